What follows belongs to an exercise in optimizing a design on an open flow for small area; a production flow would make more cautious choices.
Only simulation tests tie the RTL to the original design; equivalence was not proved.
The runs stand in the order in which they began. Some may have run side by side, so a run need not build on the results above it, and the first need not be the original design.
The series may have gaps, and a smaller design here may also do less where the tests do not look.
Power figures rest on the tool's default switching activity, not on a simulated workload.

`flow/config.mk`:
```
export PLATFORM = sky130hd
export DESIGN_NAME = wb_retire_unit
export DESIGN_NICKNAME = wb_retire_unit
export VERILOG_FILES = /design/flow/design.v
export SDC_FILE = /design/flow/constraint.sdc
export NUM_CORES = 4
export LEC_CHECK = 0
export CAP_MARGIN = 20
export CORE_MARGIN = 2
export CORE_UTILIZATION = 40
export SLEW_MARGIN = 20
```
`flow/constraint.sdc`:
```
create_clock -name core_clock -period 4.0 [get_ports {clk}]
set_input_delay 0.8000 -clock core_clock [delete_from_list [all_inputs] [get_ports {clk}]]
set_output_delay 0.8000 -clock core_clock [all_outputs]
set_load 0.01 [all_outputs]
```
`flow/design.v`:
```
module wb_retire_unit #(
  parameter int DATA_W = 64,
  parameter int DEPTH  = 8,
  localparam int TAG_W = $clog2(DEPTH),
  localparam int OW    = TAG_W + 1
) (
  input  logic              clk,
  input  logic              rst_n,
  input  logic              flush,
  input  logic [1:0]        alloc_req,
  output logic              alloc_ready,
  output logic [TAG_W-1:0]  alloc_tag0,
  output logic [TAG_W-1:0]  alloc_tag1,
  input  logic              comp_valid1,
  input  logic [TAG_W-1:0]  comp_tag1,
  input  logic              comp_wr1,
  input  logic [4:0]        comp_rd1,
  input  logic [DATA_W-1:0] comp_data1,
  input  logic              comp_valid2,
  input  logic [TAG_W-1:0]  comp_tag2,
  input  logic              comp_wr2,
  input  logic [4:0]        comp_rd2,
  input  logic [DATA_W-1:0] comp_data2,
  output logic              wen1,
  output logic              wen2,
  output logic [4:0]        rd_addr1,
  output logic [4:0]        rd_addr2,
  output logic [DATA_W-1:0] write_data1,
  output logic [DATA_W-1:0] write_data2,
  output logic [1:0]        retire_cnt,
  output logic              empty
);
  localparam int EW = DATA_W + 6;   
  logic [TAG_W-1:0]  head, tail, h1, ph;
  logic [OW-1:0]     occ;
  logic [DEPTH-1:0]  busy, done;
  logic              v1, v2;
  logic [EW-1:0]     ent [DEPTH];
  logic              r0, r1;
  logic [1:0]        grant, rcnt;
  logic [DEPTH-1:0]  ret, alloc, hit1, hit2, we1, we2, hold;
  logic [EW-1:0]     lane1, lane2;
  assign h1          = head + TAG_W'(1);
  assign alloc_ready = occ <= OW'(DEPTH - 2);
  assign alloc_tag0  = tail;
  assign alloc_tag1  = tail + TAG_W'(1);
  assign empty       = occ == '0;
  assign grant       = (alloc_ready && alloc_req != 2'd3) ? alloc_req : 2'd0;
  assign r0          = busy[head] & done[head];
  assign r1          = r0 & busy[h1] & done[h1];
  assign rcnt        = {r1, r0 & ~r1};
  assign lane1       = {comp_wr1, comp_rd1, comp_data1};
  assign lane2       = {comp_wr2, comp_rd2, comp_data2};
  always_comb begin
    for (int i = 0; i < DEPTH; i++) begin
      ret[i]   = (r0 && head == TAG_W'(i)) || (r1 && h1 == TAG_W'(i));
      alloc[i] = (grant != 2'd0 && tail == TAG_W'(i)) || (grant == 2'd2 && alloc_tag1 == TAG_W'(i));
      hit1[i]  = comp_valid1 && comp_tag1 == TAG_W'(i);
      hit2[i]  = comp_valid2 && comp_tag2 == TAG_W'(i);
      we1[i]   = hit1[i] & ~ret[i];
      we2[i]   = hit2[i] & ~hit1[i] & ~ret[i];
      hold[i]  = ~(we1[i] | we2[i]);
    end
  end
  always_ff @(posedge clk) begin
    for (int i = 0; i < DEPTH; i++)
      ent[i] <= ({EW{we1[i]}} & lane1) | ({EW{we2[i]}} & lane2) | ({EW{hold[i]}} & ent[i]);
  end
  always_ff @(posedge clk) begin
    for (int i = 0; i < DEPTH; i++)
      if (alloc[i]) done[i] <= 1'b0;
      else if (hit1[i] | hit2[i]) done[i] <= 1'b1;
  end
  always_ff @(posedge clk) ph <= head;
  always_ff @(posedge clk or negedge rst_n) begin
    if (!rst_n) begin
      head <= '0;
      tail <= '0;
      occ  <= '0;
      busy <= '0;
      v1   <= 1'b0;
      v2   <= 1'b0;
    end else if (flush) begin
      head <= '0;
      tail <= '0;
      occ  <= '0;
      busy <= '0;
      v1   <= 1'b0;
      v2   <= 1'b0;
    end else begin
      head <= head + TAG_W'(rcnt);
      tail <= tail + TAG_W'(grant);
      occ  <= occ + OW'(grant) - OW'(rcnt);
      busy <= (busy & ~ret) | alloc;
      v1   <= r0;
      v2   <= r1;
    end
  end
  logic [1:0]    ie, io;
  logic [3:0]    se, so;
  logic [EW-1:0] be, bo, p1, p2;
  logic          s1e, s1o, s2e, s2o;
  assign io  = ph[2:1];
  assign ie  = ph[0] ? ph[2:1] + 2'd1 : ph[2:1];
  assign s1e = v1 & ~ph[0];
  assign s1o = v1 & ph[0];
  assign s2e = v2 & ph[0];
  assign s2o = v2 & ~ph[0];
  always_comb begin
    be = '0;
    bo = '0;
    for (int k = 0; k < 4; k++) begin
      se[k] = ie == 2'(k);
      so[k] = io == 2'(k);
      be = be | ({EW{se[k]}} & ent[2*k]);
      bo = bo | ({EW{so[k]}} & ent[2*k+1]);
    end
  end
  assign p1 = ({EW{s1e}} & be) | ({EW{s1o}} & bo);
  assign p2 = ({EW{s2e}} & be) | ({EW{s2o}} & bo);
  logic wr1, wr2;
  assign {wr1, rd_addr1, write_data1} = p1;
  assign {wr2, rd_addr2, write_data2} = p2;
  assign wen1       = wr1 & (|rd_addr1) & ~(wr2 & (rd_addr1 == rd_addr2));
  assign wen2       = wr2 & (|rd_addr2);
  assign retire_cnt = {v2, v1 & ~v2};
endmodule
```
`flow/run.sh`:
```
#!/bin/bash
# synth_recipe.tcl (not shown) runs the flow's synth.tcl, then flattens the netlist and writes it again
# the make line also repeats each setting of config.mk as NAME=value (left out here)
make -C /OpenROAD-flow-scripts/flow DESIGN_CONFIG=/design/flow/config.mk WORK_HOME=/design/flow/orfs CLKGATE_MAP_FILE= SYNTH_SCRIPT=/design/flow/synth_recipe.tcl finish
```
==> out/metrics.yaml, run 1 <==
synthCells: 2949
die_w_um: 275.4
clock_skew_ns: 0.02156
layout.nets: 3155
finalSetupViolations: 0
drive_above_1_share_pct: 12.13
cts.sinks: 591
crit_type: "register to output pin"
first_pass_iters: 6
crit_fanout: 10
yosysUniqueCellTypes: 62
final.setup.tns_ns: 0
synth_top_area_share_pct: 38.79
worst_slew_pin_slew_ns: 0.9833
cts_tree: "built"
cts_root_buffer: "clkbuf_16"
seqPwrFrac_pct: 43.2
die_area_um2: 75850
row_count: 99
yosysMostFrequentCell: "dfxtp_1"
report.final.slew_viol_count: 0
core_um2: 72960
worst_path_most_repeated_cell: "buf_4"
min_path_type: "input pin to async pin"
cp-end-kind: "output pin"
cts_buffer_depth: 3
crit_required_ns: 3.20
synth_area_um2: 29470
avgSynthCellArea_um2: 9.992
finalHoldViolations: 0
instances_no_fill: 3985
synth_edf_count: 0
yosys_warnings: 2
cp.arrival_ns: 3.17
worst-path-buf-inv: 6
ir_drop_uv: 283.4
max_stage_delay_ns: 0.53
power_frac_comb_pct: 23.0
via_per_inst: 6.987
synth.largest_area_cell: "dfxtp_1"
drt-total-wl_um: 122300
leakagePower_nw: 13.94
yosys_most_used_dff: "dfxtp_1"
io_buffers: 302
rsz0062_at_grt: "yes"
synthTopCellsByCount: "dfxtp_1 (571), a22oi_1 (431), o2bb2ai_1 (420)"
ys_ff_latch: 591
grt_pass1_vias: 28120
critPathLaunchType: "register"
fmax_mhz: 251.7
drtIter0Drc: 3300
io_pins: 303
final_core_util_pct: 48.92
slew_headroom_pct: 34.45
internal-power_mw: 13.15
outcome: "complete, no violations"
drc: 0
numCtsBuffers: 67
grt_overflow: 0
clkTransAtPathRegs_ns: 0.06
clk_latency_ns: 0.60
cp_slowest_cell: "clkdlybuf4s50_1"
routed-via-count: 27840
maxCapViolCount: 0
total_power_mw: 18.52
finalCriticalPeriod_ns: 3.973
ys_async_sr_fraction_pct: 3.384
p_sw_mw: 5.366
r2r_slack_ns: 0.41
cts_hold_buf: 0
crit_chain: "inv_2 -> ha_4 -> buf_8 -> mux2i_4 -> buf_4 -> buf_12 -> mux4_2 -> nor2_1 -> a211oi_1 -> buf_4 -> clkdlybuf4s50_1"
htree_levels: 3
drtAntennaViolNets: 0
place_ws_ns: 0.3326
wl_per_cell_um: 30.70
start_util_pct: 40.39
syn_to_final_growth_pct: 21.13
p_per_area_nw_per_um2: 518.9
ys_seq_area_share_pct: 40.49
period_share_pct: 99.32
grtUsageTotal_pct: 31.34
syn_nets: 3132
grt_max_degree: 77
swShare_pct: 28.98
ys_top_cells_by_area: "dfxtp_1 (39%), o2bb2ai_1 (12%), a22oi_1 (11%), mux4_2 (5.6%), a221o_1 (4.8%)"
hpwlAfterDp_um: 70940
grt_pass1_wl_um: 181400
cp_top_family: "buffers and inverters"
die_h_um: 275.4
dpl.cell_count: 3850
clockPowerShare_pct: 33.7
antenna_found_initial: 16
setup_slack_ns: 0.02704
routabilityCongestion: 0.8528
==> sequential cells by signal, indices dropped and copies added, names as in the netlist <==
signal,flops
busy,8
v2,1
occ,4
head,3
tail,3
ph,3
ent,560
done,8
v1,1
==> layout make-up <==
| cell class | instances | area [µm²] |
|---|---|---|
| fill | 6513 | 37270 |
| multi-input combinational | 1866 | 15840 |
| sequential | 591 | 11940 |
| timing repair buffer | 415 | 4355 |
| clock buffer | 101 | 2090 |
| tap | 959 | 1200 |
| clock inverter | 13 | 128.9 |
| inverter | 31 | 118.9 |
| antenna | 9 | 22.52 |
==> placed cells by master (no fill, tap or decap), types with 20 or more instances in the layout <==
cell type,count
dlygate4sd2_1,68
ha_1,22
nor2_1,83
dfxtp_1,570
clkdlybuf4s50_1,213
mux4_2,73
nor2b_1,152
o211a_1,66
a22o_1,66
a221o_1,140
nand2_1,104
buf_12,33
buf_4,72
a22oi_1,431
clkbuf_16,72
clkbuf_8,20
inv_1,26
o2bb2ai_1,420
a211oi_1,48
a221oi_1,62
==> worst register-to-register path: cells and delay by family (launching register included) <==
family                     cells  cell delay, ns
AOI/OAI and AO/OA              2            0.34
xor gates and xnor gates       1            0.14
adders and majority gates      4            1.39
buffers and inverters          3            0.48
DFF                            1            0.38
muxes                          2            0.53
and+or+nand+nor                2            0.17
==> repair_timing <==
item | in CTS | in global routing
gates cloned | 1 | 1
resized for setup | 101 | 27
setup buffers | 7 | 4
pin swaps | 4 | 3
endpoints found under the setup margin | 125 | 47
==> worst paths after layout <==
kind,start,to,cells past startpoint
worst max-delay path,ph[2]$_DFF_P_,write_data2[4],11
worst min-delay path,rst_n,occ[2]$_DFF_PN0_,1
max in group asynchronous,rst_n,v1$_DFF_PN0_,1
worst max register to register,head[0]$_DFF_PN0_,occ[3]$_DFF_PN0_,14
worst min register to register,ent[2][42]$_DFF_P_,ent[2][42]$_DFF_P_,1
min in group core_clock,ent[2][42]$_DFF_P_,ent[2][42]$_DFF_P_,1
==> metrics by stage <==
step,hold slack [ns],instance area (µm²)
floorplan,0.3716,29470
global placement,0.4387,33160
detailed placement,0.4431,33160
CTS,0.4593,35550
global route,0.1988,35680
finish,0.1746,35690
==> cell families after synthesis <==
kind of cell	count (synthesis)	synth area share (%)
xor gates and xnor gates	10	0.3227
adders and majority gates	30	1.376
muxes	91	6.263
DFF	591	40.49
buffers and inverters	492	6.807
AOI/OAI and AO/OA	1331	37.81
and+or+nand+nor	404	6.930
==> layer usage <==
metal / vias up / global-route usage [%] / wire length (µm)
li1: 11750 / - / -
met1: 13870 / 40.93 / 48340
met2: 1860 / 49.33 / 55390
met3: 347 / 7.229 / 13580
met4: 22 / 14.08 / 4878
met5: - / 0 / 140
==> power by group through the flow <==
stage	Sequential (mW)	Clock, mW	Combinational (mW)
final	8.01	6.25	4.27
after global routing	8.13	6.52	4.58
after global placement	8.04	0	4.01
after CTS	7.98	6.31	4.22
after floorplan	7.83	0	3.02
after detailed placement	8.07	0	4.13
==> run 2: changes to the inputs <==
==> flow/design.v (replaced) <==
module wb_retire_unit #(
  parameter int DATA_W = 64,
  parameter int DEPTH  = 8,
  localparam int TAG_W = $clog2(DEPTH),
  localparam int OW    = TAG_W + 1
) (
  input  logic              clk,
  input  logic              rst_n,
  input  logic              flush,
  input  logic [1:0]        alloc_req,
  output logic              alloc_ready,
  output logic [TAG_W-1:0]  alloc_tag0,
  output logic [TAG_W-1:0]  alloc_tag1,
  input  logic              comp_valid1,
  input  logic [TAG_W-1:0]  comp_tag1,
  input  logic              comp_wr1,
  input  logic [4:0]        comp_rd1,
  input  logic [DATA_W-1:0] comp_data1,
  input  logic              comp_valid2,
  input  logic [TAG_W-1:0]  comp_tag2,
  input  logic              comp_wr2,
  input  logic [4:0]        comp_rd2,
  input  logic [DATA_W-1:0] comp_data2,
  output logic              wen1,
  output logic              wen2,
  output logic [4:0]        rd_addr1,
  output logic [4:0]        rd_addr2,
  output logic [DATA_W-1:0] write_data1,
  output logic [DATA_W-1:0] write_data2,
  output logic [1:0]        retire_cnt,
  output logic              empty
);
  localparam int EW = DATA_W + 6;   
  localparam int NB = DEPTH / 2;    
  logic [TAG_W-1:0]  head, tail;
  logic [OW-1:0]     occ;
  logic [DEPTH-1:0]  rdy;
  logic [DEPTH-1:0]  par;           
  logic [EW-1:0]     ent [DEPTH];
  logic              s1e, s1o, s2e, s2o;
  logic [NB-1:0]     se, so;        
  logic [DEPTH-1:0]  hd, hd1, td, td1, ret, alloc, hit1, hit2, we1, we2, hold;
  logic              r0, r1;
  logic [1:0]        grant, rcnt;
  logic [EW-1:0]     lane1, lane2;
  assign alloc_ready = occ <= OW'(DEPTH - 2);
  assign alloc_tag0  = tail;
  assign alloc_tag1  = tail + TAG_W'(1);
  assign empty       = occ == '0;
  assign grant       = (alloc_ready && alloc_req != 2'd3) ? alloc_req : 2'd0;
  assign lane1       = {comp_wr1 & (|comp_rd1), comp_rd1, comp_data1};
  assign lane2       = {comp_wr2 & (|comp_rd2), comp_rd2, comp_data2};
  always_comb begin
    for (int i = 0; i < DEPTH; i++) begin
      hd[i]   = head == TAG_W'(i);
      td[i]   = tail == TAG_W'(i);
      hit1[i] = comp_valid1 && comp_tag1 == TAG_W'(i);
      hit2[i] = comp_valid2 && comp_tag2 == TAG_W'(i);
    end
    for (int i = 0; i < DEPTH; i++) begin
      hd1[i] = hd[(i + DEPTH - 1) % DEPTH];   
      td1[i] = td[(i + DEPTH - 1) % DEPTH];
    end
  end
  assign r0   = |(hd & rdy) & (occ != '0);
  assign r1   = r0 & |(hd1 & rdy) & (occ > OW'(1));
  assign rcnt = {r1, r0 & ~r1};
  always_comb begin
    for (int i = 0; i < DEPTH; i++) begin
      ret[i]   = (hd[i] & r0) | (hd1[i] & r1);
      alloc[i] = (grant != 2'd0 && td[i]) || (grant == 2'd2 && td1[i]);
      we1[i]   = hit1[i] & ~ret[i];
      we2[i]   = hit2[i] & ~hit1[i] & ~ret[i];
      hold[i]  = ~((hit1[i] | hit2[i]) & ~ret[i]);
    end
  end
  logic [EW-1:0] ent_d [DEPTH];
  for (genvar i = 0; i < DEPTH; i++) begin : g_slot
    wb_retire_aoi222 #(.W(EW)) u_next (
      .a(we1[i]), .x(lane1), .b(we2[i]), .y(lane2), .c(hold[i]), .z(ent[i]), .o(ent_d[i])
    );
  end
  always_ff @(posedge clk) begin
    for (int i = 0; i < DEPTH; i++) begin
      ent[i] <= ent_d[i];
      par[i] <= ~(hold[i] & par[i]);
    end
  end
  always_ff @(posedge clk) rdy <= ~alloc & ~ret & (rdy | hit1 | hit2);
  always_ff @(posedge clk) begin
    for (int k = 0; k < NB; k++) begin
      so[k] <= hd[2*k] | hd[2*k+1];
      se[k] <= hd[2*k] | hd[(2*k + DEPTH - 1) % DEPTH];
    end
  end
  always_ff @(posedge clk or negedge rst_n) begin
    if (!rst_n) begin
      head <= '0;
      tail <= '0;
      occ  <= '0;
      s1e  <= 1'b0;
      s1o  <= 1'b0;
      s2e  <= 1'b0;
      s2o  <= 1'b0;
    end else if (flush) begin
      head <= '0;
      tail <= '0;
      occ  <= '0;
      s1e  <= 1'b0;
      s1o  <= 1'b0;
      s2e  <= 1'b0;
      s2o  <= 1'b0;
    end else begin
      head <= head + TAG_W'(rcnt);
      tail <= tail + TAG_W'(grant);
      occ  <= occ + OW'(grant) - OW'(rcnt);
      s1e  <= r0 & ~head[0];
      s1o  <= r0 & head[0];
      s2e  <= r1 & head[0];
      s2o  <= r1 & ~head[0];
    end
  end
  logic [EW-1:0] be, bo;
  logic          pe, po;
  always_comb begin
    be = '0;
    bo = '0;
    pe = 1'b0;
    po = 1'b0;
    for (int k = 0; k < NB; k++) begin
      be = be | ({EW{se[k]}} & ent[2*k]);
      bo = bo | ({EW{so[k]}} & ent[2*k+1]);
      pe = pe | (se[k] & par[2*k]);
      po = po | (so[k] & par[2*k+1]);
    end
    be = be ^ {EW{pe}};
    bo = bo ^ {EW{po}};
  end
  logic [EW-2:0] nbe, nbo;
  assign nbe = ~be[EW-2:0];
  assign nbo = ~bo[EW-2:0];
  wb_retire_oai22 #(.W(EW-1)) u_port1 (
    .a(~s1e), .x(nbe), .b(~s1o), .y(nbo), .o({rd_addr1, write_data1})
  );
  wb_retire_oai22 #(.W(EW-1)) u_port2 (
    .a(~s2e), .x(nbe), .b(~s2o), .y(nbo), .o({rd_addr2, write_data2})
  );
  logic wze, wzo, same;
  assign wze  = be[EW-1];
  assign wzo  = bo[EW-1];
  assign same = wze & wzo & (be[EW-2:DATA_W] == bo[EW-2:DATA_W]);
  assign wen1 = ((s1e & wze) | (s1o & wzo)) & ~((s2e | s2o) & same);
  assign wen2 = (s2e & wze) | (s2o & wzo);
  assign retire_cnt = {s2e | s2o, (s1e | s1o) & ~(s2e | s2o)};
endmodule
module wb_retire_aoi222 #(
  parameter int W = 1
) (
  input  logic         a,
  input  logic [W-1:0] x,
  input  logic         b,
  input  logic [W-1:0] y,
  input  logic         c,
  input  logic [W-1:0] z,
  output logic [W-1:0] o
);
  assign o = ~(({W{a}} & x) | ({W{b}} & y) | ({W{c}} & z));
endmodule
module wb_retire_oai22 #(
  parameter int W = 1
) (
  input  logic         a,
  input  logic [W-1:0] x,
  input  logic         b,
  input  logic [W-1:0] y,
  output logic [W-1:0] o
);
  assign o = ~(({W{a}} | x) & ({W{b}} | y));
endmodule
==> flow/flow/run.sh (new file) <==
#!/bin/bash
# The standard layout (standard.sh, unchanged synthesis) with two changes:
#  - ports are buffered with sky130_fd_sc_hd__buf_1 instead of the default clkdlybuf4s50_1
#  - the clock tree uses a clkbuf_16 root, clkbuf_8 elsewhere, larger sink clusters and no
#    dummy loads
# The make output goes to flow_make.log here; ORFS's per-step logs stay under orfs/logs.
set -euo pipefail
cd "$(dirname "$0")/.."
export BUFFER_PORTS_ARGS="-buffer_cell sky130_fd_sc_hd__buf_1"
export CTS_ARGS="-sink_clustering_enable -repair_clock_nets -root_buf sky130_fd_sc_hd__clkbuf_16 -buf_list sky130_fd_sc_hd__clkbuf_8 -sink_clustering_size 20 -sink_clustering_max_diameter 60 -dont_use_dummy_load"
bash standard.sh finish > flow_make.log 2>&1
==> flow/standard.sh (new file) <==
#!/bin/bash
# synth_recipe.tcl (not shown) runs the flow's synth.tcl, then flattens the netlist and writes it again
# the make line also repeats each setting of config.mk as NAME=value (left out here)
make -C /OpenROAD-flow-scripts/flow DESIGN_CONFIG=/design/flow/config.mk WORK_HOME=/design/flow/orfs CLKGATE_MAP_FILE= SYNTH_SCRIPT=/design/flow/synth_recipe.tcl "${@:-finish}"
--- a/flow/config.mk
+++ b/flow/config.mk
@@ -6,6 +6,8 @@
 export NUM_CORES = 4
 export LEC_CHECK = 0
-export CAP_MARGIN = 20
+export CAP_MARGIN = 0
 export CORE_MARGIN = 2
-export CORE_UTILIZATION = 40
-export SLEW_MARGIN = 20
+export CORE_UTILIZATION = 55
+export SLEW_MARGIN = 0
+export SYNTH_HIERARCHICAL = 1
+export SYNTH_MINIMUM_KEEP_SIZE = 0
removed: flow/run.sh
==> run 2 against run 1 <==
  * Still clean on timing, DRC and antenna
  * Hold slack improved by 0.12 ns
  * Final area fell by 22%
  * Final cell count fell by 24%
  * Highest routed layer unchanged
==> out/metrics.yaml, run 2 <==
path_depth: 7  # was 11
fmax_mhz: 252.4  # was 251.7 MHz
cp.arrival_ns: 3.16  # was 3.17 ns
crit_required_ns: 3.20  # about the same
cts_root_buffer: "clkbuf_16"  # unchanged
clk_latency_ns: 0.59  # was 0.60 ns
top_register: "ent"  # unchanged
cp_slowest_cell: "dfxtp_2"  # was clkdlybuf4s50_1
crit_fanout: 16  # was 10
ys_top_cells_by_area: "dfxtp_1 (44%), a222oi_1 (21%), buf_6 (5.5%), a22o_1 (4.9%), a221oi_1 (4.5%)"  # was dfxtp_1 (39%), o2bb2ai_1 (12%), a22oi_1 (11%), mux4_2 (5.6%), a221o_1 (4.8%)
worst_slew_pin_slew_ns: 1.099  # was 0.9833 ns
p_per_area_nw_per_um2: 767.1  # was 518.9 nW/µm²
io_buffers: 302  # unchanged
leakagePower_nw: 10.98  # was 13.94 nW
dpl.cell_count: 2966  # was 3850
setup_slack_ns: 0.03865  # was 0.02704 ns
routabilityCongestion: 0.8836  # was 0.8528
antenna_found_initial: 10  # was 16
die_h_um: 223.2  # was 275.4 µm
cts.sinks: 598  # was 591
layout.nets: 2568  # was 3155
crit_type: "register to output pin"  # unchanged
crit_start: "se[1]$_DFF_P_"  # was ph[2]$_DFF_P_
place_ws_ns: 0.5220  # was 0.3326 ns
r2r_slack_ns: 0.44  # was 0.41 ns
yosys_warnings: 10  # was 2
reg2reg_from: "head[1]$_DFF_PN0_"  # was head[0]$_DFF_PN0_
syn_to_final_growth_pct: 5.249  # was 21.13%
ys_async_sr_fraction_pct: 2.341  # was 3.384%
ys_ff_latch: 598  # was 591
fin_area_um2: 27820  # was 35690 µm²
via_per_inst: 8.343  # was 6.987
drt-total-wl_um: 104700  # was 122300 µm
layout_commonest_cell: "dfxtp_1"  # unchanged
die_w_um: 223.2  # was 275.4 µm
grt_max_degree: 72  # was 77
largest_reg_flops: 560  # unchanged
ys_seq_area_share_pct: 45.55  # was 40.49%
final.setup.tns_ns: 0  # unchanged
syn_nets: 2448  # was 3132
grt_pass1_wl_um: 154000  # was 181400 µm
routed-via-count: 25190  # was 27840
hpwlAfterDp_um: 59650  # was 70940 µm
io_pins: 303  # unchanged
finalHoldViolations: 0  # unchanged
cp-endpoint: "wen1"  # was write_data2[4]
die_area_um2: 49830  # was 75850 µm²
worst_r2r_endpoint: "ent[4][59]$_DFF_P_"  # was occ[3]$_DFF_PN0_
htree_levels: 2  # was 3
max_stage_delay_ns: 0.74  # was 0.53 ns
synth.largest_area_cell: "dfxtp_1"  # unchanged
grtUsageTotal_pct: 40.01  # was 31.34%
layout_common_cells: "dfxtp_1 (576), a222oi_1 (560), buf_1 (302)"  # was dfxtp_1 (570), a22oi_1 (431), o2bb2ai_1 (420)
cts_buffer_depth: 3  # unchanged
grt_pass1_vias: 24360  # was 28120
yosysMostFrequentCell: "dfxtp_1"  # unchanged
numCtsBuffers: 44  # was 67
placed_area_um2: 27130  # was 33160 µm²
slew_headroom_pct: 26.71  # was 34.45%
drtAntennaViolNets: 0  # unchanged
min_path_type: "input pin to async pin"  # unchanged
cts_setup_buffers: 0  # was 7
avgSynthCellArea_um2: 11.61  # was 9.992 µm²
outcome: "complete, no violations"  # unchanged
final_core_util_pct: 58.52  # was 48.92%
maxCapViolCount: 0  # unchanged
worst-path-buf-inv: 2  # was 6
cp-end-kind: "output pin"  # unchanged
finalSetupViolations: 0  # unchanged
critPathLaunchType: "register"  # unchanged
synthCells: 2277  # was 2949
period_share_pct: 99.03  # was 99.32%
reg_top3: "ent (560), par (8), rdy (8)"  # was ent (560), busy (8), done (8)
core_um2: 47550  # was 72960 µm²
report.final.slew_viol_count: 0  # unchanged
synth_area_um2: 26430  # was 29470 µm²
synth_edf_count: 0  # unchanged
clock_skew_ns: 0.06208  # was 0.02156 ns
first_pass_iters: 20  # was 6
instances_no_fill: 3019  # was 3985
drtIter0Drc: 5948  # was 3300
synthTopCellsByCount: "dfxtp_1 (584), a222oi_1 (560), a22o_1 (147)"  # was dfxtp_1 (571), a22oi_1 (431), o2bb2ai_1 (420)
crit_chain: "buf_4 -> a22oi_1 -> a211o_1 -> o211ai_1 -> nand4b_1 -> o41a_1 -> buf_1"  # was inv_2 -> ha_4 -> buf_8 -> mux2i_4 -> buf_4 -> buf_12 -> mux4_2 -> nor2_1 -> a211oi_1 -> buf_4 -> clkdlybuf4s50_1
start_util_pct: 55.60  # was 40.39%
ir_drop_uv: 496.8  # was 283.4 µV
cts_tree: "built"  # unchanged
fill_cells: 4117  # was 6513
synth_top_area_share_pct: 44.23  # was 38.79%
yosys_most_used_dff: "dfxtp_1"  # unchanged
row_count: 80  # was 99
grt_overflow: 0  # unchanged
cp_top_family: "compound AO/OA/AOI/OAI gates"  # was buffers and inverters
clkTransAtPathRegs_ns: 0.08  # was 0.06 ns
yosysUniqueCellTypes: 63  # was 62
wl_per_cell_um: 34.67  # was 30.70 µm
worstRegToRegCells: 7  # was 14
finalCriticalPeriod_ns: 3.961  # was 3.973 ns
rsz0062_at_grt: "no"  # was yes
drc: 0  # unchanged
drive_above_1_share_pct: 8.392  # was 12.13%
## run 2: timing repair
item / in CTS / in global routing
endpoints found under the setup margin: 0 / 5
hold buffers: 0 / 0
resized for setup: 0 / 2
## run 2: worst min path at each step
stage              startpoint           endpoint  slack, ns
6_report                rst_n  head[0]$_DFF_PN0_       0.29
2_1_floorplan  par[4]$_DFF_P_     par[4]$_DFF_P_       0.36
4_1_cts                 rst_n  head[0]$_DFF_PN0_       0.30
5_1_grt                 rst_n  head[0]$_DFF_PN0_       0.33
3_3_place_gp   par[4]$_DFF_P_     par[4]$_DFF_P_       0.37
3_5_place_dp   par[4]$_DFF_P_     par[4]$_DFF_P_       0.37
## run 2: metrics by stage
step	hold WS, ns	total power, mW
after floorplan	0.3582	15.30
after global placement	0.3652	17.81
after detailed placement	0.3725	18.06
after CTS	0.3033	21.09
after global routing	0.3328	22.33
final	0.2898	21.34
## run 2: metal layers
metal	vias to the layer above	part of all wire (%)	wire, µm	global-route usage [%]
li1	10240	-	-	-
met1	12500	38	39720	53.06
met2	2122	45	47200	62.73
met3	326	13	13400	8.073
met4	8	4.1	4311	18.99
met5	-	0.045	47	0
## run 2: layout make-up
| cell class | count | area, µm² | share of cell area, % |
|---|---|---|---|
| Timing Repair Buffer | 386 | 2118 | 7.614 |
| Tap cell | 615 | 769.5 | 2.766 |
| Clock buffer | 44 | 661.9 | 2.379 |
| Sequential cell | 598 | 12050 | 43.32 |
| Multi-Input combinational cell | 1350 | 12130 | 43.61 |
| Inverter | 17 | 63.81 | 0.2294 |
| Antenna cell | 9 | 22.52 | 0.08095 |
## run 2: kinds of logic after synthesis
family	share of synthesized area (%)
simple gates	2.447
compound gates	36.65
xor+xnor	4.705
flops	45.55
buf+inv	9.353
fa+ha+maj	0.9656
mux	0.3313
## run 2: where the power goes
part | total [mW] | internal (mW) | switching [mW] | leakage (nW)
Clock | 3.05 | 1.11 | 1.94 | 0.342
Combinational | 9.24 | 3.59 | 5.65 | 5.52
Sequential | 9.05 | 7.90 | 1.15 | 5.12
==> run 3: changes to the inputs <==
--- a/flow/design.v
+++ b/flow/design.v
@@ -34,5 +34,5 @@
   localparam int NB = DEPTH / 2;    
   logic [TAG_W-1:0]  head, tail;
-  logic [OW-1:0]     occ;
+  logic              full;          
   logic [DEPTH-1:0]  rdy;
   logic [DEPTH-1:0]  par;           
@@ -40,12 +40,17 @@
   logic              s1e, s1o, s2e, s2o;
   logic [NB-1:0]     se, so;        
-  logic [DEPTH-1:0]  hd, hd1, td, td1, ret, alloc, hit1, hit2, we1, we2, hold;
-  logic              r0, r1;
+  logic [DEPTH-1:0]  hd, hd1, td, td1, td2, ret, alloc, hit1, hit2, we1, we2, hold;
+  logic              r0, r1, occ0, occ1, occ6, occ7, occ_ge2;
   logic [1:0]        grant, rcnt;
   logic [EW-1:0]     lane1, lane2;
-  assign alloc_ready = occ <= OW'(DEPTH - 2);
+  assign occ0        = ~full & |(hd & td);     
+  assign occ1        = ~full & |(hd1 & td);    
+  assign occ6        = ~full & |(hd & td2);    
+  assign occ7        = ~full & |(hd & td1);    
+  assign occ_ge2     = ~occ0 & ~occ1;
+  assign alloc_ready = ~full & ~occ7;
   assign alloc_tag0  = tail;
   assign alloc_tag1  = tail + TAG_W'(1);
-  assign empty       = occ == '0;
+  assign empty       = occ0;
   assign grant       = (alloc_ready && alloc_req != 2'd3) ? alloc_req : 2'd0;
   assign lane1       = {comp_wr1 & (|comp_rd1), comp_rd1, comp_data1};
@@ -60,13 +65,14 @@
     for (int i = 0; i < DEPTH; i++) begin
       hd1[i] = hd[(i + DEPTH - 1) % DEPTH];   
-      td1[i] = td[(i + DEPTH - 1) % DEPTH];
+      td1[i] = td[(i + DEPTH - 1) % DEPTH];   
+      td2[i] = td[(i + DEPTH - 2) % DEPTH];   
     end
   end
-  assign r0   = |(hd & rdy) & (occ != '0);
-  assign r1   = r0 & |(hd1 & rdy) & (occ > OW'(1));
+  assign r0   = |(hd & rdy) & ~occ0;
+  assign r1   = r0 & |(hd1 & rdy) & occ_ge2;
   assign rcnt = {r1, r0 & ~r1};
   always_comb begin
     for (int i = 0; i < DEPTH; i++) begin
-      ret[i]   = (hd[i] & r0) | (hd1[i] & r1);
+      ret[i]   = rdy[i] & (hd[i] | (hd1[i] & rdy[(i + DEPTH - 1) % DEPTH]));
       alloc[i] = (grant != 2'd0 && td[i]) || (grant == 2'd2 && td1[i]);
       we1[i]   = hit1[i] & ~ret[i];
@@ -98,5 +104,5 @@
       head <= '0;
       tail <= '0;
-      occ  <= '0;
+      full <= 1'b0;
       s1e  <= 1'b0;
       s1o  <= 1'b0;
@@ -106,5 +112,5 @@
       head <= '0;
       tail <= '0;
-      occ  <= '0;
+      full <= 1'b0;
       s1e  <= 1'b0;
       s1o  <= 1'b0;
@@ -114,5 +120,5 @@
       head <= head + TAG_W'(rcnt);
       tail <= tail + TAG_W'(grant);
-      occ  <= occ + OW'(grant) - OW'(rcnt);
+      full <= ~r0 & (full | (grant == 2'd2 && occ6));
       s1e  <= r0 & ~head[0];
       s1o  <= r0 & head[0];
==> run 3 against run 2 <==
  * Sequential share of layout area barely moved
  * Setup slack improved by 0.065 ns
  * Hold slack got worse by 0.067 ns
  * Critical endpoint is now write_data2[0]
  * Largest cell class unchanged
  * Count of clock-buffer cells in the layout rose by 2
  * Synthesized cell count rose by 0.88%
  * Synthesized area rose by 0.17%
==> out/metrics.yaml, run 3 <==
synthCells: 2297  # was 2277
syn_nets: 2460  # was 2448
regArea_um2: 11980  # was 12050 µm²
wl_per_cell_um: 33.80  # was 34.67 µm
synth-simple-area-share_pct: 2.887  # was 2.447%
grt_max_degree: 72  # unchanged
routed-via-count: 24960  # was 25190
maxCapViolCount: 0  # unchanged
finalHoldViolations: 0  # unchanged
synth_fa_ha_area_share_pct: 0.5292  # was 0.9656%
crit_chain: "buf_12 -> buf_4 -> a221oi_1 -> xor2_1 -> o22ai_1 -> buf_1"  # was buf_4 -> a22oi_1 -> a211o_1 -> o211ai_1 -> nand4b_1 -> o41a_1 -> buf_1
io_pins: 303  # unchanged
synth_xor_area_share_pct: 4.631  # was 4.705%
maxUsedRoutingLayer: "met5"  # unchanged
crit_type: "register to output pin"  # unchanged
wl_met1_um: 39660  # was 39720 µm
met2WireLength_um: 46270  # was 47200 µm
fin_area_um2: 27660  # was 27820 µm²
crit_fanout: 32  # was 16
yosys_most_used_dff: "dfxtp_1"  # unchanged
via_per_inst: 8.273  # was 8.343
final_core_util_pct: 58.05  # was 58.52%
cts_hold_buf: 0  # unchanged
cp-end-kind: "output pin"  # unchanged
synth_top_area_share_pct: 44.15  # was 44.23%
clock_skew_ns: 0.05558  # was 0.06208 ns
synthTopCellsByCount: "dfxtp_1 (584), a222oi_1 (560), a22o_1 (143)"  # was dfxtp_1 (584), a222oi_1 (560), a22o_1 (147)
max_stage_delay_ns: 0.72  # was 0.74 ns
first_pass_iters: 12  # was 20
row_count: 80  # unchanged
ys_async_sr_fraction_pct: 1.849  # was 2.341%
rsz0062_at_grt: "no"  # unchanged
routabilityCongestion: 0.8464  # was 0.8836
power_frac_comb_pct: 27.7  # was 43.3%
finalCriticalPeriod_ns: 3.897  # was 3.961 ns
cts_buffer_depth: 3  # unchanged
drt-total-wl_um: 102000  # was 104700 µm
r2r_slack_ns: 0.90  # was 0.44 ns
seqPwrFrac_pct: 52.7  # was 42.4%
cp_top_family: "buffers and inverters"  # was compound AO/OA/AOI/OAI gates
synth.largest_area_cell: "dfxtp_1"  # unchanged
grt_overflow: 0  # unchanged
period_share_pct: 97.42  # was 99.03%
p_sw_mw: 5.444  # was 8.741 mW
syn_to_final_growth_pct: 4.451  # was 5.249%
numCtsBuffers: 46  # was 44
synth_comb_area_leader: "compound AO/OA/AOI/OAI gates"  # unchanged
report.final.slew_viol_count: 0  # unchanged
drc: 0  # unchanged
cts.sinks: 595  # was 598
synth_compound_area_share_pct: 36.90  # was 36.65%
critPathLaunchType: "register"  # unchanged
layout.nets: 2556  # was 2568
grt_pass1_vias: 24530  # was 24360
ys_ff_latch: 595  # was 598
leakagePower_nw: 10.94  # was 10.98 nW
cts_root_buffer: "clkbuf_16"  # unchanged
worstRegToRegCells: 7  # unchanged
ys_top_cells_by_area: "dfxtp_1 (44%), a222oi_1 (21%), buf_6 (5.7%), a22o_1 (4.7%), xor2_1 (4.6%)"  # was dfxtp_1 (44%), a222oi_1 (21%), buf_6 (5.5%), a22o_1 (4.9%), a221oi_1 (4.5%)
clockPowerShare_pct: 19.6  # was 14.3%
fmax_mhz: 256.6  # was 252.4 MHz
die_h_um: 223.4  # was 223.2 µm
final.setup.tns_ns: 0  # unchanged
fill_cells: 4105  # was 4117
cp_slowest_cell: "dfxtp_2"  # unchanged
multiInputGateArea_um2: 12170  # was 12130 µm²
grtUsageTotal_pct: 39.27  # was 40.01%
layout_commonest_cell: "dfxtp_1"  # unchanged
clkTransAtPathRegs_ns: 0.12  # was 0.08 ns
placed_area_um2: 26940  # was 27130 µm²
top_register: "ent"  # unchanged
yosysUniqueCellTypes: 71  # was 63
largest_reg_flops: 560  # unchanged
cts_setup_buffers: 0  # unchanged
p_per_area_nw_per_um2: 575.5  # was 767.1 nW/µm²
worst_r2r_endpoint: "ent[2][33]$_DFF_P_"  # was ent[4][59]$_DFF_P_
total_power_mw: 15.92  # was 21.34 mW
cp.arrival_ns: 3.10  # was 3.16 ns
min_path_type: "input pin to async pin"  # unchanged
cts_tree: "built"  # unchanged
avgSynthCellArea_um2: 11.53  # was 11.61 µm²
drtIter0Drc: 5623  # was 5948
io_buffers: 302  # unchanged
layout_common_cells: "dfxtp_1 (576), a222oi_1 (560), buf_1 (302)"  # unchanged
die_area_um2: 49910  # was 49830 µm²
reg2reg_from: "head[1]$_DFF_PN0_"  # unchanged
worst-path-buf-inv: 3  # was 2
cts_resized: 0  # unchanged
start_util_pct: 55.58  # was 55.60%
swShare_pct: 34.20  # was 40.96%
grt_pass1_wl_um: 152700  # was 154000 µm
ir_drop_uv: 327.3  # was 496.8 µV
yosys_warnings: 10  # unchanged
synth_area_um2: 26480  # was 26430 µm²
outcome: "complete, no violations"  # unchanged
met3WireLength_um: 12360  # was 13400 µm
worst_slew_pin_slew_ns: 1.229  # was 1.099 ns
reg_top3: "ent (560), par (8), rdy (8)"  # unchanged
antenna_found_initial: 17  # was 10
ys_seq_area_share_pct: 45.19  # was 45.55%
internal-power_mw: 10.47  # was 12.60 mW
yosysMostFrequentCell: "dfxtp_1"  # unchanged
synth.area.mux_share_pct: 0.3355  # was 0.3313%
die_w_um: 223.4  # was 223.2 µm
drive_above_1_share_pct: 7.654  # was 8.392%
crit_required_ns: 3.20  # about the same
htree_levels: 2  # unchanged
drtAntennaViolNets: 0  # unchanged
synth_edf_count: 0  # unchanged
clk_latency_ns: 0.60  # was 0.59 ns
hpwlAfterDp_um: 55710  # was 59650 µm
core_um2: 47650  # was 47550 µm²
finalSetupViolations: 0  # unchanged
slew_headroom_pct: 17.75  # was 26.71%
## run 3: changes by cell type in the layout (fill, tap and decap cells not counted), sizes merged, moves of 6 or more
cell / before / now
buf: 386 / 370
nor3: 5 / 15
nand3: 12 / 4
nor2: 24 / 17
o21ai: 14 / 21
ha: 14 / 8
nor2b: 18 / 12
xnor2: 8 / 2
## run 3: kinds of logic after synthesis
kind of cell | Yosys count
AOI/OAI and AO/OA | 1074
DFF | 595
buffers and inverters | 337
xor gates and xnor gates | 140
and+or+nand+nor | 135
adders and majority gates | 10
muxes | 6
## run 3: worst max-delay path by stage
| stage | startpoint | endpoint | slack (ns) | cells after the start |
|---|---|---|---|---|
| 6_report | se[1]$_DFF_P_ | write_data2[0] | 0.10 | 6 |
| 4_1_cts | se[2]$_DFF_P_ | wen1 | 0.23 | 7 |
| 3_3_place_gp | se[2]$_DFF_P_ | wen1 | 0.88 | 7 |
| 5_1_grt | so[0]$_DFF_P_ | wen1 | 0.04 | 7 |
| 2_1_floorplan | tail[0]$_DFF_PN0_ | tail[2]$_DFF_PN0_ | 1.15 | 12 |
| 3_5_place_dp | se[2]$_DFF_P_ | wen1 | 0.85 | 7 |
## run 3: layout make-up
| class | instances | area share (%) |
|---|---|---|
| Tap cell | 615 | 2.782 |
| Sequential cell | 595 | 43.30 |
| Timing Repair Buffer | 370 | 7.121 |
| Antenna cell | 11 | 0.09952 |
| Clock buffer | 46 | 2.493 |
| Multi-Input combinational cell | 1365 | 44.00 |
| Inverter | 15 | 0.2036 |
## run 3: worst register-to-register path: stages (launching register included)
cell	delay, ns
dfrtp_1	0.54
buf_4	0.27
nor2b_1	0.41
a21oi_1	0.16
nor3b_1	0.53
nor3b_2	0.11
buf_4	0.48
a222oi_1	0.50
## run 3: per-layer routing
metal | up-vias | GRT usage (%)
met3 | 273 | 9.114
met5 | - | 0
met2 | 2002 | 62.25
met4 | 12 | 17.20
li1 | 10290 | -
met1 | 12380 | 51.29
## run 3: stage by stage
step | setup slack (ns) | hold slack [ns] | instances
2_1_floorplan | 1.153 | 0.3581 | 2297
3_3_place_gp | 0.8779 | 0.3653 | 2960
3_5_place_dp | 0.8498 | 0.3776 | 2960
4_1_cts | 0.2270 | 0.2148 | 3006
5_1_grt | 0.04161 | 0.2649 | 3015
6_report | 0.1032 | 0.2231 | 3017
## run 3: power groups by stage
stage / clock network (mW) / registers (mW) / logic (mW)
finish: 3.12 / 8.39 / 4.41
global route: 3.36 / 8.55 / 4.76
CTS: 3.16 / 8.35 / 4.32
detailed placement: 0 / 8.46 / 4.31
global placement: 0 / 8.41 / 4.17
floorplan: 0 / 8.23 / 3.18
==> run 4: changes to the inputs <==
==> flow/flow/run.sh (replaced) <==
#!/bin/bash
# The standard layout (standard.sh, unchanged synthesis) with two changes:
#  - ports are buffered with sky130_fd_sc_hd__buf_1 instead of the default clkdlybuf4s50_1
#  - the clock tree uses a clkbuf_16 root, clkbuf_8 elsewhere, sink clusters of at most 14 and no
#    dummy loads
# The make output goes to flow_make.log here; ORFS's per-step logs stay under orfs/logs.
set -euo pipefail
cd "$(dirname "$0")/.."
export BUFFER_PORTS_ARGS="-buffer_cell sky130_fd_sc_hd__buf_1"
export CTS_ARGS="-sink_clustering_enable -repair_clock_nets -root_buf sky130_fd_sc_hd__clkbuf_16 -buf_list sky130_fd_sc_hd__clkbuf_8 -sink_clustering_size 14 -sink_clustering_max_diameter 50 -dont_use_dummy_load"
bash standard.sh finish > flow_make.log 2>&1
--- a/flow/config.mk
+++ b/flow/config.mk
@@ -7,6 +7,8 @@
 export LEC_CHECK = 0
 export CAP_MARGIN = 0
+export CELL_PAD_IN_SITES_DETAIL_PLACEMENT = 1
+export CELL_PAD_IN_SITES_GLOBAL_PLACEMENT = 1
 export CORE_MARGIN = 2
-export CORE_UTILIZATION = 55
+export CORE_UTILIZATION = 50
 export SLEW_MARGIN = 0
 export SYNTH_HIERARCHICAL = 1
==> run 4 against run 3 <==
  * Clock skew decreased by 0.0082 ns
  * Non-clock buffer count increased by 3
  * Highest routed layer unchanged
  * Largest power group unchanged
  * Count of clock-buffer cells in the layout increased by 21
  * Combinational power increased by 2%
  * Critical endpoint is now write_data2[1]
  * Clock power increased by 22%
  * Still clean
  * Via count increased by 2.0%
  * Final cell count increased by 3.2%
==> out/metrics.yaml, run 4 <==
drtAntennaViolNets: 0  # unchanged
hpwlAfterDp_um: 59930  # was 55710 µm
grt_overflow: 0  # unchanged
crit_fanout: 35  # was 32
clkTransAtPathRegs_ns: 0.09  # was 0.12 ns
synthTopCellsByCount: "dfxtp_1 (584), a222oi_1 (560), a22o_1 (143)"  # unchanged
reg_top3: "ent (560), par (8), rdy (8)"  # unchanged
drive_above_1_share_pct: 8.613  # was 7.654%
drc: 0  # unchanged
grt_pass1_vias: 25080  # was 24530
cts_root_buffer: "clkbuf_16"  # unchanged
ir_drop_uv: 308.0  # was 327.3 µV
clock_skew_ns: 0.04735  # was 0.05558 ns
cts_buffer_depth: 3  # unchanged
die_h_um: 234.1  # was 223.4 µm
synth_top_area_share_pct: 44.15  # unchanged
cts_resized: 0  # unchanged
ys_top_cells_by_area: "dfxtp_1 (44%), a222oi_1 (21%), buf_6 (5.7%), a22o_1 (4.7%), xor2_1 (4.6%)"  # unchanged
core_um2: 52450  # was 47650 µm²
via_per_inst: 8.174  # was 8.273
seqPwrFrac_pct: 50.4  # was 52.7%
regArea_um2: 11980  # unchanged
multiInputGateArea_um2: 12170  # about the same
report.final.slew_viol_count: 0  # unchanged
io_buffers: 302  # unchanged
synth_edf_count: 0  # unchanged
yosys_most_used_dff: "dfxtp_1"  # unchanged
worst_slew_pin_slew_ns: 1.257  # was 1.229 ns
numCtsBuffers: 67  # was 46
fin_area_um2: 28190  # was 27660 µm²
fill_cells: 5543  # was 4105
crit_chain: "buf_4 -> a22o_1 -> a221oi_1 -> xor2_1 -> o22ai_1 -> buf_1"  # was buf_12 -> buf_4 -> a221oi_1 -> xor2_1 -> o22ai_1 -> buf_1
avgSynthCellArea_um2: 11.53  # unchanged
syn_to_final_growth_pct: 6.459  # was 4.451%
p_per_area_nw_per_um2: 594.9  # was 575.5 nW/µm²
grt_max_degree: 72  # unchanged
routabilityCongestion: 0.8610  # was 0.8464
cp-end-kind: "output pin"  # unchanged
max_stage_delay_ns: 0.75  # was 0.72 ns
wl_per_cell_um: 35.54  # was 33.80 µm
drt-total-wl_um: 110700  # was 102000 µm
first_pass_iters: 14  # was 12
synth.largest_area_cell: "dfxtp_1"  # unchanged
cp_slowest_cell: "dfxtp_2"  # unchanged
swShare_pct: 34.16  # was 34.20%
ys_seq_area_share_pct: 45.19  # unchanged
power_frac_comb_pct: 26.8  # was 27.7%
cts_setup_buffers: 0  # unchanged
grtUsageTotal_pct: 38.58  # was 39.27%
maxCapViolCount: 0  # unchanged
p_sw_mw: 5.729  # was 5.444 mW
cp.arrival_ns: 3.13  # was 3.10 ns
antenna_found_initial: 12  # was 17
layout_commonest_cell: "dfxtp_1"  # unchanged
row_count: 84  # was 80
crit_required_ns: 3.20  # about the same
clockPowerShare_pct: 22.8  # was 19.6%
synth_area_um2: 26480  # unchanged
clk_latency_ns: 0.60  # about the same
layout.nets: 2580  # was 2556
outcome: "complete, no violations"  # unchanged
largest_reg_flops: 560  # unchanged
yosysUniqueCellTypes: 71  # unchanged
worst-path-buf-inv: 2  # was 3
cp_top_family: "buffers and inverters"  # unchanged
cts.sinks: 595  # unchanged
die_area_um2: 54810  # was 49910 µm²
syn_nets: 2460  # unchanged
ys_async_sr_fraction_pct: 1.849  # unchanged
crit_type: "register to output pin"  # unchanged
synthCells: 2297  # unchanged
cts_hold_buf: 0  # unchanged
rsz0062_at_grt: "no"  # unchanged
finalSetupViolations: 0  # unchanged
yosysMostFrequentCell: "dfxtp_1"  # unchanged
drtIter0Drc: 5829  # was 5623
io_pins: 303  # unchanged
top_register: "ent"  # unchanged
finalHoldViolations: 0  # unchanged
yosys_warnings: 10  # unchanged
start_util_pct: 50.49  # was 55.58%
period_share_pct: 98.32  # was 97.42%
layout_common_cells: "dfxtp_1 (576), a222oi_1 (560), buf_1 (302)"  # unchanged
grt_pass1_wl_um: 160700  # was 152700 µm
slew_headroom_pct: 16.22  # was 17.75%
final.setup.tns_ns: 0  # unchanged
htree_levels: 3  # was 2
placed_area_um2: 27140  # was 26940 µm²
leakagePower_nw: 11.15  # was 10.94 nW
die_w_um: 234.1  # was 223.4 µm
cts_tree: "built"  # unchanged
ys_ff_latch: 595  # unchanged
routed-via-count: 25450  # was 24960
critPathLaunchType: "register"  # unchanged
internal-power_mw: 11.04  # was 10.47 mW
finalCriticalPeriod_ns: 3.933  # was 3.897 ns
min_path_type: "input pin to async pin"  # unchanged
fmax_mhz: 254.3  # was 256.6 MHz
-- run 4: worst reg2reg max path: cells and delay by family (launching register included) --
| kind | cells | cell delay, ns |
|---|---|---|
| fa+ha+maj | 3 | 0.90 |
| simple gates | 3 | 0.72 |
| flops | 1 | 0.42 |
| mux | 1 | 0.32 |
| compound gates | 1 | 0.25 |
| xor+xnor | 1 | 0.17 |
| buf+inv | 2 | 0.15 |
-- run 4: area by class of cell --
| cell class | instances | area share [%] |
|---|---|---|
| multi-input combinational | 1365 | 43.16 |
| sequential | 595 | 42.49 |
| timing repair buffer | 373 | 7.377 |
| clock buffer | 67 | 3.631 |
| tap | 688 | 3.054 |
| inverter | 15 | 0.1997 |
| antenna | 11 | 0.09765 |
-- run 4: through the flow --
step	util, %	instances	setup slack, ns	power (mW)	hold WS [ns]
after global routing	53.74	3112	0.008348	17.49	0.2544
after floorplan	-	2297	1.153	11.41	0.3581
after detailed placement	51.75	3036	0.8503	12.90	0.3687
final	53.75	3114	0.06717	16.77	0.1998
after global placement	51.75	3036	0.8688	12.67	0.3733
after CTS	53.70	3103	0.1994	16.68	0.2038
-- run 4: final timing paths --
kind | from | endpoint | slack, ns | cells past startpoint
min in group core_clock | par[4]$_DFF_P_ | par[4]$_DFF_P_ | 0.39 | 1
hold / removal | rst_n | full$_DFF_PN0_ | 0.20 | 1
max in group asynchronous | rst_n | tail[1]$_DFF_PN0_ | 3.35 | 1
hold reg to reg | par[4]$_DFF_P_ | par[4]$_DFF_P_ | 0.39 | 1
setup / recovery | so[2]$_DFF_P_ | write_data2[1] | 0.07 | 6
setup reg to reg | tail[0]$_DFF_PN0_ | tail[2]$_DFF_PN0_ | 0.94 | 11
-- run 4: power by group through the flow --
| stage | sequential [mW] | clock [mW] | combinational [mW] |
|---|---|---|---|
| finish | 8.46 | 3.82 | 4.49 |
| global route | 8.60 | 4.09 | 4.80 |
| CTS | 8.41 | 3.86 | 4.41 |
| detailed placement | 8.50 | 0 | 4.40 |
| global placement | 8.43 | 0 | 4.25 |
| floorplan | 8.23 | 0 | 3.18 |
-- run 4: cells by family after synthesis --
logic type	count (synthesis)	synth area share (%)
DFF	595	45.19
xor gates and xnor gates	140	4.631
and+or+nand+nor	135	2.887
adders and majority gates	10	0.5292
AOI/OAI and AO/OA	1074	36.90
muxes	6	0.3355
buffers and inverters	337	9.526
-- run 4: routing by layer --
layer  track usage, %  vias up  wire length [µm]
met3            8.025      287             13540
met2            61.08     1984             50360
met1            50.71    12850             42420
li1                 -    10330                 -
met5                0        -                37
met4            17.29        6              4297
==> run 5: changes to the inputs <==
--- a/flow/design.v
+++ b/flow/design.v
@@ -40,4 +40,5 @@
   logic              s1e, s1o, s2e, s2o;
   logic [NB-1:0]     se, so;        
+  logic [NB-1:0]     sec, soc;      
   logic [DEPTH-1:0]  hd, hd1, td, td1, td2, ret, alloc, hit1, hit2, we1, we2, hold;
   logic              r0, r1, occ0, occ1, occ6, occ7, occ_ge2;
@@ -96,6 +97,8 @@
   always_ff @(posedge clk) begin
     for (int k = 0; k < NB; k++) begin
-      so[k] <= hd[2*k] | hd[2*k+1];
-      se[k] <= hd[2*k] | hd[(2*k + DEPTH - 1) % DEPTH];
+      so[k]  <= hd[2*k] | hd[2*k+1];
+      se[k]  <= hd[2*k] | hd[(2*k + DEPTH - 1) % DEPTH];
+      soc[k] <= head[TAG_W-1:1] == (TAG_W-1)'(k);
+      sec[k] <= (head[TAG_W-1:1] + (TAG_W-1)'(head[0])) == (TAG_W-1)'(k);
     end
   end
@@ -135,8 +138,10 @@
     po = 1'b0;
     for (int k = 0; k < NB; k++) begin
-      be = be | ({EW{se[k]}} & ent[2*k]);
-      bo = bo | ({EW{so[k]}} & ent[2*k+1]);
-      pe = pe | (se[k] & par[2*k]);
-      po = po | (so[k] & par[2*k+1]);
+      be[DATA_W-1:0]  = be[DATA_W-1:0] | ({DATA_W{se[k]}} & ent[2*k][DATA_W-1:0]);
+      bo[DATA_W-1:0]  = bo[DATA_W-1:0] | ({DATA_W{so[k]}} & ent[2*k+1][DATA_W-1:0]);
+      be[EW-1:DATA_W] = be[EW-1:DATA_W] | ({6{sec[k]}} & ent[2*k][EW-1:DATA_W]);
+      bo[EW-1:DATA_W] = bo[EW-1:DATA_W] | ({6{soc[k]}} & ent[2*k+1][EW-1:DATA_W]);
+      pe = pe | (sec[k] & par[2*k]);
+      po = po | (soc[k] & par[2*k+1]);
     end
     be = be ^ {EW{pe}};
==> flow/flow/run.sh (replaced) <==
#!/bin/bash
# The standard layout (standard.sh, unchanged synthesis) with two changes:
#  - ports are buffered with sky130_fd_sc_hd__buf_1 instead of the default clkdlybuf4s50_1
#  - the clock tree uses a clkbuf_16 root, clkbuf_8 elsewhere, sink clusters of at most 16 and no
#    dummy loads
# The make output goes to flow_make.log here; ORFS's per-step logs stay under orfs/logs.
set -euo pipefail
cd "$(dirname "$0")/.."
export BUFFER_PORTS_ARGS="-buffer_cell sky130_fd_sc_hd__buf_1"
export CTS_ARGS="-sink_clustering_enable -repair_clock_nets -root_buf sky130_fd_sc_hd__clkbuf_16 -buf_list sky130_fd_sc_hd__clkbuf_8 -sink_clustering_size 16 -sink_clustering_max_diameter 50 -dont_use_dummy_load"
bash standard.sh finish > flow_make.log 2>&1
==> run 5 against run 4 <==
  * Still clean on timing, DRC and antenna
  * Via count decreased by 0.74%
  * Global-route usage about the same
  * Sequential power increased by 6.5%
  * Hold slack got worse by 0.028 ns
  * Flip-flop and latch count increased by 4
  * Critical path type unchanged
  * Largest power group unchanged
  * Highest routed layer unchanged
==> out/metrics.yaml, run 5 <==
outcome: "complete, no violations"  # unchanged
die_area_um2: 54640  # was 54810 µm²
swShare_pct: 39.17  # was 34.16%
fin_area_um2: 27930  # was 28190 µm²
drive_above_1_share_pct: 8.153  # was 8.613%
syn_nets: 2453  # was 2460
die_w_um: 233.8  # was 234.1 µm
crit_type: "register to output pin"  # unchanged
fin_hold_ws_ns: 0.1720  # was 0.1998 ns
power_frac_comb_pct: 36.6  # was 26.8%
core_um2: 52340  # was 52450 µm²
routed-via-count: 25270  # was 25450
row_count: 84  # unchanged
largest_reg_flops: 560  # unchanged
via_per_inst: 8.150  # was 8.174
yosys_most_used_dff: "dfxtp_1"  # unchanged
io_buffers: 302  # unchanged
grt_max_degree: 73  # was 72
cts_hold_buf: 0  # unchanged
reg2reg_from: "head[1]$_DFF_PN0_"  # was tail[0]$_DFF_PN0_
finalHoldViolations: 0  # unchanged
internal-power_mw: 12.05  # was 11.04 mW
final.setup.tns_ns: 0  # unchanged
antenna_found_initial: 13  # was 12
cts_tree: "built"  # unchanged
cp_slowest_cell: "buf_4"  # was dfxtp_2
instances_no_fill: 3100  # was 3114
synth-simple-area-share_pct: 2.484  # was 2.887%
syn_to_final_growth_pct: 5.817  # was 6.459%
path_depth: 6  # unchanged
io_pins: 303  # unchanged
rsz0062_at_grt: "no"  # unchanged
finalCriticalPeriod_ns: 3.945  # was 3.933 ns
avgSynthCellArea_um2: 11.57  # was 11.53 µm²
worstRegToRegCells: 7  # was 11
yosysMostFrequentCell: "dfxtp_1"  # unchanged
start_util_pct: 50.43  # was 50.49%
cp.arrival_ns: 3.15  # was 3.13 ns
critPathLaunchType: "register"  # unchanged
synth.area.mux_share_pct: 0.08059  # was 0.3355%
synth_area_um2: 26390  # was 26480 µm²
p_per_area_nw_per_um2: 709.4  # was 594.9 nW/µm²
numCtsBuffers: 61  # was 67
layout_common_cells: "dfxtp_1 (580), a222oi_1 (561), buf_1 (302)"  # was dfxtp_1 (576), a222oi_1 (560), buf_1 (302)
crit_fanout: 40  # was 35
drtIter0Drc: 5689  # was 5829
synthCells: 2282  # was 2297
die_h_um: 233.8  # was 234.1 µm
worst-path-buf-inv: 3  # was 2
dpl.cell_count: 3031  # was 3036
ys_async_sr_fraction_pct: 1.836  # was 1.849%
report.final.slew_viol_count: 0  # unchanged
p_sw_mw: 7.761  # was 5.729 mW
placed_area_um2: 27010  # was 27140 µm²
clock_skew_ns: 0.05682  # was 0.04735 ns
reg_top3: "ent (560), par (8), rdy (8)"  # unchanged
layout.nets: 2577  # was 2580
crit_chain: "buf_4 -> buf_4 -> a221oi_1 -> xor2_1 -> o22ai_1 -> buf_1"  # was buf_4 -> a22o_1 -> a221oi_1 -> xor2_1 -> o22ai_1 -> buf_1
synth_xor_area_share_pct: 4.646  # was 4.631%
min_path_type: "input pin to async pin"  # unchanged
first_pass_iters: 14  # unchanged
ys_top_cells_by_area: "dfxtp_1 (45%), a222oi_1 (21%), buf_6 (5.6%), a22o_1 (4.8%), xor2_1 (4.6%)"  # was dfxtp_1 (44%), a222oi_1 (21%), buf_6 (5.7%), a22o_1 (4.7%), xor2_1 (4.6%)
r2r_slack_ns: 0.66  # was 0.94 ns
synth_comb_area_leader: "compound AO/OA/AOI/OAI gates"  # unchanged
cp-endpoint: "write_data1[1]"  # was write_data2[1]
ys_seq_area_share_pct: 45.64  # was 45.19%
drtAntennaViolNets: 0  # unchanged
cts_buffer_depth: 3  # unchanged
crit_start: "soc[1]$_DFF_P_"  # was so[2]$_DFF_P_
fill_cells: 5570  # was 5543
grtUsageTotal_pct: 38.53  # was 38.58%
top_register: "ent"  # unchanged
grt_overflow: 0  # unchanged
synth.largest_area_cell: "dfxtp_1"  # unchanged
synth_edf_count: 0  # unchanged
total_power_mw: 19.81  # was 16.77 mW
max_stage_delay_ns: 0.61  # was 0.75 ns
yosysUniqueCellTypes: 62  # was 71
drc: 0  # unchanged
leakagePower_nw: 11.03  # was 11.15 nW
synth_top_area_share_pct: 44.60  # was 44.15%
slew_headroom_pct: 18.72  # was 16.22%
grt_pass1_wl_um: 161100  # was 160700 µm
cp-end-kind: "output pin"  # unchanged
synth_compound_area_share_pct: 36.96  # was 36.90%
finalSetupViolations: 0  # unchanged
period_share_pct: 98.63  # was 98.32%
crit_required_ns: 3.20  # about the same
grt_pass1_vias: 25110  # was 25080
synthTopCellsByCount: "dfxtp_1 (588), a222oi_1 (561), a22o_1 (145)"  # was dfxtp_1 (584), a222oi_1 (560), a22o_1 (143)
drt-total-wl_um: 109900  # was 110700 µm
clk_latency_ns: 0.62  # was 0.60 ns
routabilityCongestion: 0.8316  # was 0.8610
cts.sinks: 599  # was 595
ys_ff_latch: 599  # was 595
htree_levels: 2  # was 3
hpwlAfterDp_um: 61260  # was 59930 µm
worst_r2r_endpoint: "ent[0][63]$_DFF_P_"  # was tail[2]$_DFF_PN0_
synth_fa_ha_area_share_pct: 0.9102  # was 0.5292%
yosys_warnings: 10  # unchanged
cts_root_buffer: "clkbuf_16"  # unchanged
fmax_mhz: 253.5  # was 254.3 MHz
maxCapViolCount: 0  # unchanged
clkTransAtPathRegs_ns: 0.10  # was 0.09 ns
clockPowerShare_pct: 18.0  # was 22.8%
worst_slew_pin_slew_ns: 1.219  # was 1.257 ns
wl_per_cell_um: 35.46  # was 35.54 µm
worst_path_most_repeated_cell: "buf_4"
ir_drop_uv: 492.8  # was 308.0 µV
cp_top_family: "buffers and inverters"  # unchanged
layout_commonest_cell: "dfxtp_1"  # unchanged
seqPwrFrac_pct: 45.5  # was 50.4%
[run 5: timing repair]
item,CTS,global route
endpoints found under the hold margin,0,0
setup buffers,0,0
gates resized for setup,0,1
endpoints found under the setup margin,0,1
[run 5: metrics by stage]
stage	util (%)	setup WS, ns
2_1_floorplan	-	0.9950
3_3_place_gp	51.60	0.8640
3_5_place_dp	51.60	0.7805
4_1_cts	53.32	0.1645
5_1_grt	53.36	0.03592
6_report	53.36	0.05499
[run 5: cells by family after synthesis]
family | Yosys count
AO/OA/AOI/OAI | 1072
XOR/XNOR | 140
adder cells (fa/ha/maj) | 18
buffers and inverters | 324
flip-flops | 599
multiplexers | 2
AND/OR/NAND/NOR | 127
[run 5: power by group through the flow]
| stage | Sequential [mW] | Clock (mW) | Combinational (mW) |
|---|---|---|---|
| after global placement | 8.95 | 0 | 6.88 |
| final | 9.01 | 3.56 | 7.25 |
| after CTS | 8.94 | 3.60 | 7.12 |
| after detailed placement | 9.04 | 0 | 7.09 |
| after floorplan | 8.65 | 0 | 5.06 |
| after global routing | 9.17 | 3.81 | 7.70 |
[run 5: worst min path at each step]
stage	start	to	slack (ns)	depth (start not counted)
floorplan	par[4]$_DFF_P_	par[4]$_DFF_P_	0.36	1
global placement	par[2]$_DFF_P_	par[2]$_DFF_P_	0.37	1
detailed placement	par[4]$_DFF_P_	par[4]$_DFF_P_	0.37	1
CTS	rst_n	s2o$_DFF_PN0_	0.17	1
global route	rst_n	s2o$_DFF_PN0_	0.22	1
finish	rst_n	s2o$_DFF_PN0_	0.17	1
[run 5: area by class of cell]
| type | instances | area (µm²) | area share, % |
|---|---|---|---|
| multi-input combinational | 1359 | 12050 | 43.15 |
| antenna | 8 | 20.02 | 0.07168 |
| timing repair buffer | 371 | 1993 | 7.136 |
| tap | 688 | 860.8 | 3.082 |
| sequential | 599 | 12060 | 43.17 |
| inverter | 14 | 52.55 | 0.1882 |
| clock buffer | 61 | 895.9 | 3.208 |
[run 5: metal layers]
layer  track usage, %  up-vias  wire, µm
met5                0        -        68
met4            18.37       10      4098
met3            7.381      257     12590
met2            61.46     1836     50150
met1            50.31    12890     43030
li1                 -    10280         -
==> run 6: changes to the inputs <==
--- a/flow/config.mk
+++ b/flow/config.mk
@@ -7,8 +7,6 @@
 export LEC_CHECK = 0
 export CAP_MARGIN = 0
-export CELL_PAD_IN_SITES_DETAIL_PLACEMENT = 1
-export CELL_PAD_IN_SITES_GLOBAL_PLACEMENT = 1
 export CORE_MARGIN = 2
-export CORE_UTILIZATION = 50
+export CORE_UTILIZATION = 55
 export SLEW_MARGIN = 0
 export SYNTH_HIERARCHICAL = 1
==> run 6 against run 5 <==
  * Count of clock-buffer cells in the layout is 7 lower
  * Clock skew is 0.0013 ns higher
  * Fmax is 3.8% higher
  * Utilization is 5.3 points higher
  * First-iteration DRC count is 18% higher
  * Register-to-register slack better by 0.25 ns
  * Non-clock buffer count is 8 higher
  * Highest routed layer unchanged
==> out/metrics.yaml, run 6 <==
outcome: "complete, no violations"  # unchanged
grt_max_degree: 72  # was 73
max_stage_delay_ns: 0.77  # was 0.61 ns
syn_to_final_growth_pct: 5.594  # was 5.817%
cp-endpoint: "write_data2[56]"  # was write_data1[1]
avgSynthCellArea_um2: 11.57  # unchanged
cp_slowest_cell: "dfxtp_2"  # was buf_4
crit_chain: "a22oi_2 -> nand2_4 -> buf_4 -> xor2_1 -> o22ai_2 -> buf_1"  # was buf_4 -> buf_4 -> a221oi_1 -> xor2_1 -> o22ai_1 -> buf_1
cts_resized: 0  # unchanged
finalCriticalPeriod_ns: 3.802  # was 3.945 ns
syn_nets: 2453  # unchanged
rsz0062_at_grt: "no"  # unchanged
reg2reg_from: "head[1]$_DFF_PN0_"  # unchanged
yosys_most_used_dff: "dfxtp_1"  # unchanged
place_ws_ns: 0.8395  # was 0.7805 ns
die_area_um2: 49760  # was 54640 µm²
finalHoldViolations: 0  # unchanged
crit_required_ns: 3.20  # about the same
row_count: 80  # was 84
wl_per_cell_um: 33.95  # was 35.46 µm
die_w_um: 223.1  # was 233.8 µm
drtIter0Drc: 6732  # was 5689
first_pass_iters: 14  # unchanged
grt_pass1_vias: 24200  # was 25110
cp.arrival_ns: 3.00  # was 3.15 ns
drive_above_1_share_pct: 8.191  # was 8.153%
yosysMostFrequentCell: "dfxtp_1"  # unchanged
ys_ff_latch: 599  # unchanged
reg_top3: "ent (560), par (8), rdy (8)"  # unchanged
r2r_slack_ns: 0.91  # was 0.66 ns
min_path_type: "input pin to async pin"  # unchanged
finalSetupViolations: 0  # unchanged
synth.largest_area_cell: "dfxtp_1"  # unchanged
cts_hold_buf: 0  # unchanged
period_share_pct: 95.06  # was 98.63%
maxCapViolCount: 0  # unchanged
layout_common_cells: "dfxtp_1 (580), a222oi_1 (561), buf_1 (302)"  # unchanged
ys_async_sr_fraction_pct: 1.836  # unchanged
leakagePower_nw: 11.05  # was 11.03 nW
grtUsageTotal_pct: 39.25  # was 38.53%
yosys_warnings: 10  # unchanged
largest_reg_flops: 560  # unchanged
cts.sinks: 599  # unchanged
worst_slew_pin_slew_ns: 1.179  # was 1.219 ns
crit_start: "soc[0]$_DFF_P_"  # was soc[1]$_DFF_P_
clk_latency_ns: 0.60  # was 0.62 ns
htree_levels: 2  # unchanged
core_um2: 47550  # was 52340 µm²
setup_slack_ns: 0.1977  # was 0.05499 ns
grt_pass1_wl_um: 151200  # was 161100 µm
grt_overflow: 0  # unchanged
crit_type: "register to output pin"  # unchanged
p_per_area_nw_per_um2: 696.8  # was 709.4 nW/µm²
fin_hold_ws_ns: 0.1845  # was 0.1720 ns
worst_r2r_endpoint: "head[2]$_DFF_PN0_"  # was ent[0][63]$_DFF_P_
hpwlAfterDp_um: 56510  # was 61260 µm
numCtsBuffers: 54  # was 61
ys_top_cells_by_area: "dfxtp_1 (45%), a222oi_1 (21%), buf_6 (5.6%), a22o_1 (4.8%), xor2_1 (4.6%)"  # unchanged
routabilityCongestion: 0.8418  # was 0.8316
final.setup.tns_ns: 0  # unchanged
drtAntennaViolNets: 0  # unchanged
synthCells: 2282  # unchanged
antenna_found_initial: 14  # was 13
layout.nets: 2578  # was 2577
clkTransAtPathRegs_ns: 0.09  # was 0.10 ns
io_pins: 303  # unchanged
worstRegToRegCells: 12  # was 7
cp-end-kind: "output pin"  # unchanged
crit_fanout: 31  # was 40
via_per_inst: 8.318  # was 8.150
clock_skew_ns: 0.05810  # was 0.05682 ns
synthTopCellsByCount: "dfxtp_1 (588), a222oi_1 (561), a22o_1 (145)"  # unchanged
report.final.slew_viol_count: 0  # unchanged
drc: 0  # unchanged
die_h_um: 223.1  # was 233.8 µm
fmax_mhz: 263.0  # was 253.5 MHz
ir_drop_uv: 355.8  # was 492.8 µV
start_util_pct: 55.51  # was 50.43%
synth_top_area_share_pct: 44.60  # unchanged
drt-total-wl_um: 102900  # was 109900 µm
ys_seq_area_share_pct: 45.64  # unchanged
cts_buffer_depth: 3  # unchanged
cts_tree: "built"  # unchanged
yosysUniqueCellTypes: 62  # unchanged
routed-via-count: 25220  # was 25270
critPathLaunchType: "register"  # unchanged
synth_edf_count: 0  # unchanged
synth_area_um2: 26390  # unchanged
layout_commonest_cell: "dfxtp_1"  # unchanged
slew_headroom_pct: 20.99  # was 18.72%
cts_setup_buffers: 0  # unchanged
cts_root_buffer: "clkbuf_16"  # unchanged
top_register: "ent"  # unchanged
io_buffers: 302  # unchanged
## run 6: cell counts after synthesis
Identical to the previous run, type by type.
## run 6: cell families after synthesis
| family | share of synthesized area, % |
|---|---|
| xor+xnor | 4.646 |
| mux | 0.08059 |
| fa+ha+maj | 0.9102 |
| flops | 45.64 |
| buf+inv | 9.277 |
| compound gates | 36.96 |
| simple gates | 2.484 |
## run 6: worst min-delay path by stage
stage	startpoint	to
3_5_place_dp	par[4]$_DFF_P_	par[4]$_DFF_P_
2_1_floorplan	par[4]$_DFF_P_	par[4]$_DFF_P_
4_1_cts	rst_n	s2o$_DFF_PN0_
3_3_place_gp	par[4]$_DFF_P_	par[4]$_DFF_P_
6_report	rst_n	s2o$_DFF_PN0_
5_1_grt	rst_n	s2o$_DFF_PN0_
## run 6: where the power goes
group | switching [mW] | internal (mW) | leakage, nW | total [mW]
clock network | 2.03 | 1.32 | 0.414 | 3.36
logic | 4.27 | 2.79 | 5.52 | 7.05
registers | 1.19 | 7.82 | 5.11 | 9.01
total | 7.49 | 11.9 | 11.0 | 19.4
## run 6: routing by layer
layer / vias up / part of all wire (%) / GRT usage [%]
met2: 2148 / 45 / 60.55
met3: 308 / 13 / 8.692
li1: 10300 / - / -
met4: 6 / 4.2 / 19.22
met1: 12460 / 38 / 52.13
met5: - / 0.039 / 0
## run 6: worst max-delay path: cells and delay by family (launching register included)
| kind | cells | cell delay, ns |
|---|---|---|
| xor+xnor | 1 | 0.36 |
| simple gates | 1 | 0.19 |
| flops | 1 | 0.77 |
| compound gates | 2 | 0.40 |
| buf+inv | 2 | 0.65 |
## run 6: area by class of cell
type                    instances  area, µm²
fillers                      4093      19680
flip-flops and latches        599      12060
multi-input cells            1359      12050
repair buffers                379       2112
clock buffers                  54      799.5
well taps                     615      769.5
inverters                      14      52.55
diodes                         12      30.03
## run 6: stage by stage
stage / power, mW / area, µm² / cells / utilization, %
2_1_floorplan: 13.71 / 26390 / 2282 / -
3_3_place_gp: 15.70 / 27040 / 2966 / 56.87
3_5_place_dp: 15.92 / 27040 / 2966 / 56.87
4_1_cts: 19.21 / 27840 / 3020 / 58.56
5_1_grt: 20.29 / 27870 / 3031 / 58.61
6_report: 19.42 / 27870 / 3032 / 58.62

## afterwards: timing with drivers on the ports
The flow's constraints put no driver on any port. The routed layouts listed below were extracted and timed again, unchanged, in two steps. Step 1 assumes that a clkbuf_16 drives the clock port and a buf_2 every other input. Step 2 also shifts input and output timing later by t, the mid clock arrival at the registers, as if the neighbouring blocks saw the same clock. Three values: ideal ports, drivers, drivers and shift; two values: the first two.
run	t, ns	setup slack, ns	worst slew at a driven data input, ns	cell pins on the clock port's net
run 1	0.653	0.027 / -0.034 / 0.412	0.13	1
run 2	0.624	0.039 / -0.021 / 0.438	0.11	1
run 3	0.629	0.103 / 0.034 / 0.664	0.10	1
run 4	0.629	0.067 / 0.005 / 0.634	0.13	1
run 5	0.651	0.055 / -0.007 / 0.643	0.12	1
run 6	0.636	0.198 / 0.135 / 0.771	0.10	1
After both steps setup and hold are still met in every run listed.
